From an optimization exercise on the open Yosys and OpenROAD flow, aimed at a short achievable clock period and few clock cycles; shortcuts taken in it are not production practice. RTL that was checked went through simulation tests only; none was proved equivalent to the original. Order is by start time. A run may have started before the one above it ended, and the first run may already hold edits. Some runs may be left out. An edit can pass the tests and still lose a function that they never use. Only the layout flow was run in run 3; the RTL was not checked for function there. No activity file was given, so power comes from the tool's default toggle rates.

--- flow/run.sh ---
#!/bin/bash
# synth_recipe.tcl (not shown) runs the flow's synth.tcl, then flattens the netlist and writes it again
# the make line also repeats each setting of config.mk as NAME=value (left out here)
make -C /OpenROAD-flow-scripts/flow DESIGN_CONFIG=/design/flow/config.mk WORK_HOME=/design/flow/orfs CLKGATE_MAP_FILE= SYNTH_SCRIPT=/design/flow/synth_recipe.tcl finish
--- flow/design.v ---
    typedef logic [31:0] word_t;
    typedef logic [4:0]  reg_idx_t;
    typedef logic [4:0] opcode_t;
    localparam logic [4:0] op_alu = 5'b00000;
    localparam logic [4:0] op_j = 5'b00001;
    localparam logic [4:0] op_bne = 5'b00010;
    localparam logic [4:0] op_jal = 5'b00011;
    localparam logic [4:0] op_jr = 5'b00100;
    localparam logic [4:0] op_addi = 5'b00101;
    localparam logic [4:0] op_blt = 5'b00110;
    localparam logic [4:0] op_sw = 5'b00111;
    localparam logic [4:0] op_lw = 5'b01000;
    typedef logic [4:0] alu_op_t;
    localparam logic [4:0] alu_add = 5'b00000;
    localparam logic [4:0] alu_sub = 5'b00001;
    localparam logic [4:0] alu_and = 5'b00010;
    localparam logic [4:0] alu_or = 5'b00011;
    localparam logic [4:0] alu_sll = 5'b00100;
    localparam logic [4:0] alu_sra = 5'b00101;
    typedef logic [1:0] fwd_sel_t;
    localparam logic [1:0] fwd_none = 2'b00;
    localparam logic [1:0] fwd_mem = 2'b01;
    localparam logic [1:0] fwd_wb = 2'b10;
    localparam int OPCODE_HI = 31;
    localparam int OPCODE_LO = 27;
    localparam int RD_HI     = 26;
    localparam int RD_LO     = 22;
    localparam int RS_HI     = 21;
    localparam int RS_LO     = 17;
    localparam int RT_HI     = 16;
    localparam int RT_LO     = 12;
    localparam int SHAMT_HI  = 11;
    localparam int SHAMT_LO  = 7;
    localparam int ALUOP_HI  = 6;
    localparam int ALUOP_LO  = 2;
    localparam int IMM_W     = 17;
    localparam int TARGET_W  = 27;
    localparam logic [4:0] REG_RA = 5'd31;
    localparam logic [31:0] NOP_INSTR = 32'h0000_0000;
    function automatic logic writes_reg(logic [4:0] op);
        writes_reg = op == op_alu || op == op_addi || op == op_lw || op == op_jal;
    endfunction
    function automatic logic reads_rd(logic [4:0] op);
        reads_rd = op == op_bne || op == op_blt || op == op_jr || op == op_sw;
    endfunction
`timescale 1ns/1ps
module alu (
    input  logic [31:0]    a,
    input  logic [31:0]    b,
    input  logic [4:0]   op,
    input  logic [4:0]  shamt,
    output logic [31:0]    result,
    output logic               not_equal,
    output logic               less_than
);
    typedef logic [31:0] word_t;
    typedef logic [4:0]  reg_idx_t;
    typedef logic [4:0] opcode_t;
    localparam logic [4:0] op_alu = 5'b00000;
    localparam logic [4:0] op_j = 5'b00001;
    localparam logic [4:0] op_bne = 5'b00010;
    localparam logic [4:0] op_jal = 5'b00011;
    localparam logic [4:0] op_jr = 5'b00100;
    localparam logic [4:0] op_addi = 5'b00101;
    localparam logic [4:0] op_blt = 5'b00110;
    localparam logic [4:0] op_sw = 5'b00111;
    localparam logic [4:0] op_lw = 5'b01000;
    typedef logic [4:0] alu_op_t;
    localparam logic [4:0] alu_add = 5'b00000;
    localparam logic [4:0] alu_sub = 5'b00001;
    localparam logic [4:0] alu_and = 5'b00010;
    localparam logic [4:0] alu_or = 5'b00011;
    localparam logic [4:0] alu_sll = 5'b00100;
    localparam logic [4:0] alu_sra = 5'b00101;
    typedef logic [1:0] fwd_sel_t;
    localparam logic [1:0] fwd_none = 2'b00;
    localparam logic [1:0] fwd_mem = 2'b01;
    localparam logic [1:0] fwd_wb = 2'b10;
    localparam int OPCODE_HI = 31;
    localparam int OPCODE_LO = 27;
    localparam int RD_HI     = 26;
    localparam int RD_LO     = 22;
    localparam int RS_HI     = 21;
    localparam int RS_LO     = 17;
    localparam int RT_HI     = 16;
    localparam int RT_LO     = 12;
    localparam int SHAMT_HI  = 11;
    localparam int SHAMT_LO  = 7;
    localparam int ALUOP_HI  = 6;
    localparam int ALUOP_LO  = 2;
    localparam int IMM_W     = 17;
    localparam int TARGET_W  = 27;
    localparam logic [4:0] REG_RA = 5'd31;
    localparam logic [31:0] NOP_INSTR = 32'h0000_0000;
    function automatic logic writes_reg(logic [4:0] op);
        writes_reg = op == op_alu || op == op_addi || op == op_lw || op == op_jal;
    endfunction
    function automatic logic reads_rd(logic [4:0] op);
        reads_rd = op == op_bne || op == op_blt || op == op_jr || op == op_sw;
    endfunction
    word_t sum;
    word_t diff;
    assign sum  = a + b;
    assign diff = a - b;
    always_comb begin
        case (op)
            alu_add: result = sum;
            alu_sub: result = diff;
            alu_and: result = a & b;
            alu_or:  result = a | b;
            alu_sll: result = a << shamt;
            alu_sra: result = word_t'($signed(a) >>> shamt);
            default: result = sum;
        endcase
    end
    assign not_equal = (a != b);
    assign less_than = ($signed(a) < $signed(b));
endmodule
`timescale 1ns/1ps
module reg_file (
    input  logic               clock,
    input  logic               rst_n,
    input  logic [4:0]  raddr_a,
    input  logic [4:0]  raddr_b,
    output logic [31:0]    rdata_a,
    output logic [31:0]    rdata_b,
    input  logic               wen,
    input  logic [4:0]  waddr,
    input  logic [31:0]    wdata
);
    typedef logic [31:0] word_t;
    typedef logic [4:0]  reg_idx_t;
    typedef logic [4:0] opcode_t;
    localparam logic [4:0] op_alu = 5'b00000;
    localparam logic [4:0] op_j = 5'b00001;
    localparam logic [4:0] op_bne = 5'b00010;
    localparam logic [4:0] op_jal = 5'b00011;
    localparam logic [4:0] op_jr = 5'b00100;
    localparam logic [4:0] op_addi = 5'b00101;
    localparam logic [4:0] op_blt = 5'b00110;
    localparam logic [4:0] op_sw = 5'b00111;
    localparam logic [4:0] op_lw = 5'b01000;
    typedef logic [4:0] alu_op_t;
    localparam logic [4:0] alu_add = 5'b00000;
    localparam logic [4:0] alu_sub = 5'b00001;
    localparam logic [4:0] alu_and = 5'b00010;
    localparam logic [4:0] alu_or = 5'b00011;
    localparam logic [4:0] alu_sll = 5'b00100;
    localparam logic [4:0] alu_sra = 5'b00101;
    typedef logic [1:0] fwd_sel_t;
    localparam logic [1:0] fwd_none = 2'b00;
    localparam logic [1:0] fwd_mem = 2'b01;
    localparam logic [1:0] fwd_wb = 2'b10;
    localparam int OPCODE_HI = 31;
    localparam int OPCODE_LO = 27;
    localparam int RD_HI     = 26;
    localparam int RD_LO     = 22;
    localparam int RS_HI     = 21;
    localparam int RS_LO     = 17;
    localparam int RT_HI     = 16;
    localparam int RT_LO     = 12;
    localparam int SHAMT_HI  = 11;
    localparam int SHAMT_LO  = 7;
    localparam int ALUOP_HI  = 6;
    localparam int ALUOP_LO  = 2;
    localparam int IMM_W     = 17;
    localparam int TARGET_W  = 27;
    localparam logic [4:0] REG_RA = 5'd31;
    localparam logic [31:0] NOP_INSTR = 32'h0000_0000;
    function automatic logic writes_reg(logic [4:0] op);
        writes_reg = op == op_alu || op == op_addi || op == op_lw || op == op_jal;
    endfunction
    function automatic logic reads_rd(logic [4:0] op);
        reads_rd = op == op_bne || op == op_blt || op == op_jr || op == op_sw;
    endfunction
    word_t regs [32];
    always_ff @(posedge clock) begin
        if (!rst_n) begin
            for (int i = 0; i < 32; i++) begin
                regs[i] <= '0;
            end
        end else if (wen && waddr != '0) begin
            regs[waddr] <= wdata;
        end
    end
    assign rdata_a = (raddr_a == '0) ? '0 :
                     (wen && waddr == raddr_a) ? wdata : regs[raddr_a];
    assign rdata_b = (raddr_b == '0) ? '0 :
                     (wen && waddr == raddr_b) ? wdata : regs[raddr_b];
endmodule
`timescale 1ns/1ps
module hazard_unit (
    input  logic [31:0]    id_instr,
    input  logic [31:0]    ex_instr,
    input  logic [31:0]    mem_instr,
    input  logic [4:0]  wb_dest,
    input  logic               wb_wen,
    output logic [1:0]  fwd_a,
    output logic [1:0]  fwd_b,
    output logic               fwd_store,
    output logic               stall
);
    typedef logic [31:0] word_t;
    typedef logic [4:0]  reg_idx_t;
    typedef logic [4:0] opcode_t;
    localparam logic [4:0] op_alu = 5'b00000;
    localparam logic [4:0] op_j = 5'b00001;
    localparam logic [4:0] op_bne = 5'b00010;
    localparam logic [4:0] op_jal = 5'b00011;
    localparam logic [4:0] op_jr = 5'b00100;
    localparam logic [4:0] op_addi = 5'b00101;
    localparam logic [4:0] op_blt = 5'b00110;
    localparam logic [4:0] op_sw = 5'b00111;
    localparam logic [4:0] op_lw = 5'b01000;
    typedef logic [4:0] alu_op_t;
    localparam logic [4:0] alu_add = 5'b00000;
    localparam logic [4:0] alu_sub = 5'b00001;
    localparam logic [4:0] alu_and = 5'b00010;
    localparam logic [4:0] alu_or = 5'b00011;
    localparam logic [4:0] alu_sll = 5'b00100;
    localparam logic [4:0] alu_sra = 5'b00101;
    typedef logic [1:0] fwd_sel_t;
    localparam logic [1:0] fwd_none = 2'b00;
    localparam logic [1:0] fwd_mem = 2'b01;
    localparam logic [1:0] fwd_wb = 2'b10;
    localparam int OPCODE_HI = 31;
    localparam int OPCODE_LO = 27;
    localparam int RD_HI     = 26;
    localparam int RD_LO     = 22;
    localparam int RS_HI     = 21;
    localparam int RS_LO     = 17;
    localparam int RT_HI     = 16;
    localparam int RT_LO     = 12;
    localparam int SHAMT_HI  = 11;
    localparam int SHAMT_LO  = 7;
    localparam int ALUOP_HI  = 6;
    localparam int ALUOP_LO  = 2;
    localparam int IMM_W     = 17;
    localparam int TARGET_W  = 27;
    localparam logic [4:0] REG_RA = 5'd31;
    localparam logic [31:0] NOP_INSTR = 32'h0000_0000;
    function automatic logic writes_reg(logic [4:0] op);
        writes_reg = op == op_alu || op == op_addi || op == op_lw || op == op_jal;
    endfunction
    function automatic logic reads_rd(logic [4:0] op);
        reads_rd = op == op_bne || op == op_blt || op == op_jr || op == op_sw;
    endfunction
    opcode_t  id_op;
    opcode_t  ex_op;
    opcode_t  mem_op;
    reg_idx_t ex_rs;
    reg_idx_t ex_src_b;
    reg_idx_t ex_rd;
    reg_idx_t mem_rd;
    logic     ex_uses_a;
    logic     ex_uses_b;
    logic     mem_writes;
    logic     wb_writes;
    function automatic logic reads_rs(logic [4:0] op);
        reads_rs = op == op_alu || op == op_addi || op == op_lw || op == op_sw ||
               op == op_bne || op == op_blt;
    endfunction
    function automatic logic reads_rt(logic [4:0] op);
        reads_rt = op == op_alu;
    endfunction
    function automatic fwd_sel_t pick(logic used, reg_idx_t src);
        if (used && mem_writes && mem_rd == src) begin
            pick = fwd_mem;
        end else if (used && wb_writes && wb_dest == src) begin
            pick = fwd_wb;
        end else begin
            pick = fwd_none;
        end
    endfunction
    assign id_op  = opcode_t'(id_instr[OPCODE_HI:OPCODE_LO]);
    assign ex_op  = opcode_t'(ex_instr[OPCODE_HI:OPCODE_LO]);
    assign mem_op = opcode_t'(mem_instr[OPCODE_HI:OPCODE_LO]);
    assign ex_rs  = ex_instr[RS_HI:RS_LO];
    assign ex_rd  = ex_instr[RD_HI:RD_LO];
    assign mem_rd = mem_instr[RD_HI:RD_LO];
    assign ex_src_b  = reads_rd(ex_op) ? ex_rd : ex_instr[RT_HI:RT_LO];
    assign ex_uses_a = reads_rs(ex_op);
    assign ex_uses_b = reads_rt(ex_op) || reads_rd(ex_op);
    assign mem_writes = writes_reg(mem_op) && mem_rd != '0;
    assign wb_writes  = wb_wen && wb_dest != '0;
    always_comb begin
        fwd_a = pick(ex_uses_a, ex_rs);
        fwd_b = pick(ex_uses_b, ex_src_b);
    end
    assign fwd_store = (mem_op == op_sw) && wb_writes && wb_dest == mem_rd;
    assign stall = (ex_op == op_lw) && ex_rd != '0 && (
        (reads_rs(id_op) && id_instr[RS_HI:RS_LO] == ex_rd) ||
        (reads_rt(id_op) && id_instr[RT_HI:RT_LO] == ex_rd) ||
        (reads_rd(id_op) && id_instr[RD_HI:RD_LO] == ex_rd));
endmodule
`timescale 1ns/1ps
module execute_stage (
    input  logic [31:0]    ex_instr,
    input  logic [31:0]    ex_pc_next,
    input  logic [31:0]    reg_a,
    input  logic [31:0]    reg_b,
    input  logic [31:0]    mem_value,
    input  logic [31:0]    wb_value,
    input  logic [1:0]  fwd_a,
    input  logic [1:0]  fwd_b,
    output logic [31:0]    result,
    output logic [31:0]    store_data,
    output logic [4:0]  dest,
    output logic               branch_taken,
    output logic [31:0]    branch_target
);
    typedef logic [31:0] word_t;
    typedef logic [4:0]  reg_idx_t;
    typedef logic [4:0] opcode_t;
    localparam logic [4:0] op_alu = 5'b00000;
    localparam logic [4:0] op_j = 5'b00001;
    localparam logic [4:0] op_bne = 5'b00010;
    localparam logic [4:0] op_jal = 5'b00011;
    localparam logic [4:0] op_jr = 5'b00100;
    localparam logic [4:0] op_addi = 5'b00101;
    localparam logic [4:0] op_blt = 5'b00110;
    localparam logic [4:0] op_sw = 5'b00111;
    localparam logic [4:0] op_lw = 5'b01000;
    typedef logic [4:0] alu_op_t;
    localparam logic [4:0] alu_add = 5'b00000;
    localparam logic [4:0] alu_sub = 5'b00001;
    localparam logic [4:0] alu_and = 5'b00010;
    localparam logic [4:0] alu_or = 5'b00011;
    localparam logic [4:0] alu_sll = 5'b00100;
    localparam logic [4:0] alu_sra = 5'b00101;
    typedef logic [1:0] fwd_sel_t;
    localparam logic [1:0] fwd_none = 2'b00;
    localparam logic [1:0] fwd_mem = 2'b01;
    localparam logic [1:0] fwd_wb = 2'b10;
    localparam int OPCODE_HI = 31;
    localparam int OPCODE_LO = 27;
    localparam int RD_HI     = 26;
    localparam int RD_LO     = 22;
    localparam int RS_HI     = 21;
    localparam int RS_LO     = 17;
    localparam int RT_HI     = 16;
    localparam int RT_LO     = 12;
    localparam int SHAMT_HI  = 11;
    localparam int SHAMT_LO  = 7;
    localparam int ALUOP_HI  = 6;
    localparam int ALUOP_LO  = 2;
    localparam int IMM_W     = 17;
    localparam int TARGET_W  = 27;
    localparam logic [4:0] REG_RA = 5'd31;
    localparam logic [31:0] NOP_INSTR = 32'h0000_0000;
    function automatic logic writes_reg(logic [4:0] op);
        writes_reg = op == op_alu || op == op_addi || op == op_lw || op == op_jal;
    endfunction
    function automatic logic reads_rd(logic [4:0] op);
        reads_rd = op == op_bne || op == op_blt || op == op_jr || op == op_sw;
    endfunction
    opcode_t op;
    alu_op_t alu_sel;
    word_t   imm;
    word_t   target;
    word_t   op_a;
    word_t   op_b;
    word_t   alu_in_b;
    word_t   alu_result;
    logic    neq;
    logic    lt;
    logic    take_bne;
    logic    take_blt;
    function automatic word_t pick(fwd_sel_t sel, word_t reg_val, word_t mem_v, word_t wb_v);
        case (sel)
            fwd_mem: pick = mem_v;
            fwd_wb:  pick = wb_v;
            default: pick = reg_val;
        endcase
    endfunction
    assign op = opcode_t'(ex_instr[OPCODE_HI:OPCODE_LO]);
    assign imm    = {{(32 - IMM_W){ex_instr[IMM_W-1]}}, ex_instr[IMM_W-1:0]};
    assign target = {{(32 - TARGET_W){1'b0}}, ex_instr[TARGET_W-1:0]};
    assign op_a = pick(fwd_a, reg_a, mem_value, wb_value);
    assign op_b = pick(fwd_b, reg_b, mem_value, wb_value);
    assign alu_in_b = (op == op_addi || op == op_lw || op == op_sw) ? imm : op_b;
    always_comb begin
        case (op)
            op_alu:         alu_sel = alu_op_t'(ex_instr[ALUOP_HI:ALUOP_LO]);
            op_bne, op_blt: alu_sel = alu_sub;
            default:        alu_sel = alu_add;
        endcase
    end
    alu u_alu (
        .a         (op_a),
        .b         (alu_in_b),
        .op        (alu_sel),
        .shamt     (ex_instr[SHAMT_HI:SHAMT_LO]),
        .result    (alu_result),
        .not_equal (neq),
        .less_than (lt)
    );
    assign result     = (op == op_jal) ? ex_pc_next : alu_result;
    assign store_data = op_b;
    assign dest       = (op == op_jal) ? REG_RA : ex_instr[RD_HI:RD_LO];
    assign take_bne = (op == op_bne) && neq;
    assign take_blt = (op == op_blt) && neq && !lt;
    assign branch_taken = take_bne || take_blt || (op == op_j || op == op_jal || op == op_jr);
    always_comb begin
        case (op)
            op_j, op_jal: branch_target = target;
            op_jr:        branch_target = op_b;
            default:      branch_target = ex_pc_next + imm;
        endcase
    end
endmodule
`timescale 1ns/1ps
module processor (
    input  logic            clock,
    input  logic            rst_n,
    output logic [31:0] imem_addr,
    input  logic [31:0] imem_data,
    output logic [31:0] dmem_addr,
    output logic [31:0] dmem_wdata,
    output logic            dmem_wen,
    input  logic [31:0] dmem_rdata
);
    typedef logic [31:0] word_t;
    typedef logic [4:0]  reg_idx_t;
    typedef logic [4:0] opcode_t;
    localparam logic [4:0] op_alu = 5'b00000;
    localparam logic [4:0] op_j = 5'b00001;
    localparam logic [4:0] op_bne = 5'b00010;
    localparam logic [4:0] op_jal = 5'b00011;
    localparam logic [4:0] op_jr = 5'b00100;
    localparam logic [4:0] op_addi = 5'b00101;
    localparam logic [4:0] op_blt = 5'b00110;
    localparam logic [4:0] op_sw = 5'b00111;
    localparam logic [4:0] op_lw = 5'b01000;
    typedef logic [4:0] alu_op_t;
    localparam logic [4:0] alu_add = 5'b00000;
    localparam logic [4:0] alu_sub = 5'b00001;
    localparam logic [4:0] alu_and = 5'b00010;
    localparam logic [4:0] alu_or = 5'b00011;
    localparam logic [4:0] alu_sll = 5'b00100;
    localparam logic [4:0] alu_sra = 5'b00101;
    typedef logic [1:0] fwd_sel_t;
    localparam logic [1:0] fwd_none = 2'b00;
    localparam logic [1:0] fwd_mem = 2'b01;
    localparam logic [1:0] fwd_wb = 2'b10;
    localparam int OPCODE_HI = 31;
    localparam int OPCODE_LO = 27;
    localparam int RD_HI     = 26;
    localparam int RD_LO     = 22;
    localparam int RS_HI     = 21;
    localparam int RS_LO     = 17;
    localparam int RT_HI     = 16;
    localparam int RT_LO     = 12;
    localparam int SHAMT_HI  = 11;
    localparam int SHAMT_LO  = 7;
    localparam int ALUOP_HI  = 6;
    localparam int ALUOP_LO  = 2;
    localparam int IMM_W     = 17;
    localparam int TARGET_W  = 27;
    localparam logic [4:0] REG_RA = 5'd31;
    localparam logic [31:0] NOP_INSTR = 32'h0000_0000;
    function automatic logic writes_reg(logic [4:0] op);
        writes_reg = op == op_alu || op == op_addi || op == op_lw || op == op_jal;
    endfunction
    function automatic logic reads_rd(logic [4:0] op);
        reads_rd = op == op_bne || op == op_blt || op == op_jr || op == op_sw;
    endfunction
    word_t    pc;
    word_t    pc_plus1;
    word_t    fd_pc_next;
    word_t    fd_instr;
    opcode_t  id_op;
    reg_idx_t raddr_a;
    reg_idx_t raddr_b;
    word_t    rdata_a;
    word_t    rdata_b;
    word_t    dx_pc_next;
    word_t    dx_instr;
    word_t    dx_a;
    word_t    dx_b;
    word_t    ex_result;
    word_t    ex_store_data;
    reg_idx_t ex_dest;
    logic     branch_taken;
    word_t    branch_target;
    fwd_sel_t fwd_a;
    fwd_sel_t fwd_b;
    logic     fwd_store;
    logic     stall;
    word_t    xm_instr;
    word_t    xm_result;
    word_t    xm_store_data;
    opcode_t  mem_op;
    word_t    mw_instr;
    word_t    mw_result;
    word_t    mw_load_data;
    opcode_t  wb_op;
    reg_idx_t wb_dest;
    logic     wb_wen;
    word_t    wb_value;
    assign pc_plus1  = pc + 32'd1;
    assign imem_addr = pc;
    always_ff @(posedge clock) begin
        if (!rst_n) begin
            pc <= '0;
        end else if (branch_taken) begin
            pc <= branch_target;
        end else if (!stall) begin
            pc <= pc_plus1;
        end
    end
    always_ff @(posedge clock) begin
        if (!rst_n) begin
            fd_instr <= NOP_INSTR;
        end else if (branch_taken) begin
            fd_instr <= NOP_INSTR;
        end else if (!stall) begin
            fd_instr <= imem_data;
        end
    end
    always_ff @(posedge clock) begin
        if (!stall) begin
            fd_pc_next <= pc_plus1;
        end
    end
    assign id_op   = opcode_t'(fd_instr[OPCODE_HI:OPCODE_LO]);
    assign raddr_a = fd_instr[RS_HI:RS_LO];
    assign raddr_b = reads_rd(id_op) ? fd_instr[RD_HI:RD_LO] : fd_instr[RT_HI:RT_LO];
    reg_file u_reg_file (
        .clock   (clock),
        .rst_n   (rst_n),
        .raddr_a (raddr_a),
        .raddr_b (raddr_b),
        .rdata_a (rdata_a),
        .rdata_b (rdata_b),
        .wen     (wb_wen),
        .waddr   (wb_dest),
        .wdata   (wb_value)
    );
    always_ff @(posedge clock) begin
        if (!rst_n) begin
            dx_instr <= NOP_INSTR;
        end else if (branch_taken || stall) begin
            dx_instr <= NOP_INSTR;
        end else begin
            dx_instr <= fd_instr;
        end
    end
    always_ff @(posedge clock) begin
        dx_pc_next <= fd_pc_next;
        dx_a       <= rdata_a;
        dx_b       <= rdata_b;
    end
    hazard_unit u_hazard_unit (
        .id_instr  (fd_instr),
        .ex_instr  (dx_instr),
        .mem_instr (xm_instr),
        .wb_dest   (wb_dest),
        .wb_wen    (wb_wen),
        .fwd_a     (fwd_a),
        .fwd_b     (fwd_b),
        .fwd_store (fwd_store),
        .stall     (stall)
    );
    execute_stage u_execute_stage (
        .ex_instr      (dx_instr),
        .ex_pc_next    (dx_pc_next),
        .reg_a         (dx_a),
        .reg_b         (dx_b),
        .mem_value     (xm_result),
        .wb_value      (wb_value),
        .fwd_a         (fwd_a),
        .fwd_b         (fwd_b),
        .result        (ex_result),
        .store_data    (ex_store_data),
        .dest          (ex_dest),
        .branch_taken  (branch_taken),
        .branch_target (branch_target)
    );
    always_ff @(posedge clock) begin
        if (!rst_n) begin
            xm_instr <= NOP_INSTR;
            mw_instr <= NOP_INSTR;
        end else begin
            xm_instr <= {dx_instr[OPCODE_HI:OPCODE_LO], ex_dest, dx_instr[RS_HI:0]};
            mw_instr <= xm_instr;
        end
    end
    always_ff @(posedge clock) begin
        xm_result     <= ex_result;
        xm_store_data <= ex_store_data;
        mw_result     <= xm_result;
        mw_load_data  <= dmem_rdata;
    end
    assign mem_op     = opcode_t'(xm_instr[OPCODE_HI:OPCODE_LO]);
    assign dmem_addr  = xm_result;
    assign dmem_wdata = fwd_store ? wb_value : xm_store_data;
    assign dmem_wen   = (mem_op == op_sw);
    assign wb_op    = opcode_t'(mw_instr[OPCODE_HI:OPCODE_LO]);
    assign wb_dest  = mw_instr[RD_HI:RD_LO];
    assign wb_wen   = writes_reg(wb_op) && wb_dest != '0;
    assign wb_value = (wb_op == op_lw) ? mw_load_data : mw_result;
endmodule
--- flow/config.mk ---
export PLATFORM = sky130hd
export DESIGN_NAME = processor
export DESIGN_NICKNAME = processor
export VERILOG_FILES = /design/flow/design.v
export SDC_FILE = /design/flow/constraint.sdc
export NUM_CORES = 4
export LEC_CHECK = 0
export CAP_MARGIN = 20
export CORE_MARGIN = 2
export CORE_UTILIZATION = 40
export SLEW_MARGIN = 20
--- flow/constraint.sdc ---
create_clock -name core_clock -period 7.5 [get_ports {clock}]
set_input_delay 1.5000 -clock core_clock [delete_from_list [all_inputs] [get_ports {clock}]]
set_output_delay 1.5000 -clock core_clock [all_outputs]
set_load 0.01 [all_outputs]
==> results_dict.tcl, run 1 <==
set metrics [dict create \
    drt_wl_total_mm 363 \
    wire_per_inst_um 35.3 \
    met3_usage_pct 11.8 \
    synth_cells 7601 \
    drive_gt1_share_pct 14.9 \
    slew_violations 0 \
    fillers 17951 \
    dpl.hpwl_mm 231 \
    grt_max_degree 122 \
    fin_ws_ps 357 \
    syn_area_per_cell_um2 10.3 \
    gr-usage-all-layers_pct 35.5 \
    cts_max_level 4 \
    finalNetCount 7731 \
    clk_latency_ps 840 \
    crit_required_ps 8200 \
    start_kind "flip-flop" \
    syn2layout_area_growth_pct 13.7 \
    vdd_ir_drop_max_mv 0.260 \
    clock_path_buffers 3 \
    rsz0062_at_grt "false" \
    reg2reg_slack_ps 360 \
    synth_edf_count 1056 \
    drc_errors 0 \
    synthFlopType "edfxtp_1" \
    hold_buffers 0 \
    p_leak_nw 32.4 \
    reg2reg_depth 25 \
    min_path_type "flip-flop to flip-flop" \
    multi_input_area_um2 37400 \
    fmax_mhz 140 \
    dieHeight_um 446 \
    tritoncts "done" \
    fin_crit_sh_pct 95.2 \
    cts_root_buffer "clkbuf_16" \
    rr_startpoint "dx_instr[28]" \
    grt_pass1_vias 64586 \
    routabilityCongestion 1.04 \
    io_buffers 162 \
    clk_pin_slew_worst_paths_ps 60 \
    ant_nets 0 \
    seq_area_um2 38600 \
    busiest_layer "met2" \
    gr-total-overflow 0 \
    cts_made_buffers 159 \
    postLayoutCoreUtil_pct 45.7 \
    grt_pass1_wl_mm 499 \
    power_density_nw_per_um2 326 \
    synthArstFlopShare_pct 0 \
    fp.dieW_um 446 \
    drt-initial-drc-count 12435 \
    synthDistinctLibCells 90 \
    worst_ep_arrival_time_ps 7840 \
    hold_violations 0 \
    grtUsageMet2_pct 50.9 \
    worstSetupPathType "flip-flop to flip-flop" \
    yosysSeqAreaShare_pct 49.3 \
    tns_ps 0 \
    start_util_pct 40.2 \
    rows 162 \
    numClockSinks 1401 \
    place_ws_ps 433 \
    io_pins 163 \
    ys_ff_latch 1401 \
    critPathMaxFanout 32 \
    tightest_slew_ps 1260 \
    r2r-end "pc[24]" \
    relSlewSlack_pct 15.9 \
    finClkSkew_ps 43.2 \
    setup_violations 0 \
    via_count 68853 \
    core_area_um2 195000 \
    dr.pass1.iters 7 \
    grtUsageMet1_pct 47.1 \
    cp-endpoint "pc[24]" \
    ys_warn_count 5 \
    dieArea_um2 199000 \
    syn-cell-area_um2 78300 \
    timing.final.crit_period_ps 7140 \
    worstSetupEndpointType "flip-flop" \
    crit_path_start "dx_instr[28]" \
    finalPower_mw 29.0 \
    grt_antenna_before_repair 36 \
    max_cap_violations 0 \
    outcome "no timing/DRC/antenna violations" \
    dp.cells 9996 \
    viasPerCell 6.68 \
    instances_no_fill 10300 \
]
[cell type report]
cell class,count,area share [%]
sequential,1401,43.4
antenna,10,0.0281
multi-input combinational,5409,42.0
timing repair buffer,452,4.59
clock inverter,69,0.785
inverter,111,0.469
clock buffer,224,5.03
tap,2624,3.69
[cells in the mapped netlist (18+ instances only)]
library cell  count  area [um2]
nor3_1           80         400
mux4_2          367        8270
dfxtp_1         345        6910
o211ai_1         19         143
o32ai_1          18         158
xor2_1           43         377
a22oi_1          19         143
buf_1            74         278
o31a_1           36         315
a311o_1          34         340
a221oi_1         34         298
o21bai_1         18         135
clkbuf_1        614        2300
nor2_1         1299        4880
nor2b_1          19         119
a31oi_1          69         432
nand2_1        1254        4710
edfxtp_1       1056       31700
a41oi_1          31         272
a21o_1           34         255
o21a_1           36         270
o311ai_0         38         333
nand3_1         248        1240
o22ai_1          18         113
o21ai_0         172         861
and3_1          176        1100
a311oi_1        229        2010
mux2i_1         132        1320
mux2_2           67         754
a21oi_1         219        1100
nand4_1          20         125
and4_1           33         289
a211oi_1        100         751
and2_1           62         388
inv_1           102         383
buf_2            18        90.1
xnor2_1          92         806
nand2b_1         19         119
o221ai_1         29         254
ha_1            128        1600
[stage by stage]
stage	hold WS [ps]	cell area, um2
floorplan	323	78400
global placement	324	83800
detailed placement	327	83800
CTS	333	89000
global route	340	89000
finish	334	89100
[registers in the layout, summed over array words and instances, names as in the netlist, named ones only]
signal / cells
dx_pc_next: 32
dx_b: 32
fd_pc_next: 32
dx_instr: 32
dx_a: 32
mw_result: 32
xm_store_data: 32
fd_instr: 32
u_reg_file.regs: 1024
xm_result: 32
mw_load_data: 32
xm_instr: 10
pc: 32
mw_instr: 10
[what timing repair did]
action	CTS	global route
setup buffers	0	0
gates resized for setup	0	4
endpoints found under the hold margin	0	0
setup endpoints to repair	0	25
[power breakdown]
part / internal, mW / switching, mW
clock: 4.41 / 3.48
combinational: 3.61 / 7.57
sequential: 9.08 / 0.893
total: 17.1 / 11.9
[placed cells by master, fill, tap and decap left out, drive strengths merged, types with 36 or more instances in the layout]
cell type	n
nor2	1299
nand2	1254
edfxtp	1056
mux4	370
dfxtp	345
buf	291
nand3	248
a311oi	229
clkbuf	224
a21oi	219
o21ai	181
and3	176
clkdlybuf4s50	161
mux2i	158
ha	128
inv	113
a211oi	102
xnor2	92
nor3	80
a31oi	69
mux2	67
and2	62
clkinv	55
xor2	43
o311ai	39
o21a	36
o31a	36
[worst max-delay path: stages (launching register included)]
cell,delay (ps)
dfxtp_1,630
o21bai_1,140
a21boi_0,180
buf_4,210
mux2i_1,320
xor2_1,180
nand4_1,200
buf_4,350
nor3_1,250
a21oi_1,60
o21ai_0,440
mux2_2,350
ha_1,240
fa_1,240
o21bai_1,100
a21oi_1,320
a2111oi_0,150
o21bai_1,570
a21boi_0,320
a2111oi_2,590
buf_4,250
o21a_1,200
buf_4,230
a221o_1,130
a211oi_1,40
o32ai_1,310
[layer usage]
layer | share of wire [%] | vias up
met1 | 37 | 34081
met2 | 42 | 5749
met3 | 15 | 1216
met4 | 6.5 | 34
li1 | - | 27773
met5 | 0.058 | -
[how the worst min path moves through the flow]
stage                   start             end  slack (ps)  cells after the start
2_1_floorplan   fd_pc_next[0]   dx_pc_next[0]         320                      0
3_3_place_gp    fd_pc_next[7]   dx_pc_next[7]         320                      0
3_5_place_dp   fd_pc_next[15]  dx_pc_next[15]         330                      0
4_1_cts        fd_pc_next[24]  dx_pc_next[24]         330                      0
5_1_grt        fd_pc_next[24]  dx_pc_next[24]         340                      0
6_report       fd_pc_next[24]  dx_pc_next[24]         330                      0
[cell families after synthesis]
kind of cell             synth area share, %
flip-flops                              49.3
other                                0.00479
adder cells (fa/ha/maj)                 2.13
buffers and inverters                   4.03
XOR/XNOR                                1.51
AO/OA/AOI/OAI                           11.6
multiplexers                            13.9
AND/OR/NAND/NOR                         17.5
Testbench counts, summed over its fixed seeds: cycles 42,869.
==> run 2, diff against run 1 <==
==> flow/design.v (replaced) <==
    typedef logic [31:0] word_t;
    typedef logic [4:0]  reg_idx_t;
    typedef logic [4:0] opcode_t;
    localparam logic [4:0] op_alu = 5'b00000;
    localparam logic [4:0] op_j = 5'b00001;
    localparam logic [4:0] op_bne = 5'b00010;
    localparam logic [4:0] op_jal = 5'b00011;
    localparam logic [4:0] op_jr = 5'b00100;
    localparam logic [4:0] op_addi = 5'b00101;
    localparam logic [4:0] op_blt = 5'b00110;
    localparam logic [4:0] op_sw = 5'b00111;
    localparam logic [4:0] op_lw = 5'b01000;
    typedef logic [4:0] alu_op_t;
    localparam logic [4:0] alu_add = 5'b00000;
    localparam logic [4:0] alu_sub = 5'b00001;
    localparam logic [4:0] alu_and = 5'b00010;
    localparam logic [4:0] alu_or = 5'b00011;
    localparam logic [4:0] alu_sll = 5'b00100;
    localparam logic [4:0] alu_sra = 5'b00101;
    typedef logic [1:0] fwd_sel_t;
    localparam logic [1:0] fwd_none = 2'b00;
    localparam logic [1:0] fwd_mem = 2'b01;
    localparam logic [1:0] fwd_wb = 2'b10;
    localparam int OPCODE_HI = 31;
    localparam int OPCODE_LO = 27;
    localparam int RD_HI     = 26;
    localparam int RD_LO     = 22;
    localparam int RS_HI     = 21;
    localparam int RS_LO     = 17;
    localparam int RT_HI     = 16;
    localparam int RT_LO     = 12;
    localparam int SHAMT_HI  = 11;
    localparam int SHAMT_LO  = 7;
    localparam int ALUOP_HI  = 6;
    localparam int ALUOP_LO  = 2;
    localparam int IMM_W     = 17;
    localparam int TARGET_W  = 27;
    localparam logic [4:0] REG_RA = 5'd31;
    localparam logic [31:0] NOP_INSTR = 32'h0000_0000;
    function automatic logic writes_reg(logic [4:0] op);
        writes_reg = op == op_alu || op == op_addi || op == op_lw || op == op_jal;
    endfunction
    function automatic logic reads_rd(logic [4:0] op);
        reads_rd = op == op_bne || op == op_blt || op == op_jr || op == op_sw;
    endfunction
`timescale 1ns/1ps
module processor (
    input  logic            clock,
    input  logic            rst_n,
    output logic [31:0] imem_addr,
    input  logic [31:0] imem_data,
    output logic [31:0] dmem_addr,
    output logic [31:0] dmem_wdata,
    output logic            dmem_wen,
    input  logic [31:0] dmem_rdata
);
    typedef logic [31:0] word_t;
    typedef logic [4:0]  reg_idx_t;
    typedef logic [4:0] opcode_t;
    localparam logic [4:0] op_alu = 5'b00000;
    localparam logic [4:0] op_j = 5'b00001;
    localparam logic [4:0] op_bne = 5'b00010;
    localparam logic [4:0] op_jal = 5'b00011;
    localparam logic [4:0] op_jr = 5'b00100;
    localparam logic [4:0] op_addi = 5'b00101;
    localparam logic [4:0] op_blt = 5'b00110;
    localparam logic [4:0] op_sw = 5'b00111;
    localparam logic [4:0] op_lw = 5'b01000;
    typedef logic [4:0] alu_op_t;
    localparam logic [4:0] alu_add = 5'b00000;
    localparam logic [4:0] alu_sub = 5'b00001;
    localparam logic [4:0] alu_and = 5'b00010;
    localparam logic [4:0] alu_or = 5'b00011;
    localparam logic [4:0] alu_sll = 5'b00100;
    localparam logic [4:0] alu_sra = 5'b00101;
    typedef logic [1:0] fwd_sel_t;
    localparam logic [1:0] fwd_none = 2'b00;
    localparam logic [1:0] fwd_mem = 2'b01;
    localparam logic [1:0] fwd_wb = 2'b10;
    localparam int OPCODE_HI = 31;
    localparam int OPCODE_LO = 27;
    localparam int RD_HI     = 26;
    localparam int RD_LO     = 22;
    localparam int RS_HI     = 21;
    localparam int RS_LO     = 17;
    localparam int RT_HI     = 16;
    localparam int RT_LO     = 12;
    localparam int SHAMT_HI  = 11;
    localparam int SHAMT_LO  = 7;
    localparam int ALUOP_HI  = 6;
    localparam int ALUOP_LO  = 2;
    localparam int IMM_W     = 17;
    localparam int TARGET_W  = 27;
    localparam logic [4:0] REG_RA = 5'd31;
    localparam logic [31:0] NOP_INSTR = 32'h0000_0000;
    function automatic logic writes_reg(logic [4:0] op);
        writes_reg = op == op_alu || op == op_addi || op == op_lw || op == op_jal;
    endfunction
    function automatic logic reads_rd(logic [4:0] op);
        reads_rd = op == op_bne || op == op_blt || op == op_jr || op == op_sw;
    endfunction
    localparam int RAS_N = 4;
    word_t    pc;
    word_t    ras [RAS_N];
    word_t    regs [1:31];
    logic     dx_valid;
    word_t    dx_a, dx_b, dx_c;
    logic     dx_a_m, dx_a_w, dx_b_m, dx_b_w, dx_c_m, dx_c_w;
    logic     dx_add, dx_sub, dx_and, dx_or, dx_sll, dx_sra;
    logic [4:0] dx_sh;
    logic     dx_bne, dx_blt, dx_jr, dx_sw, dx_lw;
    logic     dx_pred;
    word_t    dx_alt;
    reg_idx_t dx_dest;       
    logic     dx_s_late;     
    word_t    xm_result;
    word_t    xm_store;
    reg_idx_t xm_dest;
    logic     xm_lw, xm_sw, xm_s_late;
    word_t    mw_value;
    reg_idx_t mw_dest;
    word_t    ins;
    opcode_t  f_op;
    reg_idx_t f_rd, f_rs, f_rt;
    word_t    f_imm, f_pc1, f_tgt, f_pred_next;
    logic     f_is_alu, f_is_j, f_is_bne, f_is_jal, f_is_jr, f_is_addi, f_is_blt, f_is_sw, f_is_lw;
    logic     f_br, f_uses_rs, f_uses_rt, f_uses_rd, f_pred;
    alu_op_t  f_fn;
    reg_idx_t f_dest;
    logic     stall, mispredict, f_adv;
    word_t    redirect;
    word_t    rv_s, rv_t, rv_d;
    assign imem_addr = pc;
    assign ins  = imem_data;
    assign f_op = ins[OPCODE_HI:OPCODE_LO];
    assign f_rd = ins[RD_HI:RD_LO];
    assign f_rs = ins[RS_HI:RS_LO];
    assign f_rt = ins[RT_HI:RT_LO];
    assign f_fn = ins[ALUOP_HI:ALUOP_LO];
    assign f_imm = {{(32 - IMM_W){ins[IMM_W-1]}}, ins[IMM_W-1:0]};
    assign f_is_alu  = f_op == op_alu;
    assign f_is_j    = f_op == op_j;
    assign f_is_bne  = f_op == op_bne;
    assign f_is_jal  = f_op == op_jal;
    assign f_is_jr   = f_op == op_jr;
    assign f_is_addi = f_op == op_addi;
    assign f_is_blt  = f_op == op_blt;
    assign f_is_sw   = f_op == op_sw;
    assign f_is_lw   = f_op == op_lw;
    assign f_br      = f_is_bne || f_is_blt;
    assign f_uses_rs = f_is_alu || f_is_addi || f_is_lw || f_is_sw || f_br;
    assign f_uses_rt = f_is_alu;
    assign f_uses_rd = f_br || f_is_jr || f_is_sw;
    assign f_dest    = f_is_jal ? REG_RA : (f_is_alu || f_is_addi || f_is_lw) ? f_rd : 5'd0;
    word_t    pc1_r;
    logic [17:0] lo_sum;
    logic [14:0] hi_same, hi_inc, hi_dec;
    assign f_pc1   = pc + 32'd1;
    assign lo_sum  = {1'b0, f_pc1[16:0]} + {1'b0, ins[16:0]};
    assign hi_same = f_pc1[31:17];
    assign hi_inc  = f_pc1[31:17] + 15'd1;
    assign hi_dec  = f_pc1[31:17] - 15'd1;
    always_comb begin
        case ({ins[16], lo_sum[17]})
            2'b00:   f_tgt = {hi_same, lo_sum[16:0]};
            2'b01:   f_tgt = {hi_inc,  lo_sum[16:0]};
            2'b10:   f_tgt = {hi_dec,  lo_sum[16:0]};
            default: f_tgt = {hi_same, lo_sum[16:0]};
        endcase
    end
    assign f_pred = f_br && ins[16];
    always_comb begin
        if (f_is_j || f_is_jal)  f_pred_next = {{(32 - TARGET_W){1'b0}}, ins[TARGET_W-1:0]};
        else if (f_is_jr)        f_pred_next = ras[0];
        else if (f_pred)         f_pred_next = f_tgt;
        else                     f_pred_next = f_pc1;
    end
    function automatic word_t rread(reg_idx_t a, reg_idx_t wd, word_t wv);
        if (a == 5'd0)      rread = '0;
        else if (wd == a)   rread = wv;
        else                rread = regs[a];
    endfunction
    assign rv_s = rread(f_rs, mw_dest, mw_value);
    assign rv_t = rread(f_rt, mw_dest, mw_value);
    assign rv_d = rread(f_rd, mw_dest, mw_value);
    assign stall = dx_lw && dx_dest != 5'd0 && (
        (f_uses_rs && f_rs == dx_dest) ||
        (f_uses_rt && f_rt == dx_dest) ||
        ((f_br || f_is_jr) && f_rd == dx_dest));
    assign f_adv = !mispredict && !stall;
    function automatic logic hit(logic used, reg_idx_t src, reg_idx_t dst);
        hit = used && dst != 5'd0 && src == dst;
    endfunction
    always_ff @(posedge clock) begin
        if (!rst_n) begin
            pc <= '0;
        end else if (mispredict) begin
            pc <= redirect;
        end else if (!stall) begin
            pc <= f_pred_next;
        end
    end
    always_ff @(posedge clock) begin
        if (!rst_n) begin
            for (int i = 0; i < RAS_N; i++) ras[i] <= '0;
        end else if (f_adv && f_is_jal) begin
            ras[0] <= f_pc1;
            for (int i = 1; i < RAS_N; i++) ras[i] <= ras[i-1];
        end else if (f_adv && f_is_jr) begin
            for (int i = 0; i < RAS_N - 1; i++) ras[i] <= ras[i+1];
            ras[RAS_N-1] <= '0;
        end
    end
    always_ff @(posedge clock) begin
        if (!rst_n || !f_adv) begin
            dx_valid <= 1'b0;
            dx_dest  <= 5'd0;
            dx_bne   <= 1'b0;
            dx_blt   <= 1'b0;
            dx_jr    <= 1'b0;
            dx_sw    <= 1'b0;
            dx_lw    <= 1'b0;
        end else begin
            dx_valid <= 1'b1;
            dx_dest  <= f_dest;
            dx_bne   <= f_is_bne;
            dx_blt   <= f_is_blt;
            dx_jr    <= f_is_jr;
            dx_sw    <= f_is_sw;
            dx_lw    <= f_is_lw;
        end
    end
    always_ff @(posedge clock) begin
        dx_a   <= f_is_jal ? '0 : rv_s;
        dx_b   <= f_is_alu ? rv_t : f_is_jal ? f_pc1 : f_imm;
        dx_c   <= rv_d;
        dx_a_m <= hit(f_uses_rs, f_rs, dx_dest);
        dx_a_w <= hit(f_uses_rs, f_rs, xm_dest);
        dx_b_m <= hit(f_uses_rt, f_rt, dx_dest);
        dx_b_w <= hit(f_uses_rt, f_rt, xm_dest);
        dx_c_m <= hit(f_uses_rd, f_rd, dx_dest) && !dx_lw;
        dx_c_w <= hit(f_uses_rd, f_rd, xm_dest);
        dx_s_late <= f_is_sw && dx_lw && dx_dest != 5'd0 && f_rd == dx_dest;
        dx_add <= !f_is_alu || !(f_fn == alu_sub || f_fn == alu_and || f_fn == alu_or ||
                                 f_fn == alu_sll || f_fn == alu_sra);
        dx_sub <= f_is_alu && f_fn == alu_sub;
        dx_and <= f_is_alu && f_fn == alu_and;
        dx_or  <= f_is_alu && f_fn == alu_or;
        dx_sll <= f_is_alu && f_fn == alu_sll;
        dx_sra <= f_is_alu && f_fn == alu_sra;
        dx_sh  <= ins[SHAMT_HI:SHAMT_LO];
        dx_pred <= f_pred;
        dx_alt <= f_is_jr ? ras[0] : f_pred ? f_pc1 : f_tgt;
    end
    word_t x_a, x_b, x_c, x_result;
    logic  x_neq, x_gt, x_taken;
    assign x_a = dx_a_m ? xm_result : dx_a_w ? mw_value : dx_a;
    assign x_b = dx_b_m ? xm_result : dx_b_w ? mw_value : dx_b;
    assign x_c = dx_c_m ? xm_result : dx_c_w ? mw_value : dx_c;
    always_comb begin
        x_result = '0;
        if (dx_add) x_result = x_result | (x_a + x_b);
        if (dx_sub) x_result = x_result | (x_a - x_b);
        if (dx_and) x_result = x_result | (x_a & x_b);
        if (dx_or)  x_result = x_result | (x_a | x_b);
        if (dx_sll) x_result = x_result | (x_a << dx_sh);
        if (dx_sra) x_result = x_result | word_t'($signed(x_a) >>> dx_sh);
    end
    assign x_neq   = x_a != x_c;
    assign x_gt    = $signed(x_a) > $signed(x_c);
    assign x_taken = (dx_bne && x_neq) || (dx_blt && x_gt);
    assign mispredict = dx_valid && (((dx_bne || dx_blt) && (x_taken != dx_pred)) ||
                                     (dx_jr && x_c != dx_alt));
    assign redirect = dx_jr ? x_c : dx_alt;
    always_ff @(posedge clock) begin
        if (!rst_n) begin
            xm_dest <= 5'd0;
            xm_lw   <= 1'b0;
            xm_sw   <= 1'b0;
        end else begin
            xm_dest <= dx_dest;
            xm_lw   <= dx_lw;
            xm_sw   <= dx_sw;
        end
    end
    always_ff @(posedge clock) begin
        xm_result <= x_result;
        xm_store  <= x_c;
        xm_s_late <= dx_s_late;
    end
    assign dmem_addr  = xm_result;
    assign dmem_wdata = xm_s_late ? mw_value : xm_store;
    assign dmem_wen   = xm_sw;
    always_ff @(posedge clock) begin
        if (!rst_n) begin
            mw_dest <= 5'd0;
        end else begin
            mw_dest <= xm_dest;
        end
    end
    always_ff @(posedge clock) begin
        mw_value <= xm_lw ? dmem_rdata : xm_result;
    end
    always_ff @(posedge clock) begin
        if (!rst_n) begin
            for (int i = 1; i < 32; i++) regs[i] <= '0;
        end else if (mw_dest != 5'd0) begin
            regs[mw_dest] <= mw_value;
        end
    end
endmodule
==> results_dict.tcl, run 2 <==
set metrics [dict create \
    drt_wl_total_mm 389 \
    grt_antenna_before_repair 46 \
    tns_ps 0 \
    tightest_slew_ps 1210 \
    dpl.hpwl_mm 257 \
    p_comb_share_pct 24.8 \
    relSlewSlack_pct 18.4 \
    slew_violations 0 \
    finalNetCount 7608 \
    cts_root_buffer "clkbuf_16" \
    outcome "no timing/DRC/antenna violations" \
    worstSetupEndpointType "flip-flop" \
    clk_latency_ps 870 \
    start_kind "flip-flop" \
    critPathMaxFanout 7 \
    core_area_um2 227000 \
    ys_warn_count 2 \
    crit_required_ps 8190 \
    fin_ws_ps 1000 \
    drt-initial-drc-count 10357 \
    ys_ff_latch 1451 \
    routabilityCongestion 1.00 \
    vdd_ir_drop_max_mv 0.189 \
    synth_edf_count 1024 \
    setup_violations 0 \
    place_ws_ps 291 \
    hold_violations 0 \
    syn2layout_area_growth_pct 12.6 \
    fp.dieW_um 483 \
    fin_crit_sh_pct 86.6 \
    regMostFlops "regs" \
    synth_cells 7458 \
    clk_pin_slew_worst_paths_ps 60 \
    start_util_pct 40.3 \
    fillers 20328 \
    worst_ep_arrival_time_ps 7190 \
    finClkSkew_ps 81.7 \
    grt_pass1_wl_mm 535 \
    hold_buffers 0 \
    clock_path_buffers 3 \
    max_cap_violations 0 \
    yosysSeqAreaShare_pct 42.9 \
    min_path_type "flip-flop to flip-flop" \
    rr_startpoint "pc[6]" \
    worstSetupPathType "flip-flop to flip-flop" \
    synth_commonest_cells "edfxtp_1, and2_1, mux4_2" \
    power_density_nw_per_um2 236 \
    dr.pass1.iters 6 \
    crit_path_start "pc[6]" \
    io_buffers 162 \
    post-cts-setup-buffer-count 0 \
    p_sw_mw 8.27 \
    largest_reg_flops 1024 \
    dieHeight_um 483 \
    viasPerCell 6.62 \
    drive_gt1_share_pct 23.7 \
    syn_area_per_cell_um2 12.3 \
    gr-total-overflow 0 \
    layout_commonest_cell "edfxtp_1" \
    fmax_mhz 154 \
    rows 175 \
    yosysTopAreaCell "edfxtp_1" \
    numClockSinks 1451 \
    timing.final.crit_period_ps 6500 \
    synth_most_common_cell "edfxtp_1" \
    grt_max_degree 97 \
    p_int_mw 16.1 \
    io_pins 163 \
    reg_top3 "regs x1024, ras x128" \
    gr-usage-all-layers_pct 32.9 \
    synthDistinctLibCells 91 \
    seqPwrFrac_pct 40.4 \
    synthFlopType "edfxtp_1" \
    clkPwrFrac_pct 34.8 \
    hp-start "dx_s_late" \
    synthArstFlopShare_pct 0 \
    via_count 69805 \
    drc_errors 0 \
    netlist.area_leader.share_pct 33.6 \
    ctsResizeCount 0 \
    rsz0062_at_grt "false" \
    cts_made_buffers 167 \
    p_leak_nw 37.1 \
    tritoncts "done" \
    grt_pass1_vias 67233 \
    cts_max_level 4 \
    ant_nets 0 \
    swShare_pct 33.9 \
    most-common-layout-cells "edfxtp_1, and2_1, mux4_2, nand2_1, dfxtp_1" \
    dieArea_um2 233000 \
    syn-cell-area_um2 91700 \
    wire_per_inst_um 36.9 \
    ys_top_cells_by_area "edfxtp_1, mux4_2, dfxtp_1" \
]
[run 2: changes by cell type after synthesis, sizes merged, moves of 49 or more]
| cell | delta |
|---|---|
| mux4 | +599 |
| and3 | -138 |
| mux2 | +49 |
| a21oi | +125 |
| and2 | +953 |
| nor2 | -927 |
| mux2i | +135 |
| nand3 | -188 |
| o21ai | +81 |
| a22oi | +50 |
| dfxtp | +82 |
| a311oi | -209 |
| nand2 | -800 |
[run 2: power by group through the flow]
| stage | combinational [mW] | sequential (mW) | clock (mW) |
|---|---|---|---|
| after global routing | 6.27 | 9.89 | 8.82 |
| after detailed placement | 5.84 | 9.99 | 0 |
| final | 6.04 | 9.86 | 8.49 |
| after floorplan | 3.39 | 9.64 | 0 |
| after CTS | 5.86 | 9.82 | 8.53 |
| after global placement | 5.83 | 9.96 | 0 |
[run 2: metrics by stage]
stage / utilization [%] / area (um2) / power, mW / instances / hold slack, ps
after floorplan: - / 91800 / 13.0 / 7489 / 310
after global placement: 42.8 / 97500 / 15.8 / 10217 / 314
after detailed placement: 42.9 / 97600 / 15.8 / 10220 / 316
after CTS: 45.3 / 103000 / 24.2 / 10527 / 263
after global routing: 45.4 / 103000 / 25.0 / 10532 / 284
final: 45.4 / 103000 / 24.4 / 10541 / 269
[run 2: kinds of logic after synthesis]
logic type                 share of synthesized area [%]
and+or+nand+nor                                     12.5
DFF                                                 42.9
muxes                                               28.4
AOI/OAI and AO/OA                                   8.67
buffers and inverters                               3.70
xor gates and xnor gates                            1.66
adders and majority gates                           2.20
other                                            0.00409
[run 2: metal layers]
layer | track usage (%) | part of all wire, %
met3 | 9.97 | 13
met4 | 16.2 | 5.9
met5 | 0 | 0.088
met1 | 42.7 | 37
met2 | 50.0 | 45
[run 2: worst max-delay path, cell delays in order (launching register included)]
cell	delay [ps]
dfxtp_1	500
nand4_2	320
nor4_2	280
buf_4	210
nand3_1	100
xnor2_1	490
ha_1	420
or2_2	320
a21oi_1	140
a31oi_1	100
a21o_1	220
a21oi_1	230
ha_1	350
inv_1	170
xnor2_1	160
ha_1	240
a211oi_1	300
nor2b_1	110
a211o_1	360
a211oi_2	330
o211ai_1	150
a2111oi_2	440
buf_4	190
o31a_1	130
o31ai_1	70
[run 2: area by class of cell]
type                    count  area (um2)  share of cell area (%)
well taps                3009        3760                    3.65
repair buffers            467        4250                    4.12
flip-flops and latches   1451       39300                    38.1
multi-input cells        5136       49700                    48.1
clock buffers             228        4610                    4.47
diodes                     11        27.5                  0.0267
clock inverters            79         978                   0.948
inverters                 160         603                   0.584
[run 2: worst paths after layout]
kind | to | slack [ps] | cells past startpoint
setup / recovery | dx_alt[31] | 1000 | 24
hold / removal | xm_s_late | 270 | 0
setup reg to reg | dx_alt[31] | 1000 | 24
hold reg to reg | xm_s_late | 270 | 0
Testbench counts for the RTL of run 2, summed over its fixed seeds: cycles 32,990.
==> run 3, diff against run 2 <==
--- a/flow/design.v
+++ b/flow/design.v
@@ -110,13 +110,15 @@
     logic [4:0] dx_sh;
     logic     dx_bne, dx_blt, dx_jr, dx_sw, dx_lw;
     logic     dx_pred;
+    logic     dx_fwdbr;
+    logic [4:0] dx_hidx;
     word_t    dx_alt;
     reg_idx_t dx_dest;       
     logic     dx_s_late;     
     word_t    xm_result;
     word_t    xm_store;
     reg_idx_t xm_dest;
-    logic     xm_lw, xm_sw, xm_s_late;
+    logic     xm_lw, xm_sw;
     word_t    mw_value;
     reg_idx_t mw_dest;
     word_t    ins;
@@ -152,23 +154,30 @@
     assign f_uses_rt = f_is_alu;
     assign f_uses_rd = f_br || f_is_jr || f_is_sw;
     assign f_dest    = f_is_jal ? REG_RA : (f_is_alu || f_is_addi || f_is_lw) ? f_rd : 5'd0;
-    word_t    pc1_r;
-    logic [17:0] lo_sum;
-    logic [14:0] hi_same, hi_inc, hi_dec;
-    assign f_pc1   = pc + 32'd1;
-    assign lo_sum  = {1'b0, f_pc1[16:0]} + {1'b0, ins[16:0]};
-    assign hi_same = f_pc1[31:17];
-    assign hi_inc  = f_pc1[31:17] + 15'd1;
-    assign hi_dec  = f_pc1[31:17] - 15'd1;
+    assign f_pc1 = pc + 32'd1;
     always_comb begin
-        case ({ins[16], lo_sum[17]})
-            2'b00:   f_tgt = {hi_same, lo_sum[16:0]};
-            2'b01:   f_tgt = {hi_inc,  lo_sum[16:0]};
-            2'b10:   f_tgt = {hi_dec,  lo_sum[16:0]};
-            default: f_tgt = {hi_same, lo_sum[16:0]};
-        endcase
+        logic [31:0] g, p, gg, pp, gn, pn;
+        g = pc & f_imm;
+        p = pc ^ f_imm;
+        gg = g;
+        pp = p;
+        gg[0] = g[0] | p[0];
+        for (int d = 1; d < 32; d = d * 2) begin
+            gn = gg;
+            pn = pp;
+            for (int i = d; i < 32; i++) begin
+                gn[i] = gg[i] | (pp[i] & gg[i-d]);
+                pn[i] = pp[i] & pp[i-d];
+            end
+            gg = gn;
+            pp = pn;
+        end
+        f_tgt = p ^ {gg[30:0], 1'b1};
     end
-    assign f_pred = f_br && ins[16];
+    logic     fbp [32];
+    logic [4:0] f_hidx;
+    assign f_hidx = pc[4:0] ^ pc[9:5] ^ pc[14:10];
+    assign f_pred = f_br && (ins[16] || fbp[f_hidx]);
     always_comb begin
         if (f_is_j || f_is_jal)  f_pred_next = {{(32 - TARGET_W){1'b0}}, ins[TARGET_W-1:0]};
         else if (f_is_jr)        f_pred_next = ras[0];
@@ -216,6 +225,7 @@
             dx_valid <= 1'b0;
             dx_dest  <= 5'd0;
             dx_bne   <= 1'b0;
+            dx_fwdbr <= 1'b0;
             dx_blt   <= 1'b0;
             dx_jr    <= 1'b0;
             dx_sw    <= 1'b0;
@@ -224,6 +234,7 @@
             dx_valid <= 1'b1;
             dx_dest  <= f_dest;
             dx_bne   <= f_is_bne;
+            dx_fwdbr <= f_br && !ins[16];
             dx_blt   <= f_is_blt;
             dx_jr    <= f_is_jr;
             dx_sw    <= f_is_sw;
@@ -250,6 +261,7 @@
         dx_sra <= f_is_alu && f_fn == alu_sra;
         dx_sh  <= ins[SHAMT_HI:SHAMT_LO];
         dx_pred <= f_pred;
+        dx_hidx <= f_hidx;
         dx_alt <= f_is_jr ? ras[0] : f_pred ? f_pc1 : f_tgt;
     end
     word_t x_a, x_b, x_c, x_result;
@@ -274,6 +286,13 @@
     assign redirect = dx_jr ? x_c : dx_alt;
     always_ff @(posedge clock) begin
         if (!rst_n) begin
+            for (int i = 0; i < 32; i++) fbp[i] <= 1'b0;
+        end else if (dx_fwdbr) begin
+            fbp[dx_hidx] <= x_taken;
+        end
+    end
+    always_ff @(posedge clock) begin
+        if (!rst_n) begin
             xm_dest <= 5'd0;
             xm_lw   <= 1'b0;
             xm_sw   <= 1'b0;
@@ -285,11 +304,10 @@
     end
     always_ff @(posedge clock) begin
         xm_result <= x_result;
-        xm_store  <= x_c;
-        xm_s_late <= dx_s_late;
+        xm_store  <= dx_s_late ? dmem_rdata : x_c;
     end
     assign dmem_addr  = xm_result;
-    assign dmem_wdata = xm_s_late ? mw_value : xm_store;
+    assign dmem_wdata = xm_store;
     assign dmem_wen   = xm_sw;
     always_ff @(posedge clock) begin
         if (!rst_n) begin
--- a/flow/config.mk
+++ b/flow/config.mk
@@ -8,4 +8,5 @@
 export CAP_MARGIN = 20
 export CORE_MARGIN = 2
 export CORE_UTILIZATION = 40
+export SETUP_SLACK_MARGIN = 4.0
 export SLEW_MARGIN = 20
==> results_dict.tcl, run 3 <==
set metrics [dict create \
    ant_nets 0 \
    fmax_mhz 228 \
    fp.dieW_um 487 \
    yosysTopAreaCell "edfxtp_1" \
    drt-initial-drc-count 12027 \
    io_buffers 162 \
    tightest_slew_ps 1220 \
    largest_reg_flops 1024 \
    p_leak_nw 41.0 \
    grt_max_degree 105 \
    ys_warn_count 2 \
    start_kind "flip-flop" \
    viasPerCell 6.77 \
    grt_antenna_before_repair 51 \
    wire_per_inst_um 37.5 \
    hold_buffers 0 \
    tns_ps 0 \
    gr-total-overflow 0 \
    clk_latency_ps 890 \
    synth_commonest_cells "and2_1, edfxtp_1, mux4_2" \
    ys_ff_latch 1488 \
    via_count 73710 \
    fin_crit_sh_pct 58.6 \
    worst_ep_arrival_time_ps 5140 \
    crit_path_start "dx_c_m" \
    relSlewSlack_pct 18.7 \
    clock_path_buffers 3 \
    power_density_nw_per_um2 227 \
    layout_commonest_cell "and2_1" \
    core_area_um2 232000 \
    synth_edf_count 1024 \
    seq_area_um2 40200 \
    timing.final.crit_period_ps 4390 \
    crit_required_ps 8250 \
    slew_violations 0 \
    multi_input_area_um2 53900 \
    regMostFlops "regs" \
    gr-usage-all-layers_pct 33.4 \
    ys_top_cells_by_area "edfxtp_1, mux4_2, dfxtp_1" \
    critPathMaxFanout 33 \
    dpl.hpwl_mm 258 \
    syn2layout_area_growth_pct 20.1 \
    vdd_ir_drop_max_mv 0.255 \
    synthDistinctLibCells 92 \
    worstSetupEndpointType "flip-flop" \
    dieArea_um2 237000 \
    finalNetCount 7901 \
    syn-cell-area_um2 93200 \
    setup_violations 0 \
    yosysSeqAreaShare_pct 42.9 \
    rr_startpoint "dx_c_m" \
    most-common-layout-cells "and2_1, edfxtp_1, mux4_2, nand2_1, dfxtp_1" \
    grt_pass1_vias 70001 \
    dr.pass1.iters 7 \
    reg_top3 "regs x1024, ras x128" \
    drive_gt1_share_pct 32.6 \
    synthArstFlopShare_pct 0 \
    io_pins 163 \
    fillers 20148 \
    placed_area_um2 99500 \
    synth_most_common_cell "and2_1" \
    grt_pass1_wl_mm 556 \
    drc_errors 0 \
    hold_violations 0 \
    hp-start "fbp[4]" \
    netlist.area_leader.share_pct 33.0 \
    numClockSinks 1488 \
    clk_pin_slew_worst_paths_ps 60 \
    synthFlopType "edfxtp_1" \
    cts_max_level 4 \
    final_area_um2 112000 \
    cts_root_buffer "clkbuf_16" \
    outcome "no timing/DRC/antenna violations" \
    rows 177 \
    cts_made_buffers 171 \
    start_util_pct 40.2 \
    dieHeight_um 487 \
    worstSetupPathType "flip-flop to flip-flop" \
    routabilityCongestion 1.02 \
    syn_area_per_cell_um2 12.4 \
    tritoncts "done" \
    drt_wl_total_mm 408 \
    max_cap_violations 0 \
    finClkSkew_ps 56.8 \
    rsz0062_at_grt "true" \
    min_path_type "flip-flop to flip-flop" \
    synth_cells 7504 \
]
==> run 3: changes by cell type after synthesis, moves of 47 or more <==
cell     change
nand2_1     -47
o211a_1     +64
o22ai_1     +64
nor2_1      +67
a22oi_1     -61
a21oi_1     -76
==> run 3: worst max-delay path: stages (launching register included) <==
cell	delay, ps
dfxtp_2	340
buf_4	370
nor2_1	120
a21oi_2	400
ha_4	290
a21oi_1	150
o21ai_1	110
a221oi_2	430
nor3_4	110
o21ai_2	230
o21ai_4	120
or4_4	580
o2111ai_4	150
buf_12	170
a21oi_4	90
buf_12	220
clkbuf_16	150
o211a_1	200
==> run 3: final cells by class <==
type | count | share of cell area [%]
clock buffers | 227 | 4.18
multi-input cells | 5160 | 48.1
diodes | 29 | 0.0648
well taps | 3043 | 3.40
repair buffers | 705 | 7.00
flip-flops and latches | 1488 | 35.9
inverters | 147 | 0.527
clock inverters | 87 | 0.819
==> run 3: through the flow <==
| stage | utilization (%) | hold slack [ps] | cells | power (mW) | worst slack, ps |
|---|---|---|---|---|---|
| floorplan | - | 403 | 7535 | 13.4 | 3610 |
| CTS | 47.3 | 473 | 10761 | 24.9 | 3220 |
| finish | 48.3 | 458 | 10886 | 25.4 | 3110 |
| detailed placement | 42.9 | 461 | 10224 | 15.9 | 1680 |
| global placement | 42.8 | 447 | 10217 | 15.8 | 1800 |
| global route | 48.2 | 487 | 10861 | 25.9 | 3030 |
==> run 3: per-layer routing <==
metal	vias to the layer above	global-route usage, %	part of all wire [%]
met5	-	0	0.045
li1	29256	-	-
met4	26	20.5	7.0
met2	5777	50.0	44
met3	1283	9.53	13
met1	37368	42.9	36
==> run 3: timing repair <==
| item | in CTS | in global routing |
|---|---|---|
| endpoints found under the setup margin | 1491 | 614 |
| setup buffers | 192 | 83 |
| resized for setup | 612 | 270 |
| gates cloned | 31 | 12 |
| pin swaps | 119 | 143 |
==> run 3: cells by family after synthesis <==
family | count (synthesis) | share of synthesized area [%]
simple gates | 2169 | 12.2
flops | 1488 | 42.9
mux | 1354 | 28.0
compound gates | 1284 | 9.43
buf+inv | 895 | 3.71
fa+ha+maj | 162 | 2.20
xor+xnor | 151 | 1.48
other cells | 1 | 0.00402
==> run 3: final timing paths <==
| check | to | slack (ps) | depth (start not counted) |
|---|---|---|---|
| worst min-delay path | fbp[4] | 460 | 2 |
| worst min register to register | fbp[4] | 460 | 2 |
| worst max-delay path | ras[2][12] | 3110 | 17 |
| worst max register to register | ras[2][12] | 3110 | 17 |
==> run 3: report_power, final <==
part / leakage (nW) / internal (mW) / switching, mW
Clock: 2.72 / 4.80 / 3.76
Sequential: 14.4 / 9.38 / 0.775
Combinational: 23.8 / 2.65 / 4.00
==> run 4, diff against run 3 <==
--- a/flow/design.v
+++ b/flow/design.v
@@ -103,24 +103,32 @@
     word_t    pc;
     word_t    ras [RAS_N];
     word_t    regs [1:31];
+    word_t    rf [32];       
     logic     dx_valid;
     word_t    dx_a, dx_b, dx_c;
-    logic     dx_a_m, dx_a_w, dx_b_m, dx_b_w, dx_c_m, dx_c_w;
-    logic     dx_add, dx_sub, dx_and, dx_or, dx_sll, dx_sra;
+    logic     dx_a_m, dx_b_m, dx_c_m;
+    logic     dx_and, dx_or;
+    logic     dx_add00, dx_add10, dx_add01, dx_add11;
+    logic     dx_sub00, dx_sub10, dx_sub01;
+    logic     dx_sll0, dx_sll1, dx_sra0, dx_sra1;
+    logic     dx_bne_n00, dx_bne_n10, dx_bne_n01, dx_bne_t00, dx_bne_t10, dx_bne_t01, dx_bne_t11;
+    logic     dx_blt_n00, dx_blt_n10, dx_blt_n01, dx_blt_t00, dx_blt_t10, dx_blt_t01, dx_blt_t11;
+    logic     dx_jr0, dx_jr1;
     logic [4:0] dx_sh;
     logic     dx_bne, dx_blt, dx_jr, dx_sw, dx_lw;
     logic     dx_pred;
     logic     dx_fwdbr;
     logic [4:0] dx_hidx;
-    word_t    dx_alt;
+    word_t    dx_alt;        
+    word_t    dx_pc1, dx_tgt;
     reg_idx_t dx_dest;       
     logic     dx_s_late;     
+    logic     x_kill, x_valid, x_lw;
+    reg_idx_t x_dest;
     word_t    xm_result;
     word_t    xm_store;
     reg_idx_t xm_dest;
     logic     xm_lw, xm_sw;
-    word_t    mw_value;
-    reg_idx_t mw_dest;
     word_t    ins;
     opcode_t  f_op;
     reg_idx_t f_rd, f_rs, f_rt;
@@ -129,7 +137,7 @@
     logic     f_br, f_uses_rs, f_uses_rt, f_uses_rd, f_pred;
     alu_op_t  f_fn;
     reg_idx_t f_dest;
-    logic     stall, mispredict, f_adv;
+    logic     stall, mispredict;
     word_t    redirect;
     word_t    rv_s, rv_t, rv_d;
     assign imem_addr = pc;
@@ -184,19 +192,17 @@
         else if (f_pred)         f_pred_next = f_tgt;
         else                     f_pred_next = f_pc1;
     end
-    function automatic word_t rread(reg_idx_t a, reg_idx_t wd, word_t wv);
-        if (a == 5'd0)      rread = '0;
-        else if (wd == a)   rread = wv;
-        else                rread = regs[a];
-    endfunction
-    assign rv_s = rread(f_rs, mw_dest, mw_value);
-    assign rv_t = rread(f_rt, mw_dest, mw_value);
-    assign rv_d = rread(f_rd, mw_dest, mw_value);
-    assign stall = dx_lw && dx_dest != 5'd0 && (
-        (f_uses_rs && f_rs == dx_dest) ||
-        (f_uses_rt && f_rt == dx_dest) ||
-        ((f_br || f_is_jr) && f_rd == dx_dest));
-    assign f_adv = !mispredict && !stall;
+    always_comb begin
+        rf[0] = '0;
+        for (int i = 1; i < 32; i++) rf[i] = regs[i];
+    end
+    assign rv_s = rf[f_rs];
+    assign rv_t = rf[f_rt];
+    assign rv_d = rf[f_rd];
+    assign stall = x_lw && x_dest != 5'd0 && (
+        (f_uses_rs && f_rs == x_dest) ||
+        (f_uses_rt && f_rt == x_dest) ||
+        ((f_br || f_is_jr) && f_rd == x_dest));
     function automatic logic hit(logic used, reg_idx_t src, reg_idx_t dst);
         hit = used && dst != 5'd0 && src == dst;
     endfunction
@@ -212,82 +218,133 @@
     always_ff @(posedge clock) begin
         if (!rst_n) begin
             for (int i = 0; i < RAS_N; i++) ras[i] <= '0;
-        end else if (f_adv && f_is_jal) begin
+        end else if (f_is_jal) begin
             ras[0] <= f_pc1;
             for (int i = 1; i < RAS_N; i++) ras[i] <= ras[i-1];
-        end else if (f_adv && f_is_jr) begin
+        end else if (f_is_jr && !(x_lw && f_rd == x_dest)) begin
             for (int i = 0; i < RAS_N - 1; i++) ras[i] <= ras[i+1];
             ras[RAS_N-1] <= '0;
         end
     end
     always_ff @(posedge clock) begin
-        if (!rst_n || !f_adv) begin
+        if (!rst_n) begin
             dx_valid <= 1'b0;
-            dx_dest  <= 5'd0;
-            dx_bne   <= 1'b0;
-            dx_fwdbr <= 1'b0;
-            dx_blt   <= 1'b0;
-            dx_jr    <= 1'b0;
-            dx_sw    <= 1'b0;
-            dx_lw    <= 1'b0;
+            x_kill   <= 1'b0;
         end else begin
-            dx_valid <= 1'b1;
-            dx_dest  <= f_dest;
-            dx_bne   <= f_is_bne;
-            dx_fwdbr <= f_br && !ins[16];
-            dx_blt   <= f_is_blt;
-            dx_jr    <= f_is_jr;
-            dx_sw    <= f_is_sw;
-            dx_lw    <= f_is_lw;
+            dx_valid <= !stall;
+            x_kill   <= mispredict;
         end
     end
+    logic f_a_m, f_b_m, f_c_m, f_add, f_sub;
+    assign f_a_m = hit(f_uses_rs, f_rs, x_dest);
+    assign f_b_m = hit(f_uses_rt, f_rt, x_dest);
+    assign f_c_m = hit(f_uses_rd, f_rd, x_dest) && !x_lw;
+    assign f_add = !f_is_alu || !(f_fn == alu_sub || f_fn == alu_and || f_fn == alu_or ||
+                                  f_fn == alu_sll || f_fn == alu_sra);
+    assign f_sub = f_is_alu && f_fn == alu_sub;
+    word_t m_val;
+    assign m_val = xm_lw ? dmem_rdata : xm_result;
     always_ff @(posedge clock) begin
-        dx_a   <= f_is_jal ? '0 : rv_s;
-        dx_b   <= f_is_alu ? rv_t : f_is_jal ? f_pc1 : f_imm;
-        dx_c   <= rv_d;
-        dx_a_m <= hit(f_uses_rs, f_rs, dx_dest);
-        dx_a_w <= hit(f_uses_rs, f_rs, xm_dest);
-        dx_b_m <= hit(f_uses_rt, f_rt, dx_dest);
-        dx_b_w <= hit(f_uses_rt, f_rt, xm_dest);
-        dx_c_m <= hit(f_uses_rd, f_rd, dx_dest) && !dx_lw;
-        dx_c_w <= hit(f_uses_rd, f_rd, xm_dest);
-        dx_s_late <= f_is_sw && dx_lw && dx_dest != 5'd0 && f_rd == dx_dest;
-        dx_add <= !f_is_alu || !(f_fn == alu_sub || f_fn == alu_and || f_fn == alu_or ||
-                                 f_fn == alu_sll || f_fn == alu_sra);
-        dx_sub <= f_is_alu && f_fn == alu_sub;
+        dx_dest  <= f_dest;
+        dx_bne   <= f_is_bne;
+        dx_fwdbr <= f_br && !ins[16];
+        dx_blt   <= f_is_blt;
+        dx_jr    <= f_is_jr;
+        dx_sw    <= f_is_sw;
+        dx_lw    <= f_is_lw;
+        dx_a   <= f_is_jal ? '0 : hit(f_uses_rs, f_rs, xm_dest) ? m_val : rv_s;
+        dx_b   <= f_is_alu ? (hit(f_uses_rt, f_rt, xm_dest) ? m_val : rv_t) :
+                  f_is_jal ? f_pc1 : f_imm;
+        dx_c   <= hit(f_uses_rd, f_rd, xm_dest) ? m_val : rv_d;
+        dx_a_m <= f_a_m;
+        dx_b_m <= f_b_m;
+        dx_c_m <= f_c_m;
+        dx_s_late <= f_is_sw && x_lw && f_rd == x_dest;
         dx_and <= f_is_alu && f_fn == alu_and;
         dx_or  <= f_is_alu && f_fn == alu_or;
-        dx_sll <= f_is_alu && f_fn == alu_sll;
-        dx_sra <= f_is_alu && f_fn == alu_sra;
+        dx_add00 <= f_add && !f_a_m && !f_b_m;
+        dx_add10 <= f_add &&  f_a_m && !f_b_m;
+        dx_add01 <= f_add && !f_a_m &&  f_b_m;
+        dx_add11 <= f_add &&  f_a_m &&  f_b_m;
+        dx_sub00 <= f_sub && !f_a_m && !f_b_m;
+        dx_sub10 <= f_sub &&  f_a_m && !f_b_m;
+        dx_sub01 <= f_sub && !f_a_m &&  f_b_m;
+        dx_sll0 <= f_is_alu && f_fn == alu_sll && !f_a_m;
+        dx_sll1 <= f_is_alu && f_fn == alu_sll &&  f_a_m;
+        dx_sra0 <= f_is_alu && f_fn == alu_sra && !f_a_m;
+        dx_sra1 <= f_is_alu && f_fn == alu_sra &&  f_a_m;
+        dx_bne_n00 <= f_is_bne && !f_pred && !f_a_m && !f_c_m;
+        dx_bne_n10 <= f_is_bne && !f_pred &&  f_a_m && !f_c_m;
+        dx_bne_n01 <= f_is_bne && !f_pred && !f_a_m &&  f_c_m;
+        dx_bne_t00 <= f_is_bne &&  f_pred && !f_a_m && !f_c_m;
+        dx_bne_t10 <= f_is_bne &&  f_pred &&  f_a_m && !f_c_m;
+        dx_bne_t01 <= f_is_bne &&  f_pred && !f_a_m &&  f_c_m;
+        dx_bne_t11 <= f_is_bne &&  f_pred &&  f_a_m &&  f_c_m;
+        dx_blt_n00 <= f_is_blt && !f_pred && !f_a_m && !f_c_m;
+        dx_blt_n10 <= f_is_blt && !f_pred &&  f_a_m && !f_c_m;
+        dx_blt_n01 <= f_is_blt && !f_pred && !f_a_m &&  f_c_m;
+        dx_blt_t00 <= f_is_blt &&  f_pred && !f_a_m && !f_c_m;
+        dx_blt_t10 <= f_is_blt &&  f_pred &&  f_a_m && !f_c_m;
+        dx_blt_t01 <= f_is_blt &&  f_pred && !f_a_m &&  f_c_m;
+        dx_blt_t11 <= f_is_blt &&  f_pred &&  f_a_m &&  f_c_m;
+        dx_jr0 <= f_is_jr && !f_c_m;
+        dx_jr1 <= f_is_jr &&  f_c_m;
         dx_sh  <= ins[SHAMT_HI:SHAMT_LO];
         dx_pred <= f_pred;
         dx_hidx <= f_hidx;
-        dx_alt <= f_is_jr ? ras[0] : f_pred ? f_pc1 : f_tgt;
+        dx_alt <= ras[0];
+        dx_pc1 <= f_pc1;
+        dx_tgt <= f_tgt;
     end
     word_t x_a, x_b, x_c, x_result;
-    logic  x_neq, x_gt, x_taken;
-    assign x_a = dx_a_m ? xm_result : dx_a_w ? mw_value : dx_a;
-    assign x_b = dx_b_m ? xm_result : dx_b_w ? mw_value : dx_b;
-    assign x_c = dx_c_m ? xm_result : dx_c_w ? mw_value : dx_c;
-    always_comb begin
-        x_result = '0;
-        if (dx_add) x_result = x_result | (x_a + x_b);
-        if (dx_sub) x_result = x_result | (x_a - x_b);
-        if (dx_and) x_result = x_result | (x_a & x_b);
-        if (dx_or)  x_result = x_result | (x_a | x_b);
-        if (dx_sll) x_result = x_result | (x_a << dx_sh);
-        if (dx_sra) x_result = x_result | word_t'($signed(x_a) >>> dx_sh);
-    end
-    assign x_neq   = x_a != x_c;
-    assign x_gt    = $signed(x_a) > $signed(x_c);
-    assign x_taken = (dx_bne && x_neq) || (dx_blt && x_gt);
-    assign mispredict = dx_valid && (((dx_bne || dx_blt) && (x_taken != dx_pred)) ||
-                                     (dx_jr && x_c != dx_alt));
-    assign redirect = dx_jr ? x_c : dx_alt;
+    logic  x_taken;
+    assign x_a = dx_a_m ? xm_result : dx_a;
+    assign x_b = dx_b_m ? xm_result : dx_b;
+    assign x_c = dx_c_m ? xm_result : dx_c;
+    word_t xm;
+    assign xm = xm_result;
+    function automatic word_t msk(logic s, word_t v);
+        msk = {32{s}} & v;
+    endfunction
+    assign x_result =
+        msk(dx_add00, dx_a + dx_b) | msk(dx_add10, xm + dx_b) |
+        msk(dx_add01, dx_a + xm)   | msk(dx_add11, xm + xm) |
+        msk(dx_sub00, dx_a - dx_b) | msk(dx_sub10, xm - dx_b) |
+        msk(dx_sub01, dx_a - xm) |
+        msk(dx_and, x_a & x_b) | msk(dx_or, x_a | x_b) |
+        msk(dx_sll0, dx_a << dx_sh) | msk(dx_sll1, xm << dx_sh) |
+        msk(dx_sra0, word_t'($signed(dx_a) >>> dx_sh)) |
+        msk(dx_sra1, word_t'($signed(xm) >>> dx_sh));
+    logic ne00, ne10, ne01, gt00, gt10, gt01, jne0, jne1;
+    assign ne00 = dx_a != dx_c;
+    assign ne10 = xm != dx_c;
+    assign ne01 = dx_a != xm;
+    assign gt00 = $signed(dx_a) > $signed(dx_c);
+    assign gt10 = $signed(xm) > $signed(dx_c);
+    assign gt01 = $signed(dx_a) > $signed(xm);
+    assign jne0 = dx_c != dx_alt;
+    assign jne1 = xm != dx_alt;
+    assign x_taken =
+        ((dx_bne_n00 || dx_bne_t00) && ne00) || ((dx_bne_n10 || dx_bne_t10) && ne10) ||
+        ((dx_bne_n01 || dx_bne_t01) && ne01) ||
+        ((dx_blt_n00 || dx_blt_t00) && gt00) || ((dx_blt_n10 || dx_blt_t10) && gt10) ||
+        ((dx_blt_n01 || dx_blt_t01) && gt01);
+    logic x_wrong;
+    assign x_wrong =
+        (dx_bne_n00 && ne00) || (dx_bne_n10 && ne10) || (dx_bne_n01 && ne01) ||
+        (dx_bne_t00 && !ne00) || (dx_bne_t10 && !ne10) || (dx_bne_t01 && !ne01) || dx_bne_t11 ||
+        (dx_blt_n00 && gt00) || (dx_blt_n10 && gt10) || (dx_blt_n01 && gt01) ||
+        (dx_blt_t00 && !gt00) || (dx_blt_t10 && !gt10) || (dx_blt_t01 && !gt01) || dx_blt_t11 ||
+        (dx_jr0 && jne0) || (dx_jr1 && jne1);
+    assign x_valid = dx_valid && !x_kill;
+    assign mispredict = x_valid && x_wrong;
+    assign redirect = dx_jr ? x_c : dx_pred ? dx_pc1 : dx_tgt;
+    assign x_dest = x_valid ? dx_dest : 5'd0;
+    assign x_lw   = x_valid && dx_lw;
     always_ff @(posedge clock) begin
         if (!rst_n) begin
             for (int i = 0; i < 32; i++) fbp[i] <= 1'b0;
-        end else if (dx_fwdbr) begin
+        end else if (x_valid && dx_fwdbr) begin
             fbp[dx_hidx] <= x_taken;
         end
     end
@@ -297,9 +354,9 @@
             xm_lw   <= 1'b0;
             xm_sw   <= 1'b0;
         end else begin
-            xm_dest <= dx_dest;
-            xm_lw   <= dx_lw;
-            xm_sw   <= dx_sw;
+            xm_dest <= x_dest;
+            xm_lw   <= x_lw;
+            xm_sw   <= x_valid && dx_sw;
         end
     end
     always_ff @(posedge clock) begin
@@ -311,19 +368,9 @@
     assign dmem_wen   = xm_sw;
     always_ff @(posedge clock) begin
         if (!rst_n) begin
-            mw_dest <= 5'd0;
-        end else begin
-            mw_dest <= xm_dest;
-        end
-    end
-    always_ff @(posedge clock) begin
-        mw_value <= xm_lw ? dmem_rdata : xm_result;
-    end
-    always_ff @(posedge clock) begin
-        if (!rst_n) begin
             for (int i = 1; i < 32; i++) regs[i] <= '0;
-        end else if (mw_dest != 5'd0) begin
-            regs[mw_dest] <= mw_value;
+        end else if (xm_dest != 5'd0) begin
+            regs[xm_dest] <= m_val;
         end
     end
 endmodule
--- a/flow/config.mk
+++ b/flow/config.mk
@@ -8,5 +8,5 @@
 export CAP_MARGIN = 20
 export CORE_MARGIN = 2
 export CORE_UTILIZATION = 40
-export SETUP_SLACK_MARGIN = 4.0
+export SETUP_SLACK_MARGIN = 5.0
 export SLEW_MARGIN = 20
==> results_dict.tcl, run 4 <==
set metrics [dict create \
    outcome "stopped before the end" \
    stop_stage "5_1_grt" \
    error "[ERROR GRT-0232] Routing congestion too high. Check the congestion heatmap in the GUI." \
    cts_root_buffer "clkbuf_16" \
    gr-total-overflow 2 \
    yosysSeqAreaShare_pct 43.1 \
    synth_edf_count 992 \
    synthDistinctLibCells 95 \
    ys_top_cells_by_area "edfxtp_1, dfxtp_1, nor2_1" \
    io_pins 163 \
    netlist.area_leader.share_pct 32.1 \
    ys_warn_count 3 \
    dpl.hpwl_mm 431 \
    grt_max_degree 78 \
    gr-usage-all-layers_pct 68.7 \
    fp.dieW_um 486 \
    clock_path_buffers 3 \
    syn-cell-area_um2 92900 \
    io_buffers 162 \
    cts_made_buffers 173 \
    numClockSinks 1502 \
    yosysTopAreaCell "edfxtp_1" \
    dieHeight_um 486 \
    synth_cells 10018 \
    ys_ff_latch 1502 \
    hold_buffers 0 \
    syn_area_per_cell_um2 9.27 \
    synthArstFlopShare_pct 0 \
    start_util_pct 40.3 \
    cts_max_level 4 \
    synthFlopType "edfxtp_1" \
    rows 176 \
    routabilityCongestion 1.10 \
    synth_commonest_cells "nor2_1, edfxtp_1, clkbuf_1" \
    synth_most_common_cell "nor2_1" \
]
-- run 4: cell families after synthesis --
family          after synthesis  share of synthesized area, %
compound gates             3353                          26.7
simple gates               3138                          14.9
flops                      1502                          43.1
buf+inv                    1175                          4.85
mux                         369                          4.69
fa+ha+maj                   290                          3.96
xor+xnor                    191                          1.86
-- run 4: power by group through the flow --
stage / Sequential, mW / Clock [mW] / Combinational (mW)
floorplan: 9.90 / 0 / 5.62
detailed placement: 10.5 / 0 / 9.12
CTS: 10.0 / 9.20 / 11.8
global placement: 10.6 / 0 / 9.01
-- run 4: how the worst min path moves through the flow --
stage               start         end  slack [ps]  depth (start not counted)
2_1_floorplan  ras[0][25]  dx_alt[25]         370                          0
3_3_place_gp    ras[0][1]   dx_alt[1]         410                          0
3_5_place_dp    ras[0][1]   dx_alt[1]         410                          0
4_1_cts        ras[0][13]  dx_alt[13]         430                          0
-- run 4: metrics by stage --
step / setup slack (ps) / instances / hold WS, ps / utilization, % / cell area, um2
3_5_place_dp: 1570 / 12695 / 413 / 44.7 / 103000
2_1_floorplan: 3560 / 10018 / 371 / - / 99600
4_1_cts: 3630 / 14174 / 426 / 56.4 / 130000
3_3_place_gp: 814 / 12682 / 412 / 44.6 / 103000
-- run 4: routing by layer --
| layer | GRT usage (%) | overflow |
|---|---|---|
| met1 | 69.5 | 0 |
| met2 | 83.2 | 0 |
| met3 | 53.7 | 0 |
| met4 | 67.5 | 2 |
| met5 | 35.0 | 0 |
-- run 4: what timing repair did --
item / CTS
setup buffers: 1017
endpoints found under the setup margin: 2466
pin swaps: 677
resized for setup: 2460
cloned: 137
Testbench counts for the RTL of run 4, summed over its fixed seeds: cycles 32,507.

## what the ideal ports hide
In the flow no input, the clock included, has a driving cell. The finished layouts below were timed again as built, in two steps.
Step 1: set_driving_cell puts a clkbuf_16 on clock and a buf_2 on each other input, an assumption about the parent block.
Step 2 adds t to the input delays and takes it off the output delays; t is the mean of the earliest and latest rising clock arrival at the registers after step 1. Input paths then give back, and output paths get back, about the clock's delay inside the block.
Slacks: ideal ports / drivers / drivers and shift; pairs: ideal ports / drivers.
| run | shift t [ns] | setup slack, ns | slew at the worst register clock pin (ns) |
|---|---|---|---|
| run 1 | 0.910 | 0.357 / 0.357 / 0.357 | 0.07 / 0.07 |
| run 2 | 0.912 | 1.002 / 1.002 / 0.186 | 0.07 / 0.07 |
| run 3 | 0.948 | 3.107 / 3.107 / 2.285 | 0.08 / 0.08 |
After both steps setup and hold are still met in every run listed. The setup slack of run 3, which loses most, moves by 0.000 ns with the drivers and by -0.822 ns with both steps.
